From an optimization exercise on the open Yosys and OpenROAD flow, aimed at small area; shortcuts taken in it are not production practice.
Only simulation tests tie the RTL to the original design; equivalence was not proved.
Order is by start time. A run may have started before the one above it ended, and the first run may already hold edits.
Some runs may be left out. An edit can pass the tests and still lose a function that they never use.
Power and IR drop assume default switching activity.

<file path="design/flow/constraint.sdc">
create_clock -name core_clock -period 5.0 [get_ports {clk}]
set_input_delay 1.0000 -clock core_clock [delete_from_list [all_inputs] [get_ports {clk}]]
set_output_delay 1.0000 -clock core_clock [all_outputs]
set_load 0.01 [all_outputs]
</file>
<file path="design/flow/design.v">
`timescale 1ns/1ps
module sdf_delay_line #(
	parameter int depth = 64,
	parameter int width = 32
) (
	input  logic             clk,
	input  logic             en_i,
	input  logic             hold_i,
	input  logic [width-1:0] data_i,
	output logic [width-1:0] data_o
);
	logic [width-1:0] sr [depth];
	logic [width-1:0] src [depth];
	assign src[0] = data_i;
	for (genvar i = 1; i < depth; i++) begin : g_src
		assign src[i] = sr[i-1];
	end
	always_ff @(posedge clk) begin
		for (int i = 0; i < depth; i++) begin
			sr[i] <= ~((src[i] | {width{hold_i}}) & (sr[i] | {width{en_i}}));
		end
	end
	assign data_o = sr[depth-1];
endmodule
`timescale 1ns/1ps
module r4_seq_ctl #(
	parameter int fft_points = 256
) (
	input  logic       clk,
	input  logic       rst_n,
	input  logic       advance_i,
	output logic [1:0] phase_o,
	output logic       primed_o,
	output logic       flip_o
);
	localparam int cnt_w = $clog2(fft_points);
	localparam logic [1:0] compute = 2'd3;
	logic [cnt_w-1:0] cnt;
	logic             primed;
	logic             flip;
	always_ff @(posedge clk) begin
		if (!rst_n) begin
			cnt <= '0;
		end else if (advance_i) begin
			cnt <= cnt + 1'b1;
		end
	end
	assign phase_o = cnt[cnt_w-1 -: 2];
	always_ff @(posedge clk) begin
		if (!rst_n) begin
			primed <= 1'b0;
		end else if (phase_o == compute) begin
			primed <= 1'b1;
		end
	end
	always_ff @(posedge clk) begin
		if (!rst_n) begin
			flip <= 1'b0;
		end else begin
			flip <= !flip;
		end
	end
	assign primed_o = primed;
	assign flip_o   = flip;
endmodule
`timescale 1ns/1ps
module r4_butterfly #(
	parameter int sample_w = 16
) (
	input  logic [2*sample_w-1:0] a_i,
	input  logic [2*sample_w-1:0] b_i,
	input  logic [2*sample_w-1:0] c_i,
	input  logic [2*sample_w-1:0] d_i,
	output logic [2*sample_w-1:0] x0_o,
	output logic [2*sample_w-1:0] x1_o,
	output logic [2*sample_w-1:0] x2_o,
	output logic [2*sample_w-1:0] x3_o
);
	localparam int w1 = sample_w + 1;
	localparam int w2 = sample_w + 2;
	logic signed [sample_w-1:0] ar, ai, br, bi, cr, ci, dr, di;
	logic signed [w1-1:0] pr, pi, mr, mi, qr, qi, rr, ri;
	logic signed [w2-1:0] s0_re, s0_im, s1_re, s1_im, s2_re, s2_im, s3_re, s3_im;
	assign ar = a_i[2*sample_w-1:sample_w];
	assign ai = a_i[sample_w-1:0];
	assign br = b_i[2*sample_w-1:sample_w];
	assign bi = b_i[sample_w-1:0];
	assign cr = c_i[2*sample_w-1:sample_w];
	assign ci = c_i[sample_w-1:0];
	assign dr = d_i[2*sample_w-1:sample_w];
	assign di = d_i[sample_w-1:0];
	assign pr = {ar[sample_w-1], ar} + {cr[sample_w-1], cr};
	assign pi = {ai[sample_w-1], ai} + {ci[sample_w-1], ci};
	assign mr = {ar[sample_w-1], ar} - {cr[sample_w-1], cr};
	assign mi = {ai[sample_w-1], ai} - {ci[sample_w-1], ci};
	assign qr = {br[sample_w-1], br} + {dr[sample_w-1], dr};
	assign qi = {bi[sample_w-1], bi} + {di[sample_w-1], di};
	assign rr = {br[sample_w-1], br} - {dr[sample_w-1], dr};
	assign ri = {bi[sample_w-1], bi} - {di[sample_w-1], di};
	assign s0_re = {pr[w1-1], pr} + {qr[w1-1], qr};
	assign s0_im = {pi[w1-1], pi} + {qi[w1-1], qi};
	assign s2_re = {pr[w1-1], pr} - {qr[w1-1], qr};
	assign s2_im = {pi[w1-1], pi} - {qi[w1-1], qi};
	assign s1_re = {mr[w1-1], mr} + {ri[w1-1], ri};
	assign s1_im = {mi[w1-1], mi} - {rr[w1-1], rr};
	assign s3_re = {mr[w1-1], mr} - {ri[w1-1], ri};
	assign s3_im = {mi[w1-1], mi} + {rr[w1-1], rr};
	assign x0_o = {s0_re[w2-1:2], s0_im[w2-1:2]};
	assign x1_o = {s1_re[w2-1:2], s1_im[w2-1:2]};
	assign x2_o = {s2_re[w2-1:2], s2_im[w2-1:2]};
	assign x3_o = {s3_re[w2-1:2], s3_im[w2-1:2]};
endmodule
`timescale 1ns/1ps
module r4_sdf_stage #(
	parameter int fft_points = 256,
	parameter int sample_w   = 16
) (
	input  logic                  clk,
	input  logic                  rst_n,
	input  logic                  in_valid_i,
	input  logic [2*sample_w-1:0] in_data_i,
	output logic                  in_ready_o,
	output logic                  out_valid_o,
	output logic [2*sample_w-1:0] out_data_o,
	input  logic                  out_ready_i
);
	localparam int depth = fft_points / 4;
	localparam int cw    = 2 * sample_w;
	localparam logic [1:0] compute = 2'd3;
	logic          advance;
	logic [1:0]    phase;
	logic          primed;
	logic          flip;
	logic          is_compute;
	logic          line_en;
	logic          line_hold;
	logic [cw-1:0] seg_d [3];
	logic [cw-1:0] seg_q [3];
	logic [cw-1:0] tap_a;
	logic [cw-1:0] tap_b;
	logic [cw-1:0] tap_c;
	logic [cw-1:0] x0;
	logic [cw-1:0] x1;
	logic [cw-1:0] x2;
	logic [cw-1:0] x3;
	logic [cw-1:0] out_data_q;
	logic          out_valid_q;
	assign in_ready_o = !out_valid_q || out_ready_i;
	assign advance    = in_valid_i && in_ready_o;
	r4_seq_ctl #(
		.fft_points(fft_points)
	) u_seq_ctl (
		.clk(clk),
		.rst_n(rst_n),
		.advance_i(advance),
		.phase_o(phase),
		.primed_o(primed),
		.flip_o(flip)
	);
	assign is_compute = (phase == compute);
	assign line_en   = advance || !rst_n;
	assign line_hold = !advance || !rst_n;
	assign seg_d[0] = (is_compute ? x3 : in_data_i) ^ {cw{flip}};
	assign seg_d[1] = is_compute ? (x2 ^ {cw{flip}}) : seg_q[0];
	assign seg_d[2] = is_compute ? (x1 ^ {cw{flip}}) : seg_q[1];
	for (genvar i = 0; i < 3; i++) begin : g_seg
		sdf_delay_line #(
			.depth(depth),
			.width(cw)
		) u_seg (
			.clk(clk),
			.en_i(line_en),
			.hold_i(line_hold),
			.data_i(seg_d[i]),
			.data_o(seg_q[i])
		);
	end
	assign tap_a = seg_q[2] ^ {cw{flip}};
	assign tap_b = seg_q[1] ^ {cw{flip}};
	assign tap_c = seg_q[0] ^ {cw{flip}};
	r4_butterfly #(
		.sample_w(sample_w)
	) u_butterfly (
		.a_i(tap_a),
		.b_i(tap_b),
		.c_i(tap_c),
		.d_i(in_data_i),
		.x0_o(x0),
		.x1_o(x1),
		.x2_o(x2),
		.x3_o(x3)
	);
	always_ff @(posedge clk) begin
		if (advance) begin
			out_data_q <= is_compute ? x0 : tap_a;
		end
	end
	always_ff @(posedge clk) begin
		if (!rst_n) begin
			out_valid_q <= 1'b0;
		end else if (advance) begin
			out_valid_q <= primed || is_compute;
		end else if (out_ready_i) begin
			out_valid_q <= 1'b0;
		end
	end
	assign out_valid_o = out_valid_q;
	assign out_data_o  = out_data_q;
endmodule
</file>
<file path="design/flow/run.sh">
#!/bin/bash
# synth_recipe.tcl (not shown) runs the flow's synth.tcl, then flattens the netlist and writes it again
# the make line also repeats each setting of config.mk as NAME=value (left out here)
make -C /OpenROAD-flow-scripts/flow DESIGN_CONFIG=/design/flow/config.mk WORK_HOME=/design/flow/orfs CLKGATE_MAP_FILE= SYNTH_SCRIPT=/design/flow/synth_recipe.tcl finish
</file>
<file path="design/flow/config.mk">
export PLATFORM = sky130hd
export DESIGN_NAME = r4_sdf_stage
export DESIGN_NICKNAME = r4_sdf_stage
export VERILOG_FILES = /design/flow/design.v
export SDC_FILE = /design/flow/constraint.sdc
export NUM_CORES = 4
export LEC_CHECK = 0
export CAP_MARGIN = 20
export CORE_MARGIN = 2
export CORE_UTILIZATION = 40
export SLEW_MARGIN = 20
</file>
==> results.txt, run 1 <==
The area of the mapped netlist came out at 182000 um^2. In the synthesized netlist, the cells that appear most often are 6155 x sky130_fd_sc_hd__dfxtp_1, 6081 x sky130_fd_sc_hd__o22ai_1, 1453 x sky130_fd_sc_hd__clkbuf_1. The global-route usage over all layers came out at 0.150. The primary flip-flop cell chosen by synthesis mapping is sky130_fd_sc_hd__dfxtp_1. The final number of hold-violating endpoints came out at 0.

The share of power burned in the clock network came out at 0.367. The slowest cell on the critical path is sky130_fd_sc_hd__dfxtp_4. The worst-path maximum fanout is 4. The post-synthesis cell type count is between 80 and 90. Dividing the detail-routed wire length by the instance count gives 16.2 um. The detailed placement HPWL is about 220 mm.

The number of global-route vias before repair came to ~110k. The average size of a mapped cell is around 11 um^2. The leftover overflow at the end of global routing is 0. The number of failing setup endpoints in the final timing report is 74. The clock-pin slew reported for the worst setup and hold paths after clock tree synthesis is about 60 ps.

The critical path data arrival time is 7210 ps. By area, the combinational part of the netlist is dominated by compound AO/OA/AOI/OAI gates. TritonCTS built the clock tree. The post-synthesis share of cell area spent on full adders, half adders and majority gates is 0.0179. The leakage power is between 80 and 90 nW.

The post-route fraction of the period consumed by the critical path came out at 1.26. The min-delay analysis places its worst path in the category flop to flop. Summed over all nets, the switching power comes to just over 0.03 W.

The share of flip-flops with an asynchronous set or reset after synthesis is 0. The vertical die dimension came out at 679 um. The cell sitting at the root of the clock tree is a sky130_fd_sc_hd__clkbuf_16. The die covers around 460000 um^2. The maximum operating frequency is approximately 160 MHz.

The TritonCTS sink count is slightly above 6000. The checks that failed: setup timing. Of the post-synthesis cell area, the dominant cell type holds 0.675. The max-slew headroom at the worst pin came out at 0.307. The congestion estimate from routability-driven global placement came to ~0.82. Data on the critical path is required at its endpoint by between 5000 and 6000 ps. The standard-cell row count is approximately 250. The number of warning messages in the yosys log is 8.

The core box area came out at 455000 um^2. The starting DRC count in detailed routing is 6895. The area share of xor/xnor cells in the synthesized design came out at 0.0192. The post-synthesis share of cell area spent on and, or, nand and nor gates came out at 0.0136. Setup repair after global routing could not meet its margin everywhere. The first detailed-routing pass took 7 iterations. The share of the Yosys chip area taken by registers is 0.680. The slew at the pin closest to its max-slew limit is 1040 ps. Among all cell types in the netlist, the one instantiated most often is sky130_fd_sc_hd__dfxtp_1.

After layout, the minimum clock period comes to between 6000 and 7000 ps. Port buffering added 69 buffers. The multiplexer share of the synthesized area came out at 0.00137. The largest net degree at the start of global routing came out at 176. The share of total power dissipated in sequential elements is 0.479. The number of placed I/O pins is 70. The number of instances in the synthesized netlist came out at approximately 16000. The synthesized design contains around 6200 register bits. The worst-case clock skew is 58.2 ps. The routed via count came out at around 120k. The largest total area in the synthesized netlist belongs to sky130_fd_sc_hd__dfxtp_1. The switching share of total power came out at 0.251. The count of flip-flops with a built-in enable after synthesis is 32. The maximum single-stage delay on the critical path came out at between 300 and 400 ps.

The final number of max-transition violations is 0. The kind of launch point of the worst setup path is a flop. The total power divided by cell area is 558 nW/um^2. The internal power summed over all cells came out at just over 0.09 W. The setup slack of the critical path after layout came out at -1300 ps.

The most numerous cell type found on the critical path is sky130_fd_sc_hd__maj3_2. Of the cells placed in the final design, the portion with a size suffix greater than 1 is 0.137. The DRC violation count after routing is 0. The worst-case vdd ir drop came out at ~0.00036 V. Ranked by total cell area, the synthesized netlist is headed by sky130_fd_sc_hd__dfxtp_1 68%, sky130_fd_sc_hd__o22ai_1 21%, sky130_fd_sc_hd__clkbuf_1 3.0%. In this run the deepest clock path goes through 4 buffers. Wires add up to between 300 and 400 mm.

The first-pass GRT wire length came out at 594 mm. The final hold slack is between 400 and 500 ps. The residual antenna-violating net count after detailed routing came out at 0. The final-stage net count is approximately 16000. The setup slack of the worst register-to-register path came out at -1300 ps. CTS built an H-tree with a depth of 6.

The flow ran to the end, but the layout failed its checks. The effective utilization at floorplan came out at 0.401. For this run, the share of the core covered by cells in the final layout is 0.476. The number of antenna violations at the first check in global routing came out at 22. Using the TritonRoute via totals, the vias-per-cell ratio works out to approximately 5.4. STA classifies the critical path endpoint as a flop.

Relative to the synthesized area, the layout overhead comes to 18.7%. For the worst-skew pair, the clock arrives at the later sink with an insertion delay of approximately 1100 ps. The worst slack at placement came out at -1780 ps. Max-cap violations in this run came to 0. The chip width is 679 um. The part of the power in combinational logic is 0.154. The TritonCTS buffer count came out at about 580. The worst setup path is of the flop to flop kind. The compound-cell area share of the yosys netlist came out at 0.232.
==> layout make-up <==
| type | instances | area, um^2 |
|---|---|---|
| Fill cell | 41247 | 239000 |
| Sequential cell | 6187 | 124000 |
| Multi-Input combinational cell | 7977 | 54400 |
| Clock buffer | 866 | 17200 |
| Timing Repair Buffer | 1012 | 10000 |
| Tap cell | 6000 | 7510 |
| Clock inverter | 183 | 2400 |
| Inverter | 225 | 877 |
| Antenna cell | 10 | 25.0 |
==> per-layer routing <==
| layer | up-vias | part of all wire | global-route usage |
|---|---|---|---|
| li1 | 61936 | - | - |
| met5 | - | 0.00013 | 0 |
| met4 | 8 | 0.019 | 0.0368 |
| met1 | 57887 | 0.52 | 0.228 |
| met3 | 532 | 0.041 | 0.0238 |
| met2 | 1431 | 0.42 | 0.220 |
==> power by group through the flow <==
stage | Combinational, W | Sequential (W) | Clock (W)
2_1_floorplan | 0.0102 | 0.0578 | 0
3_3_place_gp | 0.0151 | 0.0589 | 0
3_5_place_dp | 0.0154 | 0.0590 | 0
4_1_cts | 0.0171 | 0.0579 | 0.0456
5_1_grt | 0.0203 | 0.0586 | 0.0476
6_report | 0.0187 | 0.0579 | 0.0444
==> path summary, 6_finish.rpt <==
check                           start                       end  depth (start not counted)
min          g_seg[2].u_seg.sr[59][3]  g_seg[2].u_seg.sr[60][3]                          1
min reg2reg  g_seg[2].u_seg.sr[59][3]  g_seg[2].u_seg.sr[60][3]                          1
max reg2reg            u_seq_ctl.flip  g_seg[0].u_seg.sr[0][29]                         27
max                    u_seq_ctl.flip  g_seg[0].u_seg.sr[0][29]                         27
==> kinds of logic after synthesis <==
| kind of cell | count (synthesis) |
|---|---|
| AOI/OAI and AO/OA | 6727 |
| DFF | 6187 |
| xor gates and xnor gates | 401 |
| adders and majority gates | 272 |
| muxes | 24 |
| and+or+nand+nor | 553 |
| buffers and inverters | 1734 |
==> critical path, delay by kind of cell, from the launching register on <==
family                     cells  cell delay [ps]
buffers and inverters          3              320
xor gates and xnor gates       2              350
muxes                          2              590
DFF                            1              370
AOI/OAI and AO/OA             13             2460
adders and majority gates      7             2050
==> metrics by stage <==
stage	power [W]	cell area (um^2)	instances	setup TNS, ps
6_report	0.121	217000	22460	-54270
5_1_grt	0.126	217000	22451	-72270
4_1_cts	0.121	215000	22426	-47830
3_5_place_dp	0.0743	194000	21341	-94860
3_3_place_gp	0.0740	194000	21341	-91210
2_1_floorplan	0.0680	183000	15898	-79270
==> registers in the layout (all words and copies together), names as in the netlist <==
name,cells
u_seq_ctl.flip,1
u_seq_ctl.cnt,8
out_data_q,32
g_seg.u_seg.sr,6144
u_seq_ctl.primed,1
out_valid_q,1
==> layout by cell type (no fill, tap or decap), types with 61 or more instances in the layout <==
cell type,synthesis,layout
sky130_fd_sc_hd__o21ai_0,133,73
sky130_fd_sc_hd__xor2_1,158,143
sky130_fd_sc_hd__buf_4,2,716
sky130_fd_sc_hd__o22ai_1,6081,6080
sky130_fd_sc_hd__buf_12,0,157
sky130_fd_sc_hd__nand2_1,213,202
sky130_fd_sc_hd__xnor2_1,243,182
sky130_fd_sc_hd__inv_1,223,209
sky130_fd_sc_hd__a21oi_1,195,139
sky130_fd_sc_hd__ha_1,198,172
sky130_fd_sc_hd__clkbuf_16,0,593
sky130_fd_sc_hd__clkbuf_1,1453,136
sky130_fd_sc_hd__dfxtp_1,6155,6152
sky130_fd_sc_hd__clkdlybuf4s50_1,0,69
sky130_fd_sc_hd__buf_6,2,68
sky130_fd_sc_hd__o21bai_1,86,61
sky130_fd_sc_hd__clkbuf_8,0,137
sky130_fd_sc_hd__nor2_1,154,149
sky130_fd_sc_hd__clkinv_2,0,76
==> what timing repair did <==
action                                  in CTS  in global routing
gates cloned                                 1                  0
endpoints found under the setup margin      90                 83
gates resized for setup                    318                253
hold buffers                                 0                  0
pin swaps                                  203                156
setup buffers                               52                 43
==> inputs of run 2 (changes only) <==
--- a/design/flow/design.v
+++ b/design/flow/design.v
@@ -71,6 +71,7 @@
 	input  logic [2*sample_w-1:0] b_i,
 	input  logic [2*sample_w-1:0] c_i,
 	input  logic [2*sample_w-1:0] d_i,
+	input  logic                  flip_i,
 	output logic [2*sample_w-1:0] x0_o,
 	output logic [2*sample_w-1:0] x1_o,
 	output logic [2*sample_w-1:0] x2_o,
@@ -78,29 +79,35 @@
 );
 	localparam int w1 = sample_w + 1;
 	localparam int w2 = sample_w + 2;
-	logic signed [sample_w-1:0] ar, ai, br, bi, cr, ci, dr, di;
-	logic signed [w1-1:0] pr, pi, mr, mi, qr, qi, rr, ri;
-	logic signed [w2-1:0] s0_re, s0_im, s1_re, s1_im, s2_re, s2_im, s3_re, s3_im;
-	assign ar = a_i[2*sample_w-1:sample_w];
-	assign ai = a_i[sample_w-1:0];
-	assign br = b_i[2*sample_w-1:sample_w];
-	assign bi = b_i[sample_w-1:0];
-	assign cr = c_i[2*sample_w-1:sample_w];
-	assign ci = c_i[sample_w-1:0];
-	assign dr = d_i[2*sample_w-1:sample_w];
-	assign di = d_i[sample_w-1:0];
-	assign pr = {ar[sample_w-1], ar} + {cr[sample_w-1], cr};
-	assign pi = {ai[sample_w-1], ai} + {ci[sample_w-1], ci};
-	assign mr = {ar[sample_w-1], ar} - {cr[sample_w-1], cr};
-	assign mi = {ai[sample_w-1], ai} - {ci[sample_w-1], ci};
-	assign qr = {br[sample_w-1], br} + {dr[sample_w-1], dr};
-	assign qi = {bi[sample_w-1], bi} + {di[sample_w-1], di};
-	assign rr = {br[sample_w-1], br} - {dr[sample_w-1], dr};
-	assign ri = {bi[sample_w-1], bi} - {di[sample_w-1], di};
-	assign s0_re = {pr[w1-1], pr} + {qr[w1-1], qr};
-	assign s0_im = {pi[w1-1], pi} + {qi[w1-1], qi};
-	assign s2_re = {pr[w1-1], pr} - {qr[w1-1], qr};
-	assign s2_im = {pi[w1-1], pi} - {qi[w1-1], qi};
+	logic [w1-1:0] ar, ai, br, bi, cr, ci, dr, di;
+	logic [w1-1:0] pr, pi, mr, mi, qr, qi, rr, ri;
+	logic [w2-1:0] s0_re, s0_im, s1_re, s1_im, s2_re, s2_im, s3_re, s3_im;
+	logic [w1-1:0] f1;
+	logic [w2-1:0] f2;
+	logic [w2-1:0] nf2;
+	assign ar = {a_i[2*sample_w-1], a_i[2*sample_w-1:sample_w]};
+	assign ai = {a_i[sample_w-1], a_i[sample_w-1:0]};
+	assign br = {b_i[2*sample_w-1], b_i[2*sample_w-1:sample_w]};
+	assign bi = {b_i[sample_w-1], b_i[sample_w-1:0]};
+	assign cr = {c_i[2*sample_w-1], c_i[2*sample_w-1:sample_w]};
+	assign ci = {c_i[sample_w-1], c_i[sample_w-1:0]};
+	assign dr = {d_i[2*sample_w-1], d_i[2*sample_w-1:sample_w]};
+	assign di = {d_i[sample_w-1], d_i[sample_w-1:0]};
+	assign f1  = {{(w1-1){1'b0}}, flip_i};
+	assign f2  = {{(w2-1){1'b0}}, flip_i};
+	assign nf2 = {{(w2-1){1'b0}}, !flip_i};
+	assign pr = ar + cr + f1;
+	assign pi = ai + ci + f1;
+	assign qr = br + dr + f1;
+	assign qi = bi + di + f1;
+	assign mr = ar + ~cr + {{(w1-1){1'b0}}, !flip_i};
+	assign mi = ai + ~ci + {{(w1-1){1'b0}}, !flip_i};
+	assign rr = br - dr;
+	assign ri = bi - di;
+	assign s0_re = {pr[w1-1], pr} + {qr[w1-1], qr} + f2;
+	assign s0_im = {pi[w1-1], pi} + {qi[w1-1], qi} + f2;
+	assign s2_re = {pr[w1-1], pr} + ~{qr[w1-1], qr} + nf2;
+	assign s2_im = {pi[w1-1], pi} + ~{qi[w1-1], qi} + nf2;
 	assign s1_re = {mr[w1-1], mr} + {ri[w1-1], ri};
 	assign s1_im = {mi[w1-1], mi} - {rr[w1-1], rr};
 	assign s3_re = {mr[w1-1], mr} - {ri[w1-1], ri};
@@ -136,9 +143,7 @@
 	logic          line_hold;
 	logic [cw-1:0] seg_d [3];
 	logic [cw-1:0] seg_q [3];
-	logic [cw-1:0] tap_a;
-	logic [cw-1:0] tap_b;
-	logic [cw-1:0] tap_c;
+	logic [cw-1:0] in_s;
 	logic [cw-1:0] x0;
 	logic [cw-1:0] x1;
 	logic [cw-1:0] x2;
@@ -160,9 +165,10 @@
 	assign is_compute = (phase == compute);
 	assign line_en   = advance || !rst_n;
 	assign line_hold = !advance || !rst_n;
-	assign seg_d[0] = (is_compute ? x3 : in_data_i) ^ {cw{flip}};
-	assign seg_d[1] = is_compute ? (x2 ^ {cw{flip}}) : seg_q[0];
-	assign seg_d[2] = is_compute ? (x1 ^ {cw{flip}}) : seg_q[1];
+	assign in_s     = in_data_i ^ {cw{flip}};
+	assign seg_d[0] = is_compute ? x3 : in_s;
+	assign seg_d[1] = is_compute ? x2 : seg_q[0];
+	assign seg_d[2] = is_compute ? x1 : seg_q[1];
 	for (genvar i = 0; i < 3; i++) begin : g_seg
 		sdf_delay_line #(
 			.depth(depth),
@@ -175,16 +181,14 @@
 			.data_o(seg_q[i])
 		);
 	end
-	assign tap_a = seg_q[2] ^ {cw{flip}};
-	assign tap_b = seg_q[1] ^ {cw{flip}};
-	assign tap_c = seg_q[0] ^ {cw{flip}};
 	r4_butterfly #(
 		.sample_w(sample_w)
 	) u_butterfly (
-		.a_i(tap_a),
-		.b_i(tap_b),
-		.c_i(tap_c),
-		.d_i(in_data_i),
+		.a_i(seg_q[2]),
+		.b_i(seg_q[1]),
+		.c_i(seg_q[0]),
+		.d_i(in_s),
+		.flip_i(flip),
 		.x0_o(x0),
 		.x1_o(x1),
 		.x2_o(x2),
@@ -192,7 +196,7 @@
 	);
 	always_ff @(posedge clk) begin
 		if (advance) begin
-			out_data_q <= is_compute ? x0 : tap_a;
+			out_data_q <= (is_compute ? x0 : seg_q[2]) ^ {cw{flip}};
 		end
 	end
 	always_ff @(posedge clk) begin
--- a/design/flow/config.mk
+++ b/design/flow/config.mk
@@ -5,7 +5,12 @@
 export SDC_FILE = /design/flow/constraint.sdc
 export NUM_CORES = 4
 export LEC_CHECK = 0
+export ABC_AREA = 1
 export CAP_MARGIN = 20
 export CORE_MARGIN = 2
-export CORE_UTILIZATION = 40
+export CORE_UTILIZATION = 65
+export CTS_BUF_LIST = sky130_fd_sc_hd__clkbuf_8
+export CTS_CLUSTER_DIAMETER = 60
+export CTS_CLUSTER_SIZE = 20
+export PLACE_DENSITY = 0.75
 export SLEW_MARGIN = 20
==> run 2 against run 1 <==
Now clean on timing, DRC and antenna. Routed wire length up 9.8%. Global-route usage up 12 points. Sequential share of layout area up 5.2 points. Largest cell class unchanged.
==> results.txt, run 2 <==
The final estimated routing congestion in global placement came out at 0.919. The met3 track utilization from global routing is 0.0232. Measured along the x axis, the die boundary spans between 500 and 600 um.

The synthesized design spends more area on one cell type than any other, namely sky130_fd_sc_hd__dfxtp_1. The proportion of netlist area held by the largest area contributor is 0.662. The share of layout cells above drive strength 1 is 0.0863.

The largest registers in the layout are g_seg.u_seg.sr (6144), out_data_q (32), u_seq_ctl.cnt (8). By instance count, the leading cell after synthesis is sky130_fd_sc_hd__dfxtp_1. The share of power burned in the clock network is 0.224. The analysis attributes to net switching a power of 0.0286 W. The worst-case vdd ir drop came out at 0.000364 V. After clock tree synthesis, the repair step resized 0 gates.

For met2 alone, demand over resource in global routing was 0.423. Leaving out fill and tap cells, the most frequent cell in the layout is sky130_fd_sc_hd__dfxtp_1. Setup repair after global routing left no endpoint under its margin. Across the run, the number of max-cap violations was 0. Clock-pin slew was measured on the worst setup and hold paths at between 100 and 150 ps.

At the end of the flow, the number of nets in the layout was 16944. The count of hold-fix buffers inserted at cts came out at 0. The global routing stage identified its most utilized layer as met2. The share of power burned in registers is 0.585. The maximum operating frequency is about 210 MHz.

The TritonCTS clock tree is built. The worst setup path is launched from a flop. The internal power summed over all cells came out at roughly 0.071 W. The detailed placement HPWL came out at 262 mm. The final number of max-transition violations came to 0. The vertical die dimension came out at ~540 um. The routed via count is between 100k and 150k. The mean routed wirelength per cell came out at between 15 and 20 um. In this run the static leakage power is 78.0 nW.

The total iterations of the first detailed-routing run is 7. The worst-case clock skew came out at 79.5 ps. During synthesis, Yosys emitted a total of 8 warnings. By count the netlist is led by 6155 x sky130_fd_sc_hd__dfxtp_1, 6064 x sky130_fd_sc_hd__o22ai_1, 923 x sky130_fd_sc_hd__buf_2. Leaving out fill and tap cells, the most frequent cells in the layout are 6154 x sky130_fd_sc_hd__dfxtp_1, 6064 x sky130_fd_sc_hd__o22ai_1, 782 x sky130_fd_sc_hd__buf_4, 775 x sky130_fd_sc_hd__nand2_1, 466 x sky130_fd_sc_hd__inv_1. Buffers placed on the I/O ports in this run total 69.

The flip-flop count of the largest register after layout came out at approximately 6100. The post-synthesis cell type count is between 50 and 60. The slew at the pin closest to its max-slew limit is ~890 ps. The post-route fraction of the period consumed by the critical path came out at 0.943.

The die area came out at around 290000 um^2. Ranked by total cell area, the synthesized netlist is headed by sky130_fd_sc_hd__dfxtp_1 66%, sky130_fd_sc_hd__o22ai_1 20%, sky130_fd_sc_hd__buf_2 2.5%. The number of placed I/O pins is 70. OpenSTA, run right after detailed placement, puts the worst setup slack at -275 ps.

After the flow finishes, the layout carries non-filler instances totaling a little over 20000. The leftover overflow at the end of global routing is 0. The number of antenna violations at the first check in global routing is 4. The TritonCTS buffer count is ~370. Overall power consumption after layout is estimated at approximately 0.099 W. For the worst setup path, the data arrival time is ~5500 ps. In the routed layout, each cell is associated on average with a via count of between 6 and 7. The global routing usage on met1 is 0.384. The switching share of total power came out at 0.288.

The final number of hold-violating endpoints is 0. Synthesis produced a netlist whose cell count is about 17000. The shortest clock period the worst path allows after layout is between 4000 and 5000 ps. Dividing total power by cell area gives a power density of ~500 nW/um^2. The category of the worst setup path capture point is a flop. For this run, design rule violations remaining after detail routing come to 0. Relative to the synthesized area, the layout overhead comes to 6.69%. The share of flip-flops with an asynchronous set or reset after synthesis is 0. The effective utilization at floorplan is 0.653. The number of failing setup endpoints in the final timing report came out at 0.

The max-slew headroom at the worst pin came out at 0.406. In this run the worst hold path is classified as flop to flop. The count of state elements after synthesis came out at around 6200. The clock reaches the later pin of the worst-skew pair after 1090 ps.

For this run, the register share of the synthesized area comes to 0.667. The count of placed standard cells including taps is ~20000. The run finished with no timing, DRC or antenna violations. The type of the setup path with the least slack is flop to flop.

The global-route usage over all layers is 0.265. The register with the most flip-flops is g_seg.u_seg.sr. The count of H-tree levels built during CTS is 5. The worst path required time is a little under 6000 ps.

The maximum count of clock buffers along a single path is 4. The standard-cell row count came out at 196. The clock root buffer is sky130_fd_sc_hd__clkbuf_8. The largest net degree at the start of global routing is 200.

The area of the mapped netlist came out at approximately 190000 um^2. The number of global-route vias before repair is between 100k and 150k. In the post-route analysis, the smallest setup slack over all paths is about 280 ps. The clock net in this run drives a total of roughly 6200 sinks. Dividing the synthesized area by the synthesized cell count gives around 11 um^2. The count of flip-flops with a built-in enable after synthesis came out at 32. The filler cell count is around 21000.

In the synthesized netlist the dominant register cell turns out to be sky130_fd_sc_hd__dfxtp_1. The count of nets left with antenna violations once routing finished came out at 0. The first-pass GRT wire length is between 600 and 700 mm. The detailed router finished its first iteration with slightly above 9000 violations.

The part of the power in combinational logic came out at 0.192. The final wirelength is around 400 mm. The core box area came out at ~280000 um^2.

The worst-path maximum fanout is 12.
==> run 2: final timing paths <==
check | start | endpoint | slack [ps] | cells after the start
setup / recovery | u_seq_ctl.flip | out_data_q[28] | 280 | 22
hold / removal | g_seg[2].u_seg.sr[0][11] | g_seg[2].u_seg.sr[1][11] | 400 | 1
setup reg to reg | u_seq_ctl.flip | out_data_q[28] | 280 | 22
hold reg to reg | g_seg[2].u_seg.sr[0][11] | g_seg[2].u_seg.sr[1][11] | 400 | 1
==> run 2: cell families after synthesis <==
family / count (synthesis) / synth area share
flops: 6187 / 0.667
simple gates: 1410 / 0.0319
fa+ha+maj: 274 / 0.0189
compound gates: 6784 / 0.225
xor+xnor: 175 / 0.00827
buf+inv: 1930 / 0.0488
==> run 2: routing by layer <==
metal / routed length [um] / up-vias
met5: 11 / -
met3: 11300 / 499
li1: - / 63002
met2: 185000 / 1811
met4: 13200 / 2
met1: 192000 / 59152
==> run 2: what timing repair did <==
action,in CTS,in global routing
setup buffers,0,5
endpoints found under the setup margin,0,18
hold endpoints to repair,0,0
==> run 2: metrics by stage <==
stage          TNS (ps)   util  hold slack, ps  instance area, um^2
2_1_floorplan         0      -             417               186000
4_1_cts               0  0.697             394               199000
6_report              0  0.697             401               199000
5_1_grt               0  0.697             419               199000
3_3_place_gp      -5180  0.675             436               192000
3_5_place_dp      -6590  0.675             439               192000
==> run 2: layout make-up <==
| class | instances | area [um^2] | area share |
|---|---|---|---|
| Sequential cell | 6187 | 124000 | 0.625 |
| Multi-Input combinational cell | 8643 | 52900 | 0.266 |
| Timing Repair Buffer | 963 | 8800 | 0.0443 |
| Clock buffer | 384 | 5290 | 0.0266 |
| Tap cell | 3762 | 4710 | 0.0237 |
| Inverter | 470 | 1790 | 0.00901 |
| Clock inverter | 84 | 933 | 0.00470 |
| Antenna cell | 3 | 7.51 | 0.0000378 |
==> run 2: critical path, stage by stage (launching register included) <==
cell and delay [ps]:
sky130_fd_sc_hd__dfxtp_4 450, sky130_fd_sc_hd__buf_12 180, sky130_fd_sc_hd__buf_4 200, sky130_fd_sc_hd__fa_1 530, sky130_fd_sc_hd__fa_1 520, sky130_fd_sc_hd__nand4_1 150, sky130_fd_sc_hd__nand3_1 170, sky130_fd_sc_hd__nand2_1 100
sky130_fd_sc_hd__nand2_1 50, sky130_fd_sc_hd__a21oi_1 150, sky130_fd_sc_hd__xor2_1 380, sky130_fd_sc_hd__inv_1 130, sky130_fd_sc_hd__ha_1 420, sky130_fd_sc_hd__inv_1 90, sky130_fd_sc_hd__nor2_1 180, sky130_fd_sc_hd__inv_1 100
sky130_fd_sc_hd__o21bai_1 130, sky130_fd_sc_hd__a21oi_1 70, sky130_fd_sc_hd__buf_4 150, sky130_fd_sc_hd__nand3_1 70, sky130_fd_sc_hd__nand3_1 80, sky130_fd_sc_hd__nand3_1 80, sky130_fd_sc_hd__nand2_1 50
==> run 2: power by group through the flow <==
stage / Sequential [W] / Clock (W) / Combinational [W]
after floorplan: 0.0578 / 0 / 0.0112
after global placement: 0.0592 / 0 / 0.0188
after detailed placement: 0.0592 / 0 / 0.0189
after CTS: 0.0581 / 0.0228 / 0.0190
after global routing: 0.0587 / 0.0245 / 0.0211
final: 0.0581 / 0.0222 / 0.0191
==> inputs of run 3 (changes only) <==
--- a/design/flow/config.mk
+++ b/design/flow/config.mk
@@ -5,7 +5,6 @@
 export SDC_FILE = /design/flow/constraint.sdc
 export NUM_CORES = 4
 export LEC_CHECK = 0
-export ABC_AREA = 1
 export CAP_MARGIN = 20
 export CORE_MARGIN = 2
 export CORE_UTILIZATION = 65
==> run 3 against run 2 <==
Largest power group unchanged. Critical path depth increased by 4. Critical endpoint is now g_seg[2].u_seg.sr[0][14]. Highest routed layer is now met4. Fmax shrank 3.0%. Cell count decreased by 6.7%. Still clean. Global-route usage is 1.2 points higher.
==> results.txt, run 3 <==
On the critical path the largest part of the delay comes from compound AO/OA/AOI/OAI gates. By area, the combinational part of the netlist is dominated by compound AO/OA/AOI/OAI gates. The compound-cell area share of the yosys netlist came out at 0.231. The final number of max-transition violations was 0.

The count of H-tree levels built during CTS is 5. The worst register-to-register path ends at g_seg[2].u_seg.sr[0][14]. The number of global-route vias before repair is 114424. Setup violations remaining at the end of the flow were counted as 0. Across all register-to-register paths, the minimum setup slack is about 140 ps. The critical path is of the flop to flop type. The TritonCTS sink count is roughly 6200. The path class of the tightest hold or removal check is flop to flop. The buffering stage count on the worst path with inverters included came out at 5. The number of cells traversed by the worst hold path came out at 1. The HPWL after detailed placement is 272 mm. Counting flops with a built-in enable in the synthesized netlist gives 32. The worst-case clock skew came out at between 100 and 150 ps. The flow ran to the end and the layout has no timing, DRC or antenna violations.

The post-route fraction of the period consumed by the critical path came out at 0.973. The analysis attributes to cell leakage a power of roughly 75 nW. After synthesis the cells add up to 181000 um^2. The placed instances occupy a cell area of 188000 um^2. The leftover overflow at the end of global routing came out at 0.

For this configuration, the core starts out at a cell density of 0.654. The synthesis-to-finish area growth came out at 7.37%. The share of layout cells above drive strength 1 is 0.0846. The maximum count of clock buffers along a single path came out at 4. The leading cell type in the layout, fill and taps excluded is sky130_fd_sc_hd__dfxtp_1.

The share of the yosys chip area belonging to registers is 0.687. The number of antenna violations at the first check in global routing is 5. The core box area came out at around 280000 um^2. In this run, the number of DRC markers left after iteration 0 of detailed routing was ~9600. The tool flagged a number of max-cap violations equal to 0.

The slowest cell on the critical path is sky130_fd_sc_hd__dfxtp_4. The synthesized design contains roughly 6200 register bits. Setup repair after global routing could not meet its margin everywhere. For this design the ratio of total power to cell area is ~500 nW/um^2. The worst pin sits at a relative slew slack of 0.273. During synthesis, Yosys emitted a total of 8 warnings. The filler cell count is 19405. The final layout contains routed wiring with a total length of approximately 410 mm. The share of flip-flops with an asynchronous set or reset after synthesis came out at 0.

The first-pass GRT wire length came out at 647 mm. The register with the most flip-flops in the layout has between 6000 and 7000 of them. Of the post-synthesis cell area, the dominant cell type holds 0.682. In this run the worst path has a maximum fanout of 7. The count of buffers added on input and output ports is 69. The worst reg2reg path depth came out at 26.

The worst-case IR drop observed on VDD is around 0.00042 V. The slew at the pin closest to its max-slew limit came out at roughly 1100 ps. Each instance of the synthesized netlist takes up on average ~12 um^2. In this run the vertical extent of the chip is about 530 um. Counting instances in the post-synthesis netlist gives the leading cell types as 6155 x sky130_fd_sc_hd__dfxtp_1, 6072 x sky130_fd_sc_hd__o22ai_1, 1414 x sky130_fd_sc_hd__clkbuf_1.

The final estimated routing congestion in global placement came out at between 0.9 and 1. The shortest clock period the worst path allows after layout is between 4000 and 5000 ps. The count of hold-fix buffers inserted at cts came out at 0. The TritonCTS buffer count is 367.

The area used by sequential logic in the layout is around 120000 um^2. The clock-pin slew reported for the worst setup and hold paths after clock tree synthesis came out at roughly 120 ps. The path with the worst hold slack has its endpoint at g_seg[2].u_seg.sr[3][2]. The cell type with the largest total area after synthesis is sky130_fd_sc_hd__dfxtp_1. The standard-cell row count came out at roughly 190. The largest net degree at the start of global routing is 242. Dividing the detail-routed wire length by the instance count gives about 22 um.

The final number of hold-violating endpoints is 0. The aggregate negative setup slack came out at 0 ps. The floorplan step set the die width to around 530 um. Once layout is done, the placed cells without fillers occupy around 190000 um^2.

The floorplan step defined a die boundary enclosing 282000 um^2. The residual antenna-violating net count after detailed routing came out at 0. The critical path data arrival time came out at ~5800 ps. In the synthesized netlist the dominant register cell turns out to be sky130_fd_sc_hd__dfxtp_1. For this run, the top clock speed supported by timing is between 200 and 250 MHz.

TritonCTS built the clock tree. The post-detailed-route via-to-cell ratio is roughly 6.4. Of the total synthesized cell area, the portion taken by XOR and XNOR cells is 0.0133.

Ranked by flip-flop count, first place goes to g_seg.u_seg.sr. The maximum single-stage delay on the critical path is between 300 and 400 ps. Among all cell types in the netlist, the one instantiated most often is sky130_fd_sc_hd__dfxtp_1. The kind of launch point of the worst setup path is a flop. The worst hold path begins at g_seg[2].u_seg.sr[2][2].

The multiplexer share of the synthesized area is 0.000547. Clock latency on the worst-skew pair, taken at its later pin, is 1120 ps. The number of instances in the synthesized netlist is roughly 16000. Ranked by total cell area, the synthesized netlist is headed by sky130_fd_sc_hd__dfxtp_1 68%, sky130_fd_sc_hd__o22ai_1 21%, sky130_fd_sc_hd__clkbuf_1 2.9%. In this run the count of I/O pins placed on the die edge is 70.

The global-route usage over all layers came out at 0.278. The net count of the finished layout is ~16000. The routed via count came out at 121781. The library cells used most frequently in the layout, excluding fill and tap cells, are 6153 x sky130_fd_sc_hd__dfxtp_1, 6072 x sky130_fd_sc_hd__o22ai_1, 636 x sky130_fd_sc_hd__buf_4, 377 x sky130_fd_sc_hd__clkbuf_8, 253 x sky130_fd_sc_hd__ha_1. The post-synthesis share of cell area spent on and, or, nand and nor gates came out at 0.0140. The post-synthesis share of cell area spent on full adders, half adders and majority gates is 0.0195.

The DRC violation count after routing came out at 0. Data on the critical path is required at its endpoint by 5940 ps. Before antenna repair, the detailed router went through 6 iterations. The post-synthesis cell type count came out at 83.

The worst setup path is captured at a flop. The clock root buffer is sky130_fd_sc_hd__clkbuf_8. The largest registers in the layout are g_seg.u_seg.sr (6144), out_data_q (32), u_seq_ctl.cnt (8).

The multi-input combinational cell area is between 50000 and 60000 um^2. The worst flop-to-flop path startpoint is u_seq_ctl.flip.
## run 3: cell count changes in the layout (fill, tap and decap cells not counted), moves of 133 or more
cell and change:
sky130_fd_sc_hd__a21oi_1 -208, sky130_fd_sc_hd__buf_4 -146, sky130_fd_sc_hd__inv_1 -244, sky130_fd_sc_hd__nand2_1 -637
sky130_fd_sc_hd__nand3_1 -197, sky130_fd_sc_hd__o21ai_0 -133, sky130_fd_sc_hd__xnor2_1 +151
## run 3: routing by layer
metal,global-route usage,share of wire,vias up
met1,0.420,0.49,59383
li1,-,-,59497
met4,0.0637,0.021,0
met5,0,0,-
met3,0.0257,0.038,491
met2,0.432,0.45,2410
## run 3: through the flow
stage | setup slack, ps | instances | total power (W) | hold slack (ps) | utilization
2_1_floorplan | 19.3 | 15599 | 0.0675 | 411 | -
6_report | 137 | 19114 | 0.0964 | 390 | 0.702
3_5_place_dp | -1110 | 18660 | 0.0751 | 427 | 0.678
3_3_place_gp | -1200 | 18660 | 0.0748 | 417 | 0.678
4_1_cts | -0.883 | 19103 | 0.0964 | 381 | 0.700
5_1_grt | -38.5 | 19112 | 0.101 | 408 | 0.702
## run 3: worst max-delay path by stage
stage,from,endpoint,slack (ps),cells past startpoint
after global placement,in_data_i[16],g_seg[2].u_seg.sr[0][15],-1200,23
after floorplan,in_data_i[16],g_seg[2].u_seg.sr[0][15],20,22
final,u_seq_ctl.flip,g_seg[2].u_seg.sr[0][14],140,26
after global routing,u_seq_ctl.flip,g_seg[2].u_seg.sr[0][15],-40,26
after CTS,u_seq_ctl.flip,out_data_q[13],-0.9,23
after detailed placement,in_data_i[16],g_seg[2].u_seg.sr[0][15],-1110,23
## run 3: layout make-up
type	instances	share of cell area
sequential	6187	0.640
multi-input combinational	7748	0.262
timing repair buffer	810	0.0390
clock buffer	377	0.0267
tap	3705	0.0239
inverter	218	0.00422
clock inverter	66	0.00407
antenna	3	0.0000387
## run 3: logic make-up after synthesis
family                     Yosys count
DFF                               6187
buffers and inverters             1664
muxes                                9
AOI/OAI and AO/OA                 6643
adders and majority gates          274
xor gates and xnor gates           275
and+or+nand+nor                    547
## run 3: power by group
part	switching (W)	internal [W]	total, W
Clock	0.0145	0.00737	0.0218
Combinational	0.00822	0.00795	0.0162
Sequential	0.00368	0.0547	0.0584
Total	0.0264	0.0700	0.0964
## run 3: what timing repair did
item,CTS,global route
gates cloned,0,0
gates resized for setup,14,93
setup buffers,0,8
pin swaps,0,37
endpoints found under the setup margin,24,41
==> inputs of run 4 (changes only) <==
--- a/design/flow/config.mk
+++ b/design/flow/config.mk
@@ -7,9 +7,10 @@
 export LEC_CHECK = 0
 export CAP_MARGIN = 20
 export CORE_MARGIN = 2
-export CORE_UTILIZATION = 65
+export CORE_UTILIZATION = 75
 export CTS_BUF_LIST = sky130_fd_sc_hd__clkbuf_8
 export CTS_CLUSTER_DIAMETER = 60
 export CTS_CLUSTER_SIZE = 20
-export PLACE_DENSITY = 0.75
+export GPL_TIMING_DRIVEN = 0
+export PLACE_DENSITY = 0.82
 export SLEW_MARGIN = 20
==> run 4 against run 3 <==
The layout now fails its checks (setup timing). Global-route usage grew 6.1 points. Utilization increased by 10 points. Fmax fell by 6.8%. Flip-flop and latch count is the same. Clock skew fell by 7.4 ps. Non-clock buffer count increased by 771. Combinational power shrank 9%. Total power down 2.3%. Routed wire length is 4.9% higher. Critical path depth is 10 lower. Area after synthesis is the same. Largest power group unchanged.
==> results.txt, run 4 <==
The flow ran to the end, but the layout failed its checks. The violated checks flagged are setup timing. The top cell types in the final layout, fill and taps aside, are 6151 x sky130_fd_sc_hd__dfxtp_1, 6070 x sky130_fd_sc_hd__o22ai_1, 1394 x sky130_fd_sc_hd__clkbuf_1, 370 x sky130_fd_sc_hd__clkbuf_8, 233 x sky130_fd_sc_hd__ha_1. Yosys attributes the largest share of cell area to sky130_fd_sc_hd__dfxtp_1 68%, sky130_fd_sc_hd__o22ai_1 21%, sky130_fd_sc_hd__clkbuf_1 2.9%. The mean routed wirelength per cell is 22.4 um. In the synthesized netlist, the cells that appear most often are 6155 x sky130_fd_sc_hd__dfxtp_1, 6072 x sky130_fd_sc_hd__o22ai_1, 1414 x sky130_fd_sc_hd__clkbuf_1. The total iterations of the first detailed-routing run came out at 8. The number of placed I/O pins is 70.

For this block, the routed nets add up to around 430 mm of wire. The largest registers in the layout are g_seg.u_seg.sr (6144), out_data_q (32), u_seq_ctl.cnt (8). The final estimated routing congestion in global placement came out at 1.02. The proportion of netlist area held by the largest area contributor is 0.682. The cell type with the largest total area after synthesis is sky130_fd_sc_hd__dfxtp_1. Of the available clock period, the critical path in the final layout requires 1.04. For the pin with the worst max-slew slack, the measured transition is ~1200 ps. Setup repair after global routing could not meet its margin everywhere. The shortest clock period the worst path allows after layout is roughly 5200 ps. In the final design database the tool counted roughly 16000 nets. The flip-flop count of the largest register after layout is 6144. The setup slack of the critical path after layout is -219 ps. The count of hold-fix buffers inserted at cts is 0. The worst hold-check path type is input pin to flop. The worst-case clock skew came out at roughly 120 ps.

The first global-routing pass estimated 679 mm of wire. After detailed routing, the number of remaining DRC violations is 0. The routed via count is 128746. The worst register-to-register path has a depth of 16. The floorplan has 180 rows. The leading cell type in the layout, fill and taps excluded is sky130_fd_sc_hd__dfxtp_1. The clock root buffer is sky130_fd_sc_hd__clkbuf_8. The worst setup path is of the flop to flop kind. The TritonCTS clock tree is built. The final number of hold-violating endpoints is 0. The count of flip-flops with a built-in enable after synthesis is 32. The clock insertion delay at the later pin of the skew report came out at 1200 ps. In this run the deepest clock path goes through 4 buffers.

Clock tree synthesis found a total of 6187 sinks. The global-route usage over all layers came out at 0.339. The core box area came out at 240000 um^2. The residual antenna-violating net count after detailed routing is 0. For this run, asynchronously set or reset flops after synthesis account for 0.

The H-tree generated during clock tree synthesis spans 5 levels. The analysis attributes to cell leakage a power of around 73 nW. Among all cell types in the netlist, the one instantiated most often is sky130_fd_sc_hd__dfxtp_1.

Of the cells placed in the final design, the portion with a size suffix greater than 1 is 0.0468. The number of port buffers came out at about 70. The area of the mapped netlist is between 150000 and 200000 um^2.

The maximum operating frequency came out at roughly 190 MHz. The largest net degree at the start of global routing is 35. The cell area after layout came out at between 150000 and 200000 um^2. The leftover overflow at the end of global routing came out at 0.

The vertical die dimension is 495 um. Yosys printed 8 warnings. The post-synthesis cell type count is 83. The reported max-cap violation count is 0. STA puts the critical path data required time at 5870 ps. The worst slack at placement is -1770 ps. The filler cell count came out at between 10000 and 15000. After clock tree synthesis, the clock-pin slew on the worst setup and hold paths is approximately 120 ps.

The post-detailed-placement cell area came out at 186000 um^2. The number of cells traversed by the worst hold path came out at 2. The final number of max-transition violations is 0. The category of the worst setup path capture point is a flop. The area growth from synthesis to layout is 6.89%. The share of the yosys chip area belonging to registers came out at 0.687. The starting DRC count in detailed routing came out at around 11000. The most used flip-flop cell after synthesis is sky130_fd_sc_hd__dfxtp_1. The worst setup path is launched from a flop. The effective utilization at floorplan came out at 0.753. The average instance in the mapped netlist occupies 11.6 um^2. The number of instances in the synthesized netlist came out at 15599. The max-slew headroom at the worst pin came out at 0.177. The chip width is between 400 and 500 um.

More flip-flops sit in one register than any other, and that register is g_seg.u_seg.sr. For this design the ratio of total power to cell area is a little under 500 nW/um^2. The number of antenna violations at the first check in global routing came out at 16. Along the worst path, the maximum fanout reaches 7. Buffers inserted during clock tree synthesis total roughly 370. The detailed placement HPWL is about 310 mm.

The post-detailed-route via-to-cell ratio came out at around 6.7. Synthesis inferred a little over 6000 register bits. The die covers approximately 240000 um^2.

The worst-case vdd ir drop is about 0.00046 V. The number of failing setup endpoints in the final timing report is 5. The number of global-route vias before repair came out at roughly 120k. Data arrives at the worst endpoint at slightly above 6000 ps.
==> run 4: critical path, cell delays in order (launching register included) <==
cell and delay, ps:
sky130_fd_sc_hd__dfxtp_4 370, sky130_fd_sc_hd__buf_8 140, sky130_fd_sc_hd__clkbuf_16 170, sky130_fd_sc_hd__buf_12 130, sky130_fd_sc_hd__buf_4 120, sky130_fd_sc_hd__buf_4 170
sky130_fd_sc_hd__xor2_1 960, sky130_fd_sc_hd__ha_1 400, sky130_fd_sc_hd__clkbuf_1 190, sky130_fd_sc_hd__nor3b_1 190, sky130_fd_sc_hd__mux2_1 340, sky130_fd_sc_hd__or4_4 550
sky130_fd_sc_hd__ha_2 190, sky130_fd_sc_hd__a221o_1 400, sky130_fd_sc_hd__xnor2_2 320, sky130_fd_sc_hd__o21ai_2 160, sky130_fd_sc_hd__xnor2_2 170
==> run 4: metal layers <==
| layer | global-route usage | part of all wire | up-vias |
|---|---|---|---|
| met5 | 0 | 0.00025 | - |
| met4 | 0.112 | 0.032 | 16 |
| met3 | 0.0506 | 0.066 | 841 |
| met2 | 0.537 | 0.46 | 4388 |
| met1 | 0.481 | 0.45 | 62621 |
| li1 | - | - | 60880 |
==> run 4: cell type report <==
cell class	instances	area (um^2)	share of cell area
flip-flops and latches	6187	124000	0.643
multi-input cells	7748	52000	0.269
plain buffers	1435	5480	0.0284
clock buffers	369	5080	0.0263
well taps	3185	3990	0.0206
repair buffers	146	1360	0.00703
inverters	218	823	0.00426
clock inverters	27	275	0.00142
diodes	5	12.5	0.0000648
==> run 4: worst paths after layout <==
check | start | to | slack [ps]
worst max-delay path | u_seq_ctl.flip | out_data_q[30] | -220
worst min-delay path | rst_n | g_seg[1].u_seg.sr[0][24] | 270
worst max register to register | u_seq_ctl.flip | out_data_q[30] | -220
worst min register to register | g_seg[2].u_seg.sr[46][9] | g_seg[2].u_seg.sr[47][9] | 350
==> run 4: kinds of logic (layout without fill, tap and decap cells) <==
family / after synthesis / in the layout / synth area share
AOI/OAI and AO/OA: 6643 / 6643 / 0.231
xor gates and xnor gates: 275 / 275 / 0.0133
adders and majority gates: 274 / 274 / 0.0195
buffers and inverters: 1664 / 2195 / 0.0346
DFF: 6187 / 6187 / 0.687
muxes: 9 / 9 / 0.000547
other: 0 / 5 / 0
and+or+nand+nor: 547 / 547 / 0.0140
==> run 4: power by group <==
group	internal [W]	switching, W	leakage (nW)
clock	0.00679	0.0140	2.78
combinational	0.00636	0.00836	18.7
sequential	0.0547	0.00394	51.9
total	0.0679	0.0263	73.3
==> run 4: repair_timing <==
item | CTS | global route
setup endpoints to repair | 73 | 66
setup buffers | 48 | 24
pin swaps | 70 | 97
gates cloned | 1 | 0
gates resized for setup | 181 | 145
==> run 4: through the flow <==
| step | hold WS, ps | instances | total power, W | TNS, ps | utilization |
|---|---|---|---|---|---|
| after global routing | 226 | 19316 | 0.0976 | -967 | 0.805 |
| after CTS | 174 | 19296 | 0.0931 | -112 | 0.801 |
| after detailed placement | 427 | 18856 | 0.0723 | -79330 | 0.773 |
| after floorplan | 411 | 15599 | 0.0675 | 0 | - |
| final | 270 | 19320 | 0.0942 | -578 | 0.805 |
| after global placement | 419 | 18852 | 0.0716 | -309910 | 0.773 |
==> inputs of run 5 (changes only) <==
==> design/flow/flow/run.sh (new file) <==
#!/bin/bash
# Layout: the standard flow (standard.sh) with two changes made through
# ORFS variables:
#  - REMOVE_ABC_BUFFERS=1: the floorplan step deletes the buffers ABC put on
#    high-fanout nets, so the resizer rebuilds those trees after placement
#    (with GPL_TIMING_DRIVEN 0 in config.mk, global placement would otherwise
#    keep them);
#  - CTS_ARGS: the standard CTS arguments with config.mk's clustering and
#    buffer settings, plus -dont_use_dummy_load, so CTS adds no balancing
#    dummy cells.
# Each tool's log stays under orfs/logs; make's own output goes to make.log.
set -euo pipefail
cd "$(dirname "$0")/.."
export REMOVE_ABC_BUFFERS=1
export CTS_ARGS="-sink_clustering_enable -repair_clock_nets -sink_clustering_size 20 -sink_clustering_max_diameter 60 -buf_list sky130_fd_sc_hd__clkbuf_8 -dont_use_dummy_load"
bash standard.sh finish > make.log 2>&1
==> design/flow/standard.sh (new file) <==
#!/bin/bash
# synth_recipe.tcl (not shown) runs the flow's synth.tcl, then flattens the netlist and writes it again
# the make line also repeats each setting of config.mk as NAME=value (left out here)
make -C /OpenROAD-flow-scripts/flow DESIGN_CONFIG=/design/flow/config.mk WORK_HOME=/design/flow/orfs CLKGATE_MAP_FILE= SYNTH_SCRIPT=/design/flow/synth_recipe.tcl "${@:-finish}"
--- a/design/flow/config.mk
+++ b/design/flow/config.mk
@@ -7,10 +7,11 @@
 export LEC_CHECK = 0
 export CAP_MARGIN = 20
 export CORE_MARGIN = 2
-export CORE_UTILIZATION = 75
+export CORE_UTILIZATION = 65
 export CTS_BUF_LIST = sky130_fd_sc_hd__clkbuf_8
 export CTS_CLUSTER_DIAMETER = 60
 export CTS_CLUSTER_SIZE = 20
 export GPL_TIMING_DRIVEN = 0
-export PLACE_DENSITY = 0.82
+export PLACE_DENSITY = 0.75
+export SETUP_SLACK_MARGIN = 0.1
 export SLEW_MARGIN = 20
removed: design/flow/run.sh
==> run 5 against run 4 <==
Now clean on timing, DRC and antenna. Total power shrank 2.4%. Clock power down 3%. Non-clock buffer count decreased by 1235. Area after synthesis did not move. Sequential power decreased by 2%. Combinational power shrank 5%. Hold slack gained 110 ps. Sequential share of layout area increased by 0.16 points. Critical path type unchanged. Largest power group unchanged.
==> results.txt, run 5 <==
The run finished with no timing, DRC or antenna violations. In the layout the commonest cells are 6151 x sky130_fd_sc_hd__dfxtp_1, 6072 x sky130_fd_sc_hd__o22ai_1, 365 x sky130_fd_sc_hd__clkbuf_8, 240 x sky130_fd_sc_hd__ha_1, 210 x sky130_fd_sc_hd__inv_1. In the routed design, unresolved DRC markers number 0. Counting instances in the post-synthesis netlist gives the leading cell types as 6155 x sky130_fd_sc_hd__dfxtp_1, 6072 x sky130_fd_sc_hd__o22ai_1, 1414 x sky130_fd_sc_hd__clkbuf_1. The chip width came out at between 500 and 600 um. In this run the most critical hold path is launched from g_seg[1].u_seg.sr[5][12]. The number of cells on the worst reg-to-reg path is 23. The share of flip-flops with an asynchronous set or reset after synthesis is 0. The synthesis-to-finish area growth is 6.61%. The final number of hold-violating endpoints came out at 0. The count of hold-fix buffers inserted at cts is 0. The average size of a mapped cell is between 10 and 15 um^2. The number of port buffers is 69. Tracing the worst setup path back leads to its startpoint at u_seq_ctl.flip. The mean routed wirelength per cell came out at approximately 17 um. The core box area is ~280000 um^2.

The maximum operating frequency is between 200 and 250 MHz. Of the synthesized area, sequential elements account for 0.687. The total iterations of the first detailed-routing run is 5. The switching power is between 0.02 and 0.025 W. The post-detailed-route via-to-cell ratio is a little over 6.

The routed via count is between 100k and 150k. The vertical die dimension came out at 531 um. The TritonCTS sink count came out at a little over 6000. After synthesis, the cell types taking the most area are sky130_fd_sc_hd__dfxtp_1 68%, sky130_fd_sc_hd__o22ai_1 21%, sky130_fd_sc_hd__clkbuf_1 2.9%. STA classifies the critical path startpoint as a flop. The worst-case IR drop observed on VDD is between 0.0003 and 0.0004 V.

The flip-flop count of the largest register after layout came out at just over 6000. The count of H-tree levels built during CTS came out at 5. The path class of the tightest hold or removal check is flop to flop. Synthesis produced a netlist whose cell count is between 15000 and 20000. The share of layout cells above drive strength 1 is 0.0591.

In this run the worst setup path terminates at g_seg[2].u_seg.sr[0][15]. Of the total power, registers draw 0.628. The max-slew headroom at the worst pin is 0.373. Summed over all instances, the cell type with the most area after synthesis is sky130_fd_sc_hd__dfxtp_1. The reported max-cap violation count is 0.

The first routing iteration left 6937 violations. The worst setup path is captured at a flop. The final-stage net count is 15179. The final number of max-transition violations came to 0.

The count of state elements after synthesis is between 6000 and 7000. In the final layout, the registers with the most flip-flops are g_seg.u_seg.sr (6144), out_data_q (32), u_seq_ctl.cnt (8). The die area is 282000 um^2. At the placement stage, the worst setup path has a slack of -1820 ps. The clock-pin slew reported for the worst setup and hold paths after clock tree synthesis came out at 110 ps. The critical path data arrival time came out at approximately 5700 ps.

The effective utilization at floorplan is 0.654. The internal power summed over all cells came out at slightly below 0.07 W. The post-synthesis cell type count came out at 83. The leading cell type in the layout, fill and taps excluded is sky130_fd_sc_hd__dfxtp_1. The part of the power in combinational logic came out at 0.152. The area of the mapped netlist is about 180000 um^2. The worst-path maximum fanout is 7. The startpoint identified for the worst register-to-register timing path is u_seq_ctl.flip. The tree is rooted in a sky130_fd_sc_hd__clkbuf_8. The share of power burned in the clock network came out at 0.220. The maximum count of clock buffers along a single path is 4.

In this run the core area contains 193 standard-cell rows. Setup repair after global routing could not meet its margin everywhere. Setup slack on the critical path of the routed design comes to 134 ps.

The final layout contains routed wiring with a total length of around 320 mm. The number of failing setup endpoints in the final timing report is 0. After global routing the overflow that remains totals 0.

TritonCTS built the clock tree. The leakage power is roughly 74 nW. The largest net degree at the start of global routing is ~90. The switching share of total power is 0.262. The worst-case clock skew is around 120 ps. The worst path required time came out at approximately 6000 ps. The share of synthesized area in the top cell type comes to 0.682. The detailed placement HPWL is slightly above 200 mm. Among all flip-flop cells after synthesis, the most frequent one is sky130_fd_sc_hd__dfxtp_1. The total power divided by cell area is roughly 480 nW/um^2. Pin placement for this block handled 70 I/O pins. The number of warning messages in the yosys log came out at 8. The worst flop-to-flop path endpoint is g_seg[2].u_seg.sr[0][15]. The number of global-route vias before repair came out at between 100k and 150k. The post-route fraction of the period consumed by the critical path came out at 0.973. The count of flip-flops with a built-in enable after synthesis came out at 32. The type of the setup path with the least slack is flop to flop. The first-pass GRT wire length is between 500 and 600 mm.

The clock insertion delay at the later pin of the skew report came out at about 1100 ps. The shortest clock period the worst path allows after layout is between 4000 and 5000 ps. The final estimated routing congestion in global placement is around 0.86.

The total power came out at between 0.09 and 0.1 W. For the pin with the worst max-slew slack, the measured transition is approximately 940 ps. The count of nets left with antenna violations once routing finished came out at 0. The TritonCTS buffer count came out at between 300 and 400.

The global-route usage over all layers is 0.216. The setup slack of the worst register-to-register path is around 130 ps. The number of antenna violations at the first check in global routing is 9. Ranked by flip-flop count, first place goes to g_seg.u_seg.sr. sky130_fd_sc_hd__dfxtp_1 is the most common cell in the netlist.
## run 5: stage by stage
step           setup TNS [ps]  instances  area [um^2]  hold WS (ps)  utilization
6_report                    0      18574       193000           381        0.697
5_1_grt                 -65.2      18573       193000           394        0.697
4_1_cts                     0      18525       192000           369        0.693
3_5_place_dp         -1617390      18113       185000           427        0.671
3_3_place_gp                -      17927       181000           418        0.653
2_1_floorplan               -      14153       175000           411            -
## run 5: area by class of cell
type	count	area (um^2)
timing repair buffer	346	6260
sequential	6187	124000
clock buffer	365	5020
inverter	218	850
tap	3705	4640
antenna	2	5.00
multi-input combinational	7750	51800
fill	19750	83800
timing repair inverter	1	11.3
## run 5: critical path: stages (launching register included)
cell and delay (ps):
sky130_fd_sc_hd__dfxtp_4 460, sky130_fd_sc_hd__buf_12 130, sky130_fd_sc_hd__xor2_4 180, sky130_fd_sc_hd__ha_4 160
sky130_fd_sc_hd__inv_2 40, sky130_fd_sc_hd__fa_2 360, sky130_fd_sc_hd__nor2b_4 130, sky130_fd_sc_hd__o21a_1 190
sky130_fd_sc_hd__o21ai_2 130, sky130_fd_sc_hd__a21oi_2 80, sky130_fd_sc_hd__o21bai_1 210, sky130_fd_sc_hd__a21oi_2 110
sky130_fd_sc_hd__o31ai_4 280, sky130_fd_sc_hd__nor2b_4 240, sky130_fd_sc_hd__xor2_4 210, sky130_fd_sc_hd__inv_2 80
sky130_fd_sc_hd__ha_4 160, sky130_fd_sc_hd__or3_4 340, sky130_fd_sc_hd__o31ai_4 320, sky130_fd_sc_hd__o31a_1 230
sky130_fd_sc_hd__o21ba_4 200, sky130_fd_sc_hd__o21bai_4 90, sky130_fd_sc_hd__o31ai_2 210, sky130_fd_sc_hd__o221ai_1 140
## run 5: kinds of logic after synthesis
| kind of cell | after synthesis | synth area share |
|---|---|---|
| AO/OA/AOI/OAI | 6643 | 0.231 |
| XOR/XNOR | 275 | 0.0133 |
| adder cells (fa/ha/maj) | 274 | 0.0195 |
| buffers and inverters | 1664 | 0.0346 |
| flip-flops | 6187 | 0.687 |
| multiplexers | 9 | 0.000547 |
| AND/OR/NAND/NOR | 547 | 0.0140 |
## run 5: power groups by stage
stage / clock network [W] / logic (W) / registers [W]
3_5_place_dp: 0 / 0.0125 / 0.0588
4_1_cts: 0.0209 / 0.0131 / 0.0577
5_1_grt: 0.0226 / 0.0153 / 0.0584
2_1_floorplan: 0 / 0.0140 / 0.0553
3_3_place_gp: 0 / 0.0166 / 0.0555
6_report: 0.0202 / 0.0139 / 0.0577
## run 5: layer usage
layer,GRT usage,wire (um),vias up
met5,0,0,-
met4,0.0712,10000,0
met3,0.0216,8230,493
met2,0.345,149000,1209
met1,0.310,156000,54969
li1,-,-,58468
## run 5: timing repair
item,4_1_cts,5_1_grt
setup endpoints to repair,468,287
resized for setup,126,149
gates cloned,4,4
pin swaps,46,73
setup buffers,43,43
## run 5: worst min-delay path by stage
stage                     slack (ps)  depth (start not counted)                        end
after detailed placement         430                          1   g_seg[0].u_seg.sr[18][1]
after CTS                        370                          1  g_seg[1].u_seg.sr[63][20]
after global routing             390                          1  g_seg[1].u_seg.sr[63][20]
after global placement           420                          1  g_seg[1].u_seg.sr[18][25]
after floorplan                  410                          1    g_seg[0].u_seg.sr[0][3]
final                            380                          1   g_seg[1].u_seg.sr[6][12]
==> inputs of run 6 (changes only) <==
--- a/design/flow/config.mk
+++ b/design/flow/config.mk
@@ -13,5 +13,4 @@
 export CTS_CLUSTER_SIZE = 20
 export GPL_TIMING_DRIVEN = 0
 export PLACE_DENSITY = 0.75
-export SETUP_SLACK_MARGIN = 0.1
 export SLEW_MARGIN = 20
==> run 6 against run 5 <==
Still clean. Register-to-register slack improved by 20 ps. Non-clock buffer count is 20 lower. Cell count decreased by 0.11%. First-iteration DRC count grew 0.14%. Design area shrank 0.22%. Count of clock-buffer cells in the layout stayed put. Via count barely moved. Global-route usage down 0.051 points. Routed wire length decreased by 0.23%. Hold slack better by 4.8 ps. Flip-flop and latch count is the same. Clock skew is 2.8 ps higher. Highest routed layer unchanged.
==> results.txt, run 6 <==
The flow ran to the end and the layout has no timing, DRC or antenna violations. The number of placed I/O pins is 70. The setup slack of the critical path after layout is around 160 ps. The number of instances in the synthesized netlist is 15599.

The final wirelength is ~320 mm. The proportion of netlist area held by the largest area contributor is 0.682. The count of state elements after synthesis is 6187. The final-stage net count came out at between 15000 and 20000. STA classifies the critical path endpoint as a flop. The internal power summed over all cells is 0.0676 W. Detailed placement ended at an HPWL of ~200 mm. sky130_fd_sc_hd__dfxtp_1 takes more of the synthesized area than any other cell.

Summed over all nets, the switching power comes to approximately 0.024 W. The global-route usage over all layers came out at 0.216. The setup path with the least slack is of type flop to flop. The share of power burned in the clock network came out at 0.221. The worst flop-to-flop path startpoint is u_seq_ctl.flip. The leftover overflow at the end of global routing came out at 0. The number of port buffers came out at between 60 and 70.

Routability-driven placement finished with a final weighted congestion of 0.856. The final number of hold-violating endpoints came to 0. The startpoint of the most critical hold path is g_seg[1].u_seg.sr[5][12]. The count of H-tree levels built during CTS is 5. The critical path data arrival time is 5630 ps. The number of cells in the finished layout apart from fillers is 18554. The largest registers in the layout are g_seg.u_seg.sr (6144), out_data_q (32), u_seq_ctl.cnt (8). The worst path required time came out at around 5800 ps. The area growth from synthesis to layout is 6.38%.

The clock root buffer is sky130_fd_sc_hd__clkbuf_8. More flip-flops sit in one register than any other, and that register is g_seg.u_seg.sr. The area used by sequential logic in the layout came out at 124000 um^2. The die area came out at 282000 um^2. The slew at the pin closest to its max-slew limit is between 900 and 1000 ps.

For the final database, setup skew stands at 119 ps. The worst hold-check path type is flop to flop. The core box area is between 200000 and 300000 um^2. The pre-antenna-repair detailed-routing pass consisted of 6 iterations. The TritonCTS sink count is between 6000 and 7000.

Leaving out fill and tap cells, the most frequent cells in the layout are 6153 x sky130_fd_sc_hd__dfxtp_1, 6072 x sky130_fd_sc_hd__o22ai_1, 365 x sky130_fd_sc_hd__clkbuf_8, 239 x sky130_fd_sc_hd__ha_1, 211 x sky130_fd_sc_hd__inv_1. Entering global routing, the biggest net connects between 80 and 90 pins. For this run, design rule violations remaining after detail routing come to 0. The chip width is between 500 and 600 um. The most common cell in the synthesized netlist is sky130_fd_sc_hd__dfxtp_1. The flip-flop count of the largest register after layout is around 6100.

The worst-path maximum fanout is 6. The starting DRC count in detailed routing came out at a little under 7000. Dividing total power by cell area gives a power density of ~480 nW/um^2. Setup violations remaining at the end of the flow were counted as 0. Each instance of the synthesized netlist takes up on average 11.6 um^2. Leaving out fill and tap cells, the most frequent cell in the layout is sky130_fd_sc_hd__dfxtp_1. Across all layers, the routed design uses 115085 vias. Along the worst hold path, the cell count comes to 1.

The worst register-to-register path has a setup slack of around 160 ps. The post-detailed-route via-to-cell ratio came out at between 6 and 7. In this run the critical register-to-register path is captured at out_data_q[31]. The final number of max-transition violations came out at 0. The number of antenna violations at the first check in global routing came out at 9. The clock insertion delay at the later pin of the skew report is between 1000 and 1500 ps. The TritonCTS clock tree is built.

The clock-pin slew reported for the worst setup and hold paths after clock tree synthesis came out at between 100 and 150 ps. The post-route fraction of the period consumed by the critical path is 0.969. Of the total power, the share spent switching nets is 0.262.

The part of the power in combinational logic came out at 0.148. The effective utilization at floorplan came out at 0.654. The number of clock buffers added by TritonCTS is 365. The count of placed standard cells including taps came out at approximately 18000.

The reported max-cap violation count came out at 0. The worst reg2reg path depth is 21. For this run, the top clock speed supported by timing is 206 MHz. Ranked by total cell area, the synthesized netlist is headed by sky130_fd_sc_hd__dfxtp_1 68%, sky130_fd_sc_hd__o22ai_1 21%, sky130_fd_sc_hd__clkbuf_1 2.9%. The worst slack at placement came out at -1820 ps. The share of flip-flops with an asynchronous set or reset after synthesis came out at 0. The maximum count of clock buffers along a single path is 4. The worst hold path terminates at g_seg[1].u_seg.sr[6][12]. The shortest clock period the worst path allows after layout is slightly below 5000 ps.

The layout has 19761 filler cells. The share of layout cells above drive strength 1 is 0.0560. Measured against its own limit, the worst slew margin works out to 0.346.

The multi-input combinational cell area is roughly 52000 um^2. In this run the remaining antenna-violating nets after routing total 0. The number of global-route vias before repair is between 100k and 150k. The post-synthesis cell type count came out at 83.

STA classifies the critical path startpoint as a flop. By count the netlist is led by 6155 x sky130_fd_sc_hd__dfxtp_1, 6072 x sky130_fd_sc_hd__o22ai_1, 1414 x sky130_fd_sc_hd__clkbuf_1. The startpoint of the most critical setup path is u_seq_ctl.flip.

Of the total power, registers draw 0.631. The leakage power came out at 73.6 nW. The vertical die dimension came out at roughly 530 um. VDD sags by at most 0.000372 V. The count of flip-flops with a built-in enable after synthesis came out at 32. The first-pass GRT wire length came out at 535 mm. Setup repair after global routing could not meet its margin everywhere. The number of warning messages in the yosys log is 8. In this run the cell area of the synthesized design comes to ~180000 um^2.

The share of the Yosys chip area taken by registers is 0.687. The mean routed wirelength per cell is approximately 17 um. The initialized floorplan defines ~190 standard-cell rows. The primary flip-flop cell chosen by synthesis mapping is sky130_fd_sc_hd__dfxtp_1.
run 6: per-stage QoR:
stage	util	power, W	hold WS (ps)	TNS [ps]	cell area [um^2]
detailed placement	0.671	0.0713	427	-1617390	185000
global route	0.696	0.0960	394	-761	192000
floorplan	-	0.0692	411	-	175000
global placement	0.653	0.0721	418	-	181000
CTS	0.691	0.0916	369	-140	191000
finish	0.696	0.0915	386	0	192000
run 6: logic make-up after synthesis:
family | after synthesis | synth area share
xor+xnor | 275 | 0.0133
flops | 6187 | 0.687
fa+ha+maj | 274 | 0.0195
simple gates | 547 | 0.0140
mux | 9 | 0.000547
compound gates | 6643 | 0.231
buf+inv | 1664 | 0.0346
run 6: layer usage:
layer,part of all wire,global-route usage,wire (um)
met5,0,0,0
met4,0.030,0.0700,9820
met3,0.026,0.0217,8400
met2,0.46,0.345,148000
met1,0.48,0.309,156000
run 6: timing repair:
| action | 4_1_cts | 5_1_grt |
|---|---|---|
| hold buffers | 0 | 0 |
| endpoints found under the setup margin | 404 | 305 |
| setup buffers | 23 | 45 |
| resized for setup | 87 | 146 |
| gates cloned | 3 | 3 |
| pin swaps | 18 | 81 |
run 6: cell type report:
type                    instances  share of cell area
diodes                          2           0.0000260
repair inverters                1           0.0000586
inverters                     218             0.00442
flip-flops and latches       6187               0.646
well taps                    3705              0.0241
multi-input cells            7750               0.268
clock buffers                 365              0.0261
repair buffers                326              0.0316
run 6: critical path: stages, from the launching register on:
cell and delay, ps:
sky130_fd_sc_hd__dfxtp_4 390, sky130_fd_sc_hd__buf_12 140, sky130_fd_sc_hd__buf_4 150, sky130_fd_sc_hd__fa_2 230, sky130_fd_sc_hd__fa_2 210, sky130_fd_sc_hd__nand2b_1 70, sky130_fd_sc_hd__a21oi_1 170, sky130_fd_sc_hd__nor2_1 90
sky130_fd_sc_hd__o21bai_1 170, sky130_fd_sc_hd__a21oi_2 100, sky130_fd_sc_hd__o21ba_2 220, sky130_fd_sc_hd__o41ai_1 570, sky130_fd_sc_hd__nor2_1 120, sky130_fd_sc_hd__xor2_1 190, sky130_fd_sc_hd__ha_1 420, sky130_fd_sc_hd__nor2_1 90
sky130_fd_sc_hd__a21oi_1 280, sky130_fd_sc_hd__a31oi_2 180, sky130_fd_sc_hd__a221o_1 370, sky130_fd_sc_hd__nor3b_1 190, sky130_fd_sc_hd__o22ai_1 120, sky130_fd_sc_hd__xnor2_1 130
run 6: worst max path at each step:
stage	to	slack (ps)	cells past startpoint
3_3_place_gp	g_seg[0].u_seg.sr[0][29]	-184330	5
2_1_floorplan	g_seg[0].u_seg.sr[0][29]	-112950	4
6_report	out_data_q[31]	160	21
5_1_grt	g_seg[1].u_seg.sr[0][13]	-130	25
4_1_cts	out_data_q[13]	-90	23
3_5_place_dp	out_data_q[14]	-1820	22
run 6: power by group through the flow:
stage	clock (W)	sequential (W)	combinational, W
floorplan	0	0.0553	0.0140
global placement	0	0.0555	0.0166
detailed placement	0	0.0588	0.0125
CTS	0.0209	0.0577	0.0130
global route	0.0226	0.0584	0.0150
finish	0.0202	0.0577	0.0136
==> inputs of run 7 (changes only) <==
--- a/design/flow/config.mk
+++ b/design/flow/config.mk
@@ -5,7 +5,7 @@
 export SDC_FILE = /design/flow/constraint.sdc
 export NUM_CORES = 4
 export LEC_CHECK = 0
-export CAP_MARGIN = 20
+export CAP_MARGIN = 5
 export CORE_MARGIN = 2
 export CORE_UTILIZATION = 65
 export CTS_BUF_LIST = sky130_fd_sc_hd__clkbuf_8
@@ -13,4 +13,5 @@
 export CTS_CLUSTER_SIZE = 20
 export GPL_TIMING_DRIVEN = 0
 export PLACE_DENSITY = 0.75
-export SLEW_MARGIN = 20
+export SETUP_SLACK_MARGIN = 0.05
+export SLEW_MARGIN = 5
==> run 7 against run 6 <==
Still clean. Global-route usage is 0.15 points lower. Clock power about the same. Fmax down 1.1%. Combinational power about the same. Non-clock buffer count is 14 lower. Register-to-register slack worse by 60 ps. Flip-flop and latch count unchanged. Hold slack worse by 9.8 ps. Total power is 0.28% higher. Routed wire length fell by 0.41%. Critical path type unchanged.
==> results.txt, run 7 <==
The flow ran to the end and the layout has no timing, DRC or antenna violations. The starting DRC count in detailed routing came out at 6905. The maximum count of clock buffers along a single path came out at 4. Measured on the finished design, the core utilization comes to 0.695. The uppermost metal layer occupied by signal nets is met4. The register with the most flip-flops is g_seg.u_seg.sr. For flop-to-flop paths, the worst setup slack is approximately 100 ps.

Counting every sink on the clock net gives 6187. After synthesis, the most frequently instantiated cells are 6155 x sky130_fd_sc_hd__dfxtp_1, 6072 x sky130_fd_sc_hd__o22ai_1, 1414 x sky130_fd_sc_hd__clkbuf_1. The number of instances in the synthesized netlist is 15599. The number of placed I/O pins is 70. The wire length the detailed router placed on met1 came out at ~150 mm.

Clock skew on the completed layout was measured at 110 ps. The count of flip-flops with a built-in enable after synthesis is 32. The effective utilization at floorplan came out at 0.654. The number of failing setup endpoints in the final timing report is 0. The TritonCTS clock tree is built. The first global-routing pass estimated 532 mm of wire. The largest registers in the layout are g_seg.u_seg.sr (6144), out_data_q (32), u_seq_ctl.cnt (8). The reported max-cap violation count came out at 0. The finished cells cover between 150000 and 200000 um^2. The flip-flop count of the largest register after layout is 6144. Clock-pin slew was measured on the worst setup and hold paths at 110 ps. After synthesis, the cell types taking the most area are sky130_fd_sc_hd__dfxtp_1 68%, sky130_fd_sc_hd__o22ai_1 21%, sky130_fd_sc_hd__clkbuf_1 2.9%. The proportion of netlist area held by the largest area contributor came out at 0.682.

The leftover overflow at the end of global routing is 0. After floorplanning, the core was sized to cover roughly 280000 um^2. The leakage power is roughly 73 nW. The worst register-to-register path begins at u_seq_ctl.flip.

The final number of hold-violating endpoints was 0. VDD sags by at most ~0.00033 V. Counting flops with an async set or reset pin after synthesis yields a share of 0. In this run the worst path has a maximum fanout of 6. The slew at the pin closest to its max-slew limit is 1020 ps.

The critical path data arrival time came out at approximately 5800 ps. Compared with the post-synthesis result, the final layout area differs by 6.27%. Of the available clock period, the critical path in the final layout requires 0.980. The vertical die dimension is roughly 530 um. The share of the yosys chip area belonging to registers came out at 0.687. In this run the critical register-to-register path is captured at g_seg[2].u_seg.sr[0][14].

The switching share of total power came out at 0.262. The number of port buffers is 69. The length of routed met2 wiring is around 150 mm. Leaving out fill and tap cells, the most frequent cells in the layout are 6154 x sky130_fd_sc_hd__dfxtp_1, 6072 x sky130_fd_sc_hd__o22ai_1, 364 x sky130_fd_sc_hd__clkbuf_8, 236 x sky130_fd_sc_hd__ha_1, 209 x sky130_fd_sc_hd__inv_1. In this run, CTS created clock tree buffers numbering roughly 360. The number of global-route vias before repair is ~110k. The routed via count came out at ~120k. The standard-cell row count is a little under 200. Of all cell types, the one taking the most synthesized area is sky130_fd_sc_hd__dfxtp_1.

The count of state elements after synthesis is roughly 6200. The number of antenna violations at the first check in global routing is 9. The global-route usage over all layers came out at 0.214. The first detailed-routing pass took 5 iterations. Cell internal power was estimated by the tool at 0.0678 W. The setup path with the least slack is of type flop to flop.

The area of the mapped netlist is around 180000 um^2. Among all flip-flop cells after synthesis, the most frequent one is sky130_fd_sc_hd__dfxtp_1. STA puts the critical path data required time at 5860 ps. The largest net degree at the start of global routing came out at 103. The post-synthesis cell type count came out at 83. The average size of a mapped cell came out at between 10 and 15 um^2.

The share of power burned in the clock network came out at 0.220. The floorplan step set the die width to roughly 530 um. The residual antenna-violating net count after detailed routing came out at 0.

The final-stage net count is 15143. In this run the tightest slew margin relative to its limit is 0.321. The post-detailed-route via-to-cell ratio is 6.21. The DRC violation count after routing is 0.

The maximum operating frequency came out at around 200 MHz. The number of cells on the worst reg-to-reg path is 23. The kind of launch point of the worst setup path is a flop. The worst hold-check path type is flop to flop. The detailed placement HPWL came out at ~200 mm. After detailed routing, the average wire length per cell comes to ~17 um. The number of warning messages in the yosys log is 8. Setup repair after global routing could not meet its margin everywhere.

After layout, the minimum clock period comes to between 4000 and 5000 ps. The share of total power dissipated in combinational logic is 0.151. The final number of max-transition violations is 0.

The leading cell type in the layout, fill and taps excluded is sky130_fd_sc_hd__dfxtp_1. The tree is rooted in a sky130_fd_sc_hd__clkbuf_8. In this run the worst setup path begins at u_seq_ctl.flip. In this run the worst setup path terminates at g_seg[2].u_seg.sr[0][14].

The total power divided by cell area is around 480 nW/um^2. The final estimated routing congestion in global placement is roughly 0.86. The routed wire length on met3 came out at 7.98 mm. The count of H-tree levels built during CTS came out at 5.

The routed design has approximately 320 mm of wire. The die area is about 280000 um^2. The category of the worst setup path capture point is a flop.

After detailed placement, the total cell area comes to roughly 180000 um^2. Clock latency on the worst-skew pair, taken at its later pin, is about 1100 ps. Among all cell types in the netlist, the one instantiated most often is sky130_fd_sc_hd__dfxtp_1. The share of layout cells above drive strength 1 is 0.0570. The share of power burned in registers came out at 0.629. In this run the power spent charging and discharging nets is 0.0240 W.
==> run 7: cell count changes in the layout (fill, tap and decap cells not counted), moves of 4 or more <==
cell and change:
sky130_fd_sc_hd__a21oi_2 +4, sky130_fd_sc_hd__buf_16 +8, sky130_fd_sc_hd__fa_1 -4, sky130_fd_sc_hd__buf_4 +14, sky130_fd_sc_hd__xnor2_1 -8, sky130_fd_sc_hd__fa_2 +4
sky130_fd_sc_hd__buf_12 -35, sky130_fd_sc_hd__a21oi_1 -4, sky130_fd_sc_hd__xnor2_2 +9
==> run 7: worst max-delay path, cell delays in order (launching register included) <==
cell,delay (ps)
sky130_fd_sc_hd__dfxtp_4,420
sky130_fd_sc_hd__buf_16,170
sky130_fd_sc_hd__buf_12,140
sky130_fd_sc_hd__clkinv_16,50
sky130_fd_sc_hd__fa_2,400
sky130_fd_sc_hd__fa_2,360
sky130_fd_sc_hd__a21o_1,180
sky130_fd_sc_hd__a21oi_2,160
sky130_fd_sc_hd__o21bai_1,100
sky130_fd_sc_hd__a21oi_2,200
sky130_fd_sc_hd__buf_4,140
sky130_fd_sc_hd__xnor2_1,150
sky130_fd_sc_hd__ha_2,380
sky130_fd_sc_hd__nand2b_1,100
sky130_fd_sc_hd__a21oi_1,80
sky130_fd_sc_hd__o21ba_4,220
sky130_fd_sc_hd__a2111oi_4,260
sky130_fd_sc_hd__buf_4,200
sky130_fd_sc_hd__o31ai_4,70
sky130_fd_sc_hd__o31a_1,300
sky130_fd_sc_hd__o21ba_4,250
sky130_fd_sc_hd__o21bai_4,170
sky130_fd_sc_hd__xnor2_2,140
sky130_fd_sc_hd__o21ai_1,70
==> run 7: power by group through the flow <==
stage               sequential (W)  clock (W)  combinational (W)
floorplan                   0.0553          0             0.0140
global placement            0.0555          0             0.0166
detailed placement          0.0588          0             0.0124
CTS                         0.0577     0.0209             0.0131
global route                0.0584     0.0226             0.0153
finish                      0.0577     0.0202             0.0139
==> run 7: kinds of logic (layout without fill, tap and decap cells) <==
family / Yosys count / after routing / share of synthesized area
multiplexers: 9 / 9 / 0.000547
buffers and inverters: 1664 / 894 / 0.0346
flip-flops: 6187 / 6187 / 0.687
XOR/XNOR: 275 / 275 / 0.0133
adder cells (fa/ha/maj): 274 / 274 / 0.0195
AO/OA/AOI/OAI: 6643 / 6643 / 0.231
other: 0 / 4 / 0
AND/OR/NAND/NOR: 547 / 549 / 0.0140
==> run 7: through the flow <==
step	hold WS (ps)	setup slack (ps)	std cells	power [W]	TNS [ps]
2_1_floorplan	411	-112950	14153	0.0692	-
3_3_place_gp	418	-184330	17927	0.0721	-
3_5_place_dp	427	-1780	18084	0.0712	-1525760
4_1_cts	361	-9.75	18491	0.0918	-9.75
5_1_grt	371	-118	18540	0.0962	-399
6_report	376	102	18540	0.0918	0
==> run 7: cell type report <==
cell class	instances	area, um^2
clock buffers	364	5010
flip-flops and latches	6187	124000
fillers	19867	84400
diodes	4	10.0
inverters	218	850
repair buffers	312	5660
multi-input cells	7750	51800
well taps	3705	4640
==> run 7: how the worst min path moves through the flow <==
stage / start / end / cells after the start
floorplan: g_seg[0].u_seg.sr[0][3] / g_seg[0].u_seg.sr[0][3] / 1
finish: g_seg[1].u_seg.sr[0][30] / g_seg[1].u_seg.sr[1][30] / 1
global route: g_seg[1].u_seg.sr[62][20] / g_seg[1].u_seg.sr[63][20] / 1
global placement: g_seg[1].u_seg.sr[18][25] / g_seg[1].u_seg.sr[18][25] / 1
CTS: g_seg[1].u_seg.sr[62][20] / g_seg[1].u_seg.sr[63][20] / 1
detailed placement: g_seg[0].u_seg.sr[18][1] / g_seg[0].u_seg.sr[18][1] / 1
==> run 7: what timing repair did <==
item                       CTS  global route
hold endpoints to repair     0             0
gates cloned                 1             3
pin swaps                   35            83
gates resized for setup    119           155
setup endpoints to repair  136           146
hold buffers                 0             0
setup buffers               42            43
==> run 7: layer usage <==
| metal | vias up | GRT usage |
|---|---|---|
| li1 | 58381 | - |
| met4 | 0 | 0.0717 |
| met2 | 1248 | 0.342 |
| met5 | - | 0 |
| met3 | 501 | 0.0210 |
| met1 | 54931 | 0.307 |
==> inputs of run 8 (changes only) <==
--- a/design/flow/design.v
+++ b/design/flow/design.v
@@ -149,6 +149,7 @@
 	logic [cw-1:0] x2;
 	logic [cw-1:0] x3;
 	logic [cw-1:0] out_data_q;
+	logic          out_flip_q;
 	logic          out_valid_q;
 	assign in_ready_o = !out_valid_q || out_ready_i;
 	assign advance    = in_valid_i && in_ready_o;
@@ -196,7 +197,8 @@
 	);
 	always_ff @(posedge clk) begin
 		if (advance) begin
-			out_data_q <= (is_compute ? x0 : seg_q[2]) ^ {cw{flip}};
+			out_data_q <= is_compute ? x0 : seg_q[2];
+			out_flip_q <= flip;
 		end
 	end
 	always_ff @(posedge clk) begin
@@ -209,5 +211,5 @@
 		end
 	end
 	assign out_valid_o = out_valid_q;
-	assign out_data_o  = out_data_q;
-endmodule
+	assign out_data_o  = out_data_q ^ {cw{out_flip_q}};
+endmodule
==> run 8 against run 7 <==
Still clean on timing, DRC and antenna. Flip-flop and latch count rose by 1. Global-route usage rose by 0.99 points. Clock skew increased by 39 ps. Total power is 0.30% lower. Critical endpoint is now g_seg[0].u_seg.sr[0][29]. Largest power group unchanged.
==> results.txt, run 8 <==
The DRC violation count after routing is 0. The count of H-tree levels built during CTS is 5. The register with the most flip-flops is g_seg.u_seg.sr. Of the post-synthesis cell area, the dominant cell type holds 0.680.

The total iterations of the first detailed-routing run is 5. The shortest clock period the worst path allows after layout came out at between 4000 and 5000 ps. The clock-pin slew reported for the worst setup and hold paths after clock tree synthesis came out at roughly 110 ps. The leakage power is between 70 and 80 nW. Dividing the synthesized area by the synthesized cell count gives 11.6 um^2. The core box area came out at roughly 280000 um^2.

The area of the mapped netlist came out at roughly 180000 um^2. The number of failing setup endpoints in the final timing report came out at 0. TritonCTS built the clock tree.

The aggregate negative setup slack is 0 ps. The detailed router finished its first iteration with around 7200 violations. The share of the yosys chip area belonging to registers is 0.686. The post-synthesis cell type count came out at between 90 and 100.

The run finished with no timing, DRC or antenna violations. Overall power consumption after layout is estimated at ~0.092 W. In the synthesized netlist the async set-or-reset flop fraction comes to 0. The setup slack of the worst register-to-register path came out at between 200 and 250 ps.

The residual antenna-violating net count after detailed routing is 0. The worst-path maximum fanout came out at 7. The max-slew headroom at the worst pin came out at 0.271.

The worst reg2reg path depth is 20. The detailed placement HPWL is about 210 mm. The count of hold-fix buffers inserted at cts is 0.

The critical path is of the input pin to flop type. The clock insertion delay at the later pin of the skew report came out at 1120 ps. The TritonCTS sink count came out at between 6000 and 7000. The synthesized design contains 33 enable-type register cells.

The final-stage net count came out at approximately 15000. The standard-cell row count is between 150 and 200. By count the netlist is led by 6155 x sky130_fd_sc_hd__dfxtp_1, 6071 x sky130_fd_sc_hd__o22ai_1, 1403 x sky130_fd_sc_hd__clkbuf_1. The vertical die dimension came out at around 530 um. The maximum operating frequency came out at roughly 210 MHz. Leaving out fill and tap cells, the most frequent cells in the layout are 6150 x sky130_fd_sc_hd__dfxtp_1, 6071 x sky130_fd_sc_hd__o22ai_1, 366 x sky130_fd_sc_hd__clkbuf_8, 249 x sky130_fd_sc_hd__ha_1, 222 x sky130_fd_sc_hd__inv_1. The synthesis-to-finish area growth came out at 6.01%. After synthesis the netlist holds a flip-flop and latch count of roughly 6200.

For this run, the total global-route usage over all layers was measured as 0.224. The clock root buffer is sky130_fd_sc_hd__clkbuf_8. The number of global-route vias before repair is 108254.

The TritonCTS buffer count is 366. Max-cap violations in this run came to 0. The chip width is 532 um.

Dividing the detail-routed wire length by the instance count gives between 15 and 20 um. In the post-synthesis netlist, the biggest area contributors are sky130_fd_sc_hd__dfxtp_1 68%, sky130_fd_sc_hd__o22ai_1 21%, sky130_fd_sc_hd__clkbuf_1 2.9%. The number of warning messages in the yosys log came out at 8. The number of port buffers came out at 69.

The number of antenna violations at the first check in global routing came out at 11. The leading cell type in the layout, fill and taps excluded is sky130_fd_sc_hd__dfxtp_1. The final number of hold-violating endpoints came to 0. STA puts the critical path data arrival time at between 5000 and 6000 ps.

For this configuration, the core starts out at a cell density of 0.654. The area used by sequential logic in the layout came out at about 120000 um^2. The total power divided by cell area is between 400 and 500 nW/um^2. After global routing the overflow that remains totals 0. The worst-case clock skew came out at 149 ps. The tightest min-delay check is of the flop to flop type.

The cell count after synthesis came out at 15614. The cell type with the largest total area after synthesis is sky130_fd_sc_hd__dfxtp_1. The worst-case IR drop observed on VDD is between 0.0003 and 0.0004 V. The most used flip-flop cell after synthesis is sky130_fd_sc_hd__dfxtp_1.

The number of cells traversed by the worst hold path came out at 1. The most common cell in the synthesized netlist is sky130_fd_sc_hd__dfxtp_1. The filler cell count is between 20000 and 25000. The final hold slack came out at 343 ps. The post-detailed-route via-to-cell ratio came out at just over 6. The worst path required time is approximately 5900 ps.

The maximum count of clock buffers along a single path is 4. The largest net degree at the start of global routing is between 100 and 150. The routed via count came out at 115227. The floorplan step defined a die boundary enclosing roughly 280000 um^2.

In the final layout, the registers with the most flip-flops are g_seg.u_seg.sr (6144), out_data_q (32), u_seq_ctl.cnt (8). The share of layout cells above drive strength 1 is 0.0506. The kind of launch point of the worst setup path is an input pin. The flip-flop count of the largest register after layout is slightly above 6000. The post-route fraction of the period consumed by the critical path is 0.968. The worst setup path is captured at a flop. The final wirelength came out at 332 mm. At the end of routability-driven placement, the weighted congestion stood at around 0.86. The multi-input combinational cell area came out at just over 50000 um^2. The final number of max-transition violations was 0. For the pin with the worst max-slew slack, the measured transition is 1090 ps. The first global-routing pass estimated 547 mm of wire. The number of placed I/O pins came out at 70.

Setup repair after global routing could not meet its margin everywhere.
-- run 8: kinds of logic after synthesis --
group                      count (synthesis)  share of synthesized area
xor gates and xnor gates                 279                     0.0135
muxes                                      6                   0.000415
DFF                                     6188                      0.686
adders and majority gates                274                     0.0194
and+or+nand+nor                          543                     0.0142
AOI/OAI and AO/OA                       6657                      0.232
buffers and inverters                   1667                     0.0347
-- run 8: final cells by class --
cell class | count | area share
repair buffers | 273 | 0.0297
flip-flops and latches | 6188 | 0.647
multi-input cells | 7763 | 0.268
clock buffers | 366 | 0.0262
well taps | 3705 | 0.0241
inverters | 226 | 0.00445
diodes | 2 | 0.0000261
-- run 8: per-layer routing --
metal	vias up	GRT usage	wire (um)
met3	488	0.0216	8330
met2	1219	0.363	154000
met5	-	0	0
met1	55036	0.321	160000
met4	0	0.0659	9250
li1	58484	-	-
-- run 8: power breakdown --
group / internal [W] / switching [W]
sequential: 0.0547 / 0.00299
clock: 0.00661 / 0.0136
combinational: 0.00607 / 0.00755
total: 0.0674 / 0.0241
-- run 8: critical path, cell delays in order --
cell and delay [ps]:
sky130_fd_sc_hd__clkdlybuf4s50_1 640, sky130_fd_sc_hd__xor2_4 200, sky130_fd_sc_hd__ha_2 200, sky130_fd_sc_hd__inv_1 60, sky130_fd_sc_hd__fa_2 360, sky130_fd_sc_hd__nor2b_1 150
sky130_fd_sc_hd__o21a_1 210, sky130_fd_sc_hd__o21ai_2 160, sky130_fd_sc_hd__a21oi_2 90, sky130_fd_sc_hd__a21bo_2 300, sky130_fd_sc_hd__a2111oi_4 370, sky130_fd_sc_hd__xnor2_2 210
sky130_fd_sc_hd__ha_4 280, sky130_fd_sc_hd__or4_4 560, sky130_fd_sc_hd__o311a_4 340, sky130_fd_sc_hd__o211ai_1 160, sky130_fd_sc_hd__nand2_1 90, sky130_fd_sc_hd__a221o_1 340
-- run 8: timing repair --
action                                   CTS  global route
pin swaps                                 11            23
endpoints found under the setup margin  1721           160
setup buffers                             16            14
cloned                                    20             1
gates resized for setup                   58            95
-- run 8: worst paths after layout --
kind	end	start
max reg2reg	g_seg[2].u_seg.sr[0][13]	u_seq_ctl.flip
max	g_seg[0].u_seg.sr[0][29]	in_data_i[0]
min reg2reg	g_seg[2].u_seg.sr[1][11]	g_seg[2].u_seg.sr[0][11]
min	g_seg[2].u_seg.sr[1][11]	g_seg[2].u_seg.sr[0][11]
-- run 8: per-stage QoR --
| step | cells | area, um^2 | worst slack, ps | util |
|---|---|---|---|---|
| 2_1_floorplan | 14173 | 176000 | -117430 | - |
| 6_report | 18523 | 192000 | 162 | 0.694 |
| 3_5_place_dp | 18104 | 185000 | -3040 | 0.669 |
| 4_1_cts | 18506 | 191000 | 14.2 | 0.691 |
| 3_3_place_gp | 17947 | 181000 | -197530 | 0.654 |
| 5_1_grt | 18522 | 192000 | -57.9 | 0.694 |
==> inputs of run 9 (changes only) <==
--- a/design/flow/config.mk
+++ b/design/flow/config.mk
@@ -5,7 +5,7 @@
 export SDC_FILE = /design/flow/constraint.sdc
 export NUM_CORES = 4
 export LEC_CHECK = 0
-export CAP_MARGIN = 5
+export CAP_MARGIN = 0
 export CORE_MARGIN = 2
 export CORE_UTILIZATION = 65
 export CTS_BUF_LIST = sky130_fd_sc_hd__clkbuf_8
@@ -14,4 +14,4 @@
 export GPL_TIMING_DRIVEN = 0
 export PLACE_DENSITY = 0.75
 export SETUP_SLACK_MARGIN = 0.05
-export SLEW_MARGIN = 5
+export SLEW_MARGIN = 0
==> run 9 against run 8 <==
Still clean. Cell count about the same. Flip-flop and latch count unchanged. Clock skew up 7.3 ps. Count of clock-buffer cells in the layout up 3. Fmax down 0.21%. Synthesized cell count unchanged. First-iteration DRC count down 1.1%. Sequential share of layout area about the same. Largest power group unchanged. Highest routed layer is now met5.
==> results.txt, run 9 <==
The analysis attributes to net switching a power of around 0.024 W. At the end of routability-driven placement, the weighted congestion stood at between 0.8 and 0.9. At the worst endpoint, the arrival time is about 5600 ps. In this run the cell area measured after placement is between 150000 and 200000 um^2. STA puts the critical path data required time at 5780 ps. For this run, asynchronously set or reset flops after synthesis account for 0. The final hold slack came out at around 310 ps. The maximum operating frequency is 206 MHz.

The aggregate negative setup slack came out at 0 ps. Among all cell types in the netlist, the one instantiated most often is sky130_fd_sc_hd__dfxtp_1. In the final layout, the registers with the most flip-flops are g_seg.u_seg.sr (6144), out_data_q (32), u_seq_ctl.cnt (8).

The cell sitting at the root of the clock tree is a sky130_fd_sc_hd__clkbuf_8. The clock insertion delay at the later pin of the skew report came out at 1110 ps. The internal power summed over all cells came out at roughly 0.067 W.

During placement, the flow inserted port buffers numbering 69. The final number of hold-violating endpoints came out at 0. The average size of a mapped cell came out at roughly 12 um^2.

The share of layout cells above drive strength 1 came out at 0.0500. For this configuration, the core starts out at a cell density of 0.654. The proportion of netlist area held by the largest area contributor is 0.680. The core box area came out at ~280000 um^2. The cell count after synthesis came out at around 16000. The worst slack at placement came out at -2510 ps. sky130_fd_sc_hd__dfxtp_1 takes more of the synthesized area than any other cell. The total iterations of the first detailed-routing run is 6.

The count of flip-flops with a built-in enable after synthesis is 33. The count of hold-fix buffers inserted at cts is 0. The vertical die dimension is about 530 um. The leakage power is 73.6 nW. No sink is reached through more buffers than the 4 on the longest clock path.

In this run the power density over the cells is about 480 nW/um^2. After clock tree synthesis, the clock-pin slew on the worst setup and hold paths is approximately 110 ps. The worst path meets setup with between 150 and 200 ps of slack.

The slew at the pin closest to its max-slew limit came out at about 1100 ps. Ranked by total cell area, the synthesized netlist is headed by sky130_fd_sc_hd__dfxtp_1 68%, sky130_fd_sc_hd__o22ai_1 21%, sky130_fd_sc_hd__clkbuf_1 2.9%. The wire-length estimate of the detail-placed layout is 205 mm.

The post-synthesis cell type count came out at 92. The kind of launch point of the worst setup path is an input pin. In the layout the commonest cells are 6150 x sky130_fd_sc_hd__dfxtp_1, 6071 x sky130_fd_sc_hd__o22ai_1, 369 x sky130_fd_sc_hd__clkbuf_8, 252 x sky130_fd_sc_hd__ha_1, 222 x sky130_fd_sc_hd__inv_1.

The global-route usage over all layers came out at 0.224. Entering global routing, the biggest net connects around 110 pins. The mean routed wirelength per cell is about 18 um. By count the netlist is led by 6155 x sky130_fd_sc_hd__dfxtp_1, 6071 x sky130_fd_sc_hd__o22ai_1, 1403 x sky130_fd_sc_hd__clkbuf_1.

After the last flow step, the layout net total stands at around 15000. The leftover overflow at the end of global routing came out at 0. The number of antenna violations at the first check in global routing is 11. For this run, the number of Yosys warnings is 8. Between clock sinks in the finished design, the worst skew comes to between 150 and 200 ps. The share of power burned in registers came out at 0.630. The flow ran to the end and the layout has no timing, DRC or antenna violations. The switching share of total power came out at 0.264.

The worst setup path is of the input pin to flop kind. The number of placed I/O pins is 70. The count of H-tree levels built during CTS is 5. The TritonCTS buffer count came out at about 370. The max-slew headroom at the worst pin came out at 0.257. More flip-flops sit in one register than any other, and that register is g_seg.u_seg.sr. Leaving out fill and tap cells, the most frequent cell in the layout is sky130_fd_sc_hd__dfxtp_1.

In the routed layout, each cell is associated on average with a via count of slightly above 6. Max-cap violations in this run came to 0. The part of the power in combinational logic came out at 0.149. Setup repair after global routing could not meet its margin everywhere.

The starting DRC count in detailed routing came out at roughly 7200. The flip-flop count of the largest register after layout came out at between 6000 and 7000. The tightest min-delay check is of the flop to flop type. The area of the mapped netlist came out at roughly 180000 um^2. The DRC violation count after routing is 0. The count of state elements after synthesis is just over 6000. Of the total power, the clock network draws 0.221. The design draws between 0.09 and 0.1 W. TritonCTS built the clock tree. Subtracting the final worst setup slack from the clock period gives between 4000 and 5000 ps.

The category of the worst setup path capture point is a flop. The post-route fraction of the period consumed by the critical path came out at 0.970. The chip width is between 500 and 600 um. The routed via count came out at around 120k. The most used flip-flop cell after synthesis is sky130_fd_sc_hd__dfxtp_1.

The number of global-route vias before repair is 108484. For this block, the routed nets add up to roughly 330 mm of wire. The final number of max-transition violations is 0. The TritonCTS sink count came out at approximately 6200. The share of the yosys chip area belonging to registers is 0.686.

Along the worst path, the maximum fanout reaches 4. The synthesis-to-finish area growth came out at 6.00%. The residual antenna-violating net count after detailed routing is 0. The standard-cell row count came out at approximately 190.

The die area came out at 283000 um^2. The finished cells cover roughly 190000 um^2. The first-pass GRT wire length came out at roughly 550 mm. IR analysis of the VDD net gives a maximum drop of ~0.00038 V. The number of failing setup endpoints in the final timing report is 0.
## run 9: cell types whose count changed in the layout (fill, tap and decap cells not counted), sizes merged
cell,change
diode,+1
bufbuf,-2
clkbuf,+12
clkdlybuf4s50,-2
buf,-6
dlymetal6s2s,+2
## run 9: critical path, stage by stage
cell	delay [ps]
sky130_fd_sc_hd__clkdlybuf4s50_1	610
sky130_fd_sc_hd__xor2_1	280
sky130_fd_sc_hd__inv_1	150
sky130_fd_sc_hd__fa_1	420
sky130_fd_sc_hd__nor2b_1	130
sky130_fd_sc_hd__o21ai_1	120
sky130_fd_sc_hd__a21boi_1	250
sky130_fd_sc_hd__o21ai_2	130
sky130_fd_sc_hd__a21oi_2	180
sky130_fd_sc_hd__a21o_1	130
sky130_fd_sc_hd__a211oi_1	80
sky130_fd_sc_hd__or3_1	360
sky130_fd_sc_hd__ha_1	360
sky130_fd_sc_hd__o21bai_1	170
sky130_fd_sc_hd__o31a_1	340
sky130_fd_sc_hd__a2111oi_4	440
sky130_fd_sc_hd__nor3_1	110
sky130_fd_sc_hd__xnor2_1	250
sky130_fd_sc_hd__o21ai_1	100
## run 9: area by class of cell
type | instances | area [um^2]
Timing Repair Buffer | 274 | 5710
Fill cell | 20139 | 84800
Inverter | 226 | 856
Clock buffer | 369 | 5080
Multi-Input combinational cell | 7763 | 51400
Sequential cell | 6188 | 124000
Tap cell | 3705 | 4640
Antenna cell | 3 | 7.51
## run 9: worst paths after layout
check	startpoint	end	slack (ps)	depth (start not counted)
worst max register to register	u_seq_ctl.flip	g_seg[0].u_seg.sr[0][29]	230	17
worst max-delay path	in_data_i[17]	out_data_q[29]	150	19
worst min-delay path	g_seg[1].u_seg.sr[53][17]	g_seg[1].u_seg.sr[54][17]	310	1
worst min register to register	g_seg[1].u_seg.sr[53][17]	g_seg[1].u_seg.sr[54][17]	310	1
## run 9: routing by layer
layer / global-route usage / part of all wire / vias to the layer above
li1: - / - / 58542
met1: 0.318 / 0.48 / 55066
met2: 0.361 / 0.46 / 1243
met3: 0.0217 / 0.025 / 511
met4: 0.0725 / 0.033 / 2
met5: 0 / 0.000033 / -
## run 9: kinds of logic (layout without fill, tap and decap cells)
group / count (synthesis) / count (layout) / synth area share
AO/OA/AOI/OAI: 6657 / 6657 / 0.232
flip-flops: 6188 / 6188 / 0.686
buffers and inverters: 1667 / 869 / 0.0347
AND/OR/NAND/NOR: 543 / 547 / 0.0142
XOR/XNOR: 279 / 279 / 0.0135
adder cells (fa/ha/maj): 274 / 274 / 0.0194
multiplexers: 6 / 6 / 0.000415
other: 0 / 3 / 0
## run 9: per-stage QoR
stage | std cells | util
floorplan | 14173 | -
global placement | 17947 | 0.654
detailed placement | 18097 | 0.669
CTS | 18498 | 0.691
global route | 18527 | 0.694
finish | 18528 | 0.694
## run 9: power by group through the flow
stage	sequential [W]	clock [W]	combinational, W
after floorplan	0.0552	0	0.0139
after global placement	0.0556	0	0.0161
after detailed placement	0.0588	0	0.0129
after CTS	0.0577	0.0210	0.0133
after global routing	0.0583	0.0227	0.0151
final	0.0577	0.0203	0.0136
## run 9: timing repair
action | in CTS | in global routing
setup buffers | 15 | 17
pin swaps | 11 | 23
gates cloned | 17 | 10
setup endpoints to repair | 2328 | 356
gates resized for setup | 60 | 83

==> separate check: timing with driven ports <==
In the flow no input, the clock included, has a driving cell. The finished layouts below were timed again as built, in two steps.
Step 1 sets driving cells, clkbuf_16 on the clock port and buf_2 on the other inputs (assumed; they add their load-dependent delay and slew).
Step 2 also shifts input and output timing later by t, the mid clock arrival at the registers, as if the neighbouring blocks saw the same clock.
a / b / c = ideal ports / drivers / drivers and shift; a / b = the first two.
| run | t, ns | setup WS [ns] | hold WS [ns] | worst data-port slew with drivers (ns) |
|---|---|---|---|---|
| run 1 | 1.138 | -1.303 / -1.303 / -1.303 | 0.405 / 0.405 / 0.405 | 0.19 |
| run 2 | 1.147 | 0.283 / 0.283 / -0.272 | 0.401 / 0.401 / 0.401 | 0.14 |
| run 3 | 1.148 | 0.137 / 0.137 / -0.785 | 0.390 / 0.390 / 0.390 | 0.08 |
| run 4 | 1.238 | -0.219 / -0.219 / -1.134 | 0.270 / 0.287 / 0.355 | 0.16 |
| run 5 | 1.131 | 0.134 / 0.134 / -0.878 | 0.381 / 0.381 / 0.381 | 0.14 |
| run 6 | 1.129 | 0.157 / 0.157 / -0.935 | 0.386 / 0.386 / 0.386 | 0.14 |
| run 7 | 1.132 | 0.102 / 0.102 / -0.997 | 0.376 / 0.376 / 0.376 | 0.16 |
| run 8 | 1.137 | 0.162 / 0.108 / -1.029 | 0.343 / 0.343 / 0.343 | 0.14 |
| run 9 | 1.123 | 0.152 / 0.188 / -0.936 | 0.313 / 0.313 / 0.313 | 0.14 |
Met with ideal ports but missed after step 2: setup timing in 7 of these runs. For run 8, which loses most, drivers alone change the setup slack by -0.054 ns; drivers and shift together by -1.191 ns.
